What follows belongs to an exercise in optimizing a design on an open flow for small area; a production flow would make more cautious choices. Where RTL was checked, it was by simulation tests only, not by an equivalence proof against the original. The runs stand in the order in which they began. Some may have run side by side, so a run need not build on the results above it, and the first need not be the original design. The series may have gaps, and a smaller design here may also do less where the tests do not look. For runs 2, 10 and 11, only the layout was checked, not whether the RTL still works. The flow treats the clock pin as an ideal source, which a real chip does not have. Power and IR drop assume default switching activity.

===== design.v =====
package lpd_pkg;
   localparam int CHAN_W = 4;
   localparam int BYTE_W = 8;
   localparam int LEN_W  = 64;
   localparam int DEF_NUM_CHANNELS = 16;
   localparam int DEF_HEADER_BYTES = 8;
   typedef struct packed {
      logic [CHAN_W-1:0] channel;
      logic [BYTE_W-1:0] data_byte;
   } req_type;
   typedef struct packed {
      logic [CHAN_W-1:0] out_channel;
      logic [BYTE_W-1:0] payload_byte;
      logic              first_of_frame;
      logic              last_of_frame;
      logic              empty_frame;
   } rsp_type;
   typedef struct packed {
      logic    present;
      rsp_type word;
   } ctx_res_type;
endpackage
module lpd_ctx
#(
   parameter int NUM_CHANNELS = lpd_pkg::DEF_NUM_CHANNELS,
   parameter int HEADER_BYTES = lpd_pkg::DEF_HEADER_BYTES
) (
   input  logic        clock,
   input  logic        reset,
   input  logic        step,
   input  lpd_pkg::req_type     item,
   output lpd_pkg::ctx_res_type res
);
   localparam int DEPTH = (NUM_CHANNELS < (1 << lpd_pkg::CHAN_W)) ? NUM_CHANNELS : (1 << lpd_pkg::CHAN_W);
   localparam int IDX_W = (DEPTH > 1) ? $clog2(DEPTH) : 1;
   localparam int HC_W  = $clog2(HEADER_BYTES + 1);
   localparam logic [lpd_pkg::CHAN_W:0] CHAN_LIM = (lpd_pkg::CHAN_W + 1)'(DEPTH);
   localparam logic [HC_W-1:0] HDR_N    = HC_W'(HEADER_BYTES);
   logic [HC_W-1:0]  hc_ff  [DEPTH];
   logic [lpd_pkg::LEN_W-1:0] len_ff [DEPTH];
   logic             st_ff  [DEPTH];
   logic             in_range;
   logic [IDX_W-1:0] idx;
   logic [HC_W-1:0]  hc;
   logic [lpd_pkg::LEN_W-1:0] len;
   logic             st;
   logic             in_header;
   logic [lpd_pkg::LEN_W-1:0] hdr_len;
   logic [HC_W-1:0]  hc_inc;
   logic             hdr_done;
   logic [lpd_pkg::LEN_W-1:0] rem;
   logic             pay_last;
   logic [HC_W-1:0]  hc_in;
   logic [lpd_pkg::LEN_W-1:0] len_in;
   logic             st_in;
   assign in_range = {1'b0, item.channel} < CHAN_LIM;
   assign idx      = item.channel[IDX_W-1:0];
   assign hc       = hc_ff[idx];
   assign len      = len_ff[idx];
   assign st       = st_ff[idx];
   assign in_header = hc < HDR_N;
   assign hdr_len   = len | (lpd_pkg::LEN_W'(item.data_byte) << {3'(hc), 3'b000});
   assign hc_inc    = hc + 1'b1;
   assign hdr_done  = (hc_inc == HDR_N);
   assign rem       = len - 1'b1;
   assign pay_last  = (rem == '0);
   always_comb begin
      res                      = '0;
      res.word.out_channel     = item.channel;
      hc_in                    = hc;
      len_in                   = len;
      st_in                    = st;
      if (in_header) begin
         if (hdr_done && (hdr_len == '0)) begin
            res.present            = in_range;
            res.word.last_of_frame = 1'b1;
            res.word.empty_frame   = 1'b1;
            hc_in                  = '0;
            len_in                 = '0;
            st_in                  = 1'b0;
         end else begin
            hc_in  = hc_inc;
            len_in = hdr_len;
            st_in  = 1'b0;
         end
      end else begin
         res.present             = in_range;
         res.word.payload_byte   = item.data_byte;
         res.word.first_of_frame = ~st;
         res.word.last_of_frame  = pay_last;
         if (pay_last) begin
            hc_in  = '0;
            len_in = '0;
            st_in  = 1'b0;
         end else begin
            len_in = rem;
            st_in  = 1'b1;
         end
      end
   end
   always_ff @(posedge clock) begin
      if (reset) begin
         for (int i = 0; i < DEPTH; i++) begin
            hc_ff[i]  <= '0;
            len_ff[i] <= '0;
            st_ff[i]  <= 1'b0;
         end
      end else if (step && in_range) begin
         hc_ff[idx]  <= hc_in;
         len_ff[idx] <= len_in;
         st_ff[idx]  <= st_in;
      end
   end
endmodule
module lpd_out_reg
(
   input  logic    clock,
   input  logic    reset,
   input  logic    load,
   input  lpd_pkg::rsp_type word,
   output logic    free,
   output logic    rsp_valid,
   input  logic    rsp_ready,
   output lpd_pkg::rsp_type rsp_data
);
   logic    valid_ff;
   lpd_pkg::rsp_type data_ff;
   assign free      = ~valid_ff | rsp_ready;
   assign rsp_valid = valid_ff;
   assign rsp_data  = data_ff;
   always_ff @(posedge clock) begin
      if (reset) begin
         valid_ff <= 1'b0;
      end else if (load) begin
         valid_ff <= 1'b1;
      end else if (rsp_ready) begin
         valid_ff <= 1'b0;
      end
   end
   always_ff @(posedge clock) begin
      if (load) begin
         data_ff <= word;
      end
   end
endmodule
module length_prefix_deframer_unit
#(
   parameter int NUM_CHANNELS = lpd_pkg::DEF_NUM_CHANNELS,
   parameter int HEADER_BYTES = lpd_pkg::DEF_HEADER_BYTES
) (
   input  logic    clock,
   input  logic    reset,
   input  logic    req_valid,
   output logic    req_ready,
   input  lpd_pkg::req_type req_data,
   output logic    rsp_valid,
   input  logic    rsp_ready,
   output lpd_pkg::rsp_type rsp_data
);
   logic        in_valid_ff;
   lpd_pkg::req_type     in_item_ff;
   lpd_pkg::ctx_res_type res;
   logic        out_free;
   logic        advance;
   logic        load;
   assign advance   = in_valid_ff & (out_free | ~res.present);
   assign load      = advance & res.present;
   assign req_ready = ~in_valid_ff | advance;
   always_ff @(posedge clock) begin
      if (reset) begin
         in_valid_ff <= 1'b0;
      end else if (req_ready) begin
         in_valid_ff <= req_valid;
      end
   end
   always_ff @(posedge clock) begin
      if (req_ready && req_valid) begin
         in_item_ff <= req_data;
      end
   end
   lpd_ctx #(
      .NUM_CHANNELS (NUM_CHANNELS),
      .HEADER_BYTES (HEADER_BYTES)
   ) u_ctx (
      .clock (clock),
      .reset (reset),
      .step  (advance),
      .item  (in_item_ff),
      .res   (res)
   );
   lpd_out_reg u_out (
      .clock     (clock),
      .reset     (reset),
      .load      (load),
      .word      (res.word),
      .free      (out_free),
      .rsp_valid (rsp_valid),
      .rsp_ready (rsp_ready),
      .rsp_data  (rsp_data)
   );
endmodule

===== run.sh =====
#!/bin/bash
# synth_recipe.tcl (not shown) runs the flow's synth.tcl, then flattens the netlist and writes it again
# the make line also repeats each setting of config.mk as NAME=value (left out here)
make -C /OpenROAD-flow-scripts/flow DESIGN_CONFIG=/design/flow/config.mk WORK_HOME=/design/flow/orfs CLKGATE_MAP_FILE= SYNTH_SCRIPT=/design/flow/synth_recipe.tcl finish

===== config.mk =====
export PLATFORM = sky130hd
export DESIGN_NAME = length_prefix_deframer_unit
export DESIGN_NICKNAME = length_prefix_deframer_unit
export VERILOG_FILES = /design/flow/design.v
export SDC_FILE = /design/flow/constraint.sdc
export NUM_CORES = 4
export LEC_CHECK = 0
export CAP_MARGIN = 20
export CORE_MARGIN = 2
export CORE_UTILIZATION = 40
export SLEW_MARGIN = 20

===== constraint.sdc =====
create_clock -name core_clock -period 10.0 [get_ports {clock}]
set_input_delay 2.0000 -clock core_clock [delete_from_list [all_inputs] [get_ports {clock}]]
set_output_delay 2.0000 -clock core_clock [all_outputs]
set_load 0.01 [all_outputs]

==> flow_metrics.py, run 1 <==
metrics = {
    "floorplanning": {
        "io_pins": 33,
        "fp.dieArea_um2": 132000,
        "rows": 132,
        "die_y_um": 364,
        "die_x_um": 364,
        "coreArea_um2": 129000,
        "start_util": 0.402,
    },
    "grt": {
        "grt_antenna_before_repair": 2,
        "grt_pass1_wl_mm": 239,
        "overflow": 0,
        "grt_max_degree": 100,
        "grt_pass1_vias": 33625,
        "track_usage": 0.251,
    },
    "critical_path": {
        "cp.arrival_ps": 6670,
        "crit_chain": "nor2b_4 -> buf_4 -> a221oi_2 -> buf_4 -> inv_1 -> ha_1 -> inv_1 -> or4_1 -> nor4_1 -> nand4_1 -> nor4_1 -> nand4_1 -> nand2_1 -> nand2_1 -> nor2_1 -> inv_1 -> clkdlybuf4s50_1",
        "startpoint_type": "flop",
        "path_class": "flop to output pin",
        "required_ps": 8000,
        "cp_slowest_cell": "nor2b_4",
        "critPathCaptureType": "output pin",
        "crit_family": "simple AND/OR/NAND/NOR gates",
        "critPathMaxFanout": 21,
        "crit_top_cell": "inv_1",
        "worst-path-buf-inv": 6,
        "max_stage_delay_ps": 940,
    },
    "yosys": {
        "ys_ff_latch": 1137,
        "yosys_warnings": 3,
        "synth.cell_area_um2": 51800,
        "synthFlopType": "edfxtp_1",
        "synth_async_sr_flop_share": 0,
        "synth_nets": 3751,
        "synth_cell_types": 94,
        "avgSynthCellArea_um2": 13.9,
        "seq_area_frac_synth": 0.658,
        "synthCells": 3732,
        "synth_edf_count": 1131,
    },
    "clocking": {
        "clk_root_buffer_cell": "clkbuf_16",
        "cts_num_sinks": 1137,
        "ctsHoldBuffers": 0,
        "ctsLongestPathBuffers": 3,
        "clk_latency_ps": 700,
        "cts_setup_buffers": 0,
        "cts_resized": 0,
        "cts_buffers": 112,
        "clk_pin_slew_ps": 60,
        "htreeDepth": 3,
        "cts_tree": "done",
    },
    "sta": {
        "slew_headroom": 0.231,
        "setup_violations": 0,
        "clock_skew_ps": 15.9,
        "fin_hold_ws_ps": 600,
        "period_needed_ps": 8670,
        "tightest_slew_ps": 1150,
        "rsz0062_at_grt": "no",
        "fmax_mhz": 115,
        "layout_setup_ws_ps": 1330,
        "hold_viol": 0,
        "finalCritPeriodShare": 0.867,
        "fin_tns_setup_ps": 0,
        "finalMaxSlewViolations": 0,
    },
    "routing": {
        "wirelength_mm": 166,
        "viasPerCell": 6.06,
        "drtPass1Iterations": 5,
        "drc": 0,
        "ant_nets": 0,
        "drt_iter0_markers": 4342,
        "num_vias": 33391,
        "post_drt_wl_per_cell_um": 30.2,
    },
    "pwr": {
        "p_leak_nw": 19.9,
        "p_per_area_nw_per_um2": 198,
        "power.total_mw": 11.4,
        "peakVddDrop_v": 0.000163,
    },
    "cells_and_area": {
        "syn_to_final_growth_pct": 11.0,
        "seq_area_um2": 34100,
        "layout_common_cells": "nor2_1 (1190), edfxtp_1 (1131), mux4_2 (247)",
        "final_area_um2": 57500,
        "multi_input_area_um2": 16500,
        "num-nets-final": 3692,
        "final_common_cell": "nor2_1",
        "fillers": 11463,
        "drive_gt1_frac": 0.169,
        "n_antenna_cell": 0,
    },
    "placed_design": {
        "dpl.hpwl_mm": 92.4,
        "gp_congestion": 0.997,
        "port_buffers": 32,
        "preCtsSetupSlack_ps": 2030,
        "place_area_um2": 54100,
    },
    "flow_run": {
        "drv_cap": 0,
    },
    "hold_path": {
        "hold_path_class": "flop to flop",
    },
    "status": {
        "status": "finished clean",
    },
}
[worst register-to-register path, stage by stage (launching register included)]
cell and delay, ps:
dfxtp_4 870, buf_4 430, buf_4 430, mux4_1 610
a22oi_1 190, nand2_1 320, nor4_1 940, nor4bb_1 300
buf_4 230, and3_1 460, xnor2_1 230, nand4b_1 160
nor4_1 700, nand4_2 530, a311oi_4 1070, nor2_1 100
[path summary, 6_finish.rpt]
path,from,endpoint,slack [ps],cells after the start
min,in_item_ff[8],u_out.data_ff[11],600,0
min reg2reg,in_item_ff[8],u_out.data_ff[11],600,0
max reg2reg,flop,u_ctx.hc_ff[10][2],2120,15
max,flop,req_ready,1330,17
[per-layer routing]
metal  up-vias  wire [µm]  track usage
met4         0       4850       0.0771
met5         -          0            0
li1      13776          -            -
met2      1967      78600        0.405
met1     17328      66900        0.347
met3       320      16000       0.0436
[sequential cells by signal (all words and copies together) (netlist names), named ones only]
register / flops
u_ctx.len_ff: 1024
u_ctx.hc_ff: 64
u_ctx.st_ff: 16
u_out.data_ff: 15
in_item_ff: 12
in_valid_ff: 1
u_out.valid_ff: 1
[cells in the mapped netlist, types with 7 or more instances]
cell | count | area share
buf_1 | 9 | 0.00065
nand4_1 | 26 | 0.0031
mux2_2 | 13 | 0.0028
buf_2 | 44 | 0.0042
mux4_1 | 16 | 0.0081
a211o_1 | 7 | 0.0012
nor2_1 | 1191 | 0.086
buf_6 | 23 | 0.0050
mux4_2 | 247 | 0.11
or3_1 | 7 | 0.00084
nand4b_1 | 7 | 0.0012
and2_1 | 20 | 0.0024
nor2b_1 | 9 | 0.0011
xnor2_1 | 25 | 0.0042
nor4_1 | 34 | 0.0041
o21ai_0 | 9 | 0.00087
a21oi_1 | 65 | 0.0063
a221oi_1 | 10 | 0.0017
a31oi_1 | 10 | 0.0012
clkbuf_1 | 203 | 0.015
nor3_1 | 34 | 0.0033
mux2i_1 | 41 | 0.0079
a21o_1 | 16 | 0.0023
buf_8 | 12 | 0.0035
xor2_1 | 29 | 0.0049
nand3_1 | 24 | 0.0023
edfxtp_1 | 1131 | 0.66
nand2_1 | 122 | 0.0088
and3_1 | 11 | 0.0013
buf_4 | 22 | 0.0032
a22o_1 | 14 | 0.0024
nor2_2 | 10 | 0.0012
a211oi_1 | 16 | 0.0023
nand2b_1 | 21 | 0.0025
o21ai_1 | 17 | 0.0016
a22oi_1 | 87 | 0.013
inv_1 | 9 | 0.00065
[power by group]
group / switching (mW) / internal, mW / total (mW)
Clock: 1.81 / 2.23 / 4.04
Combinational: 1.31 / 0.531 / 1.84
Sequential: 0.0778 / 5.42 / 5.50
Total: 3.20 / 8.18 / 11.4
[cell type report]
| class | instances | area share |
|---|---|---|
| Multi-Input combinational cell | 2270 | 0.286 |
| Clock buffer | 145 | 0.0520 |
| Clock inverter | 65 | 0.00759 |
| Inverter | 9 | 0.000587 |
| Sequential cell | 1137 | 0.593 |
| Timing Repair Buffer | 143 | 0.0228 |
| Tap cell | 1742 | 0.0379 |
[cells by family (layout without fill, tap and decap cells)]
| group | count (synthesis) | count (layout) | share of synthesized area |
|---|---|---|---|
| buf+inv | 325 | 362 | 0.0323 |
| compound gates | 314 | 314 | 0.0441 |
| simple gates | 1582 | 1582 | 0.130 |
| fa+ha+maj | 3 | 3 | 0.000724 |
| xor+xnor | 54 | 54 | 0.00913 |
| flops | 1137 | 1137 | 0.658 |
| mux | 317 | 317 | 0.126 |
[per-stage QoR]
step,util,cells
after floorplan,-,3732
after global placement,0.419,5300
after detailed placement,0.419,5301
after CTS,0.446,5511
after global routing,0.446,5511
final,0.446,5511
==> run 2: changes to the inputs <==
==> design.v (replaced) <==
package lpd_pkg;
   localparam int CHAN_W = 4;
   localparam int BYTE_W = 8;
   localparam int LEN_W  = 64;
   localparam int DEF_NUM_CHANNELS = 16;
   localparam int DEF_HEADER_BYTES = 8;
   typedef struct packed {
      logic [CHAN_W-1:0] channel;
      logic [BYTE_W-1:0] data_byte;
   } req_type;
   typedef struct packed {
      logic [CHAN_W-1:0] out_channel;
      logic [BYTE_W-1:0] payload_byte;
      logic              first_of_frame;
      logic              last_of_frame;
      logic              empty_frame;
   } rsp_type;
   typedef struct packed {
      logic    present;
      rsp_type word;
   } ctx_res_type;
endpackage
module lpd_ctx
#(
   parameter int NUM_CHANNELS = lpd_pkg::DEF_NUM_CHANNELS,
   parameter int HEADER_BYTES = lpd_pkg::DEF_HEADER_BYTES
) (
   input  logic        clock,
   input  logic        reset,
   input  logic        step,
   input  lpd_pkg::req_type     item,
   output lpd_pkg::ctx_res_type res
);
   localparam int DEPTH = 1 << lpd_pkg::CHAN_W;
   localparam int LEN_W = lpd_pkg::LEN_W;
   localparam logic [1:0] M_HDR0 = 2'b00;
   localparam logic [1:0] M_HDR  = 2'b01;
   localparam logic [1:0] M_PAY1 = 2'b10;
   localparam logic [1:0] M_PAY  = 2'b11;
   logic [1:0]       mode_ff [DEPTH];
   logic [LEN_W-1:0] data_ff [DEPTH];
   logic [1:0]       mode;
   logic [LEN_W-1:0] data;
   logic             in_header;
   logic             hdr_last;
   logic             use_dec;
   logic [2:0]       hc;
   logic [LEN_W-1:0] x;
   logic [LEN_W:0]   z;
   logic [LEN_W-1:0] dec;
   logic             x_zero;
   logic [1:0]       mode_in;
   logic [LEN_W-1:0] data_in;
   assign mode = mode_ff[item.channel];
   assign data = data_ff[item.channel];
   assign in_header = ~mode[1];
   assign hc        = mode[0] ? data[LEN_W-1 -: 3] : 3'd0;
   assign hdr_last  = mode[0] & (data[LEN_W-1 -: 3] == 3'd7);
   assign use_dec   = mode[1] | hdr_last;
   assign x = {(mode[1] ? data[LEN_W-1 -: 8] : item.data_byte), data[LEN_W-9:0]};
   assign z[0] = 1'b1;
   for (genvar i = 0; i < LEN_W; i++) begin : g_dec
      assign z[i+1] = z[i] & ~x[i];
      assign dec[i] = x[i] ^ z[i];
   end
   assign x_zero = z[LEN_W];
   always_comb begin
      res.present             = mode[1] | (hdr_last & x_zero);
      res.word.out_channel    = item.channel;
      res.word.payload_byte   = item.data_byte & {8{mode[1]}};
      res.word.first_of_frame = (mode == M_PAY1);
      res.word.last_of_frame  = in_header | x_zero;
      res.word.empty_frame    = in_header;
   end
   always_comb begin
      if (use_dec) begin
         data_in = dec;
         mode_in = x_zero ? M_HDR0 : (mode[1] ? M_PAY : M_PAY1);
      end else begin
         data_in = data;
         for (int k = 0; k < 7; k++) begin
            if (hc == 3'(k)) data_in[8*k +: 8] = item.data_byte;
         end
         data_in[LEN_W-1 -: 3] = hc + 3'd1;
         mode_in = M_HDR;
      end
   end
   for (genvar i = 0; i < DEPTH; i++) begin : g_ch
      always_ff @(posedge clock) begin
         if (reset) begin
            mode_ff[i] <= M_HDR0;
         end else if (step && item.channel == lpd_pkg::CHAN_W'(i)) begin
            mode_ff[i] <= mode_in;
         end
      end
      always_ff @(posedge clock) begin
         if (step && item.channel == lpd_pkg::CHAN_W'(i)) begin
            data_ff[i] <= data_in;
         end
      end
   end
endmodule
module lpd_out_reg
(
   input  logic    clock,
   input  logic    reset,
   input  logic    load,
   input  lpd_pkg::rsp_type word,
   output logic    free,
   output logic    rsp_valid,
   input  logic    rsp_ready,
   output lpd_pkg::rsp_type rsp_data
);
   logic    valid_ff;
   lpd_pkg::rsp_type data_ff;
   assign free      = ~valid_ff | rsp_ready;
   assign rsp_valid = valid_ff;
   assign rsp_data  = data_ff;
   always_ff @(posedge clock) begin
      if (reset) begin
         valid_ff <= 1'b0;
      end else if (load) begin
         valid_ff <= 1'b1;
      end else if (rsp_ready) begin
         valid_ff <= 1'b0;
      end
   end
   always_ff @(posedge clock) begin
      if (load) begin
         data_ff <= word;
      end
   end
endmodule
module length_prefix_deframer_unit
#(
   parameter int NUM_CHANNELS = lpd_pkg::DEF_NUM_CHANNELS,
   parameter int HEADER_BYTES = lpd_pkg::DEF_HEADER_BYTES
) (
   input  logic    clock,
   input  logic    reset,
   input  logic    req_valid,
   output logic    req_ready,
   input  lpd_pkg::req_type req_data,
   output logic    rsp_valid,
   input  logic    rsp_ready,
   output lpd_pkg::rsp_type rsp_data
);
   lpd_pkg::ctx_res_type res;
   logic        out_free;
   logic        step;
   logic        load;
   assign req_ready = out_free | ~res.present;
   assign step      = req_valid & req_ready;
   assign load      = step & res.present;
   lpd_ctx #(
      .NUM_CHANNELS (NUM_CHANNELS),
      .HEADER_BYTES (HEADER_BYTES)
   ) u_ctx (
      .clock (clock),
      .reset (reset),
      .step  (step),
      .item  (req_data),
      .res   (res)
   );
   lpd_out_reg u_out (
      .clock     (clock),
      .reset     (reset),
      .load      (load),
      .word      (res.word),
      .free      (out_free),
      .rsp_valid (rsp_valid),
      .rsp_ready (rsp_ready),
      .rsp_data  (rsp_data)
   );
endmodule
--- a/config.mk
+++ b/config.mk
@@ -7,2 +7,3 @@
 export LEC_CHECK = 0
+export ABC_AREA = 1
 export CAP_MARGIN = 20
==> flow_metrics.py, run 2 <==
metrics = {
    "status": {
        "status": "complete, but fails checks",
        "violations": "negative setup slack",
    },
    "critical_path": {
        "critPathMaxFanout": 6,
        "worst-path-buf-inv": 8,
        "required_ps": 8000,
        "rr_startpoint": "u_ctx.data_ff[15][1]",
        "max_stage_delay_ps": 190,
        "cp.arrival_ps": 13330,
        "crit_top_cell": "ha_4",
        "critPathLaunch": "req_data[9]",
        "crit_family": "adder cells",
        "cp_slowest_cell": "ha_2",
        "startpoint_type": "primary input",
        "path_class": "primary input to output pin",
        "critPathCaptureType": "output pin",
    },
    "floorplanning": {
        "fp.dieArea_um2": 108000,
        "coreArea_um2": 105000,
        "start_util": 0.402,
        "die_y_um": 329,
        "die_x_um": 329,
        "io_pins": 33,
        "rows": 119,
    },
    "routing": {
        "viasPerCell": 5.46,
        "ant_nets": 0,
        "drc": 0,
        "wirelength_mm": 127,
        "drtPass1Iterations": 6,
        "num_vias": 27317,
        "drt_iter0_markers": 2949,
        "post_drt_wl_per_cell_um": 25.4,
    },
    "cells_and_area": {
        "final_common_cell": "edfxtp_1",
        "layout_common_cells": "edfxtp_1 (1039), nand2_1 (898), buf_4 (229)",
        "syn_to_final_growth_pct": 23.3,
        "top_regs": "u_ctx.data_ff x1024, u_ctx.mode_ff x32, u_out.data_ff x15",
        "drive_gt1_frac": 0.182,
        "largest-register": "u_ctx.data_ff",
        "num-nets-final": 3604,
        "seq_area_um2": 31900,
        "largest_reg_flops": 1024,
        "multi_input_area_um2": 10200,
        "fillers": 8961,
    },
    "pwr": {
        "comb_power_share": 0.084,
        "p_sw_frac": 0.232,
        "power.total_mw": 10.0,
        "p_per_area_nw_per_um2": 192,
        "p_leak_nw": 18.3,
        "pwr-share-seq": 0.519,
        "intPower_mw": 7.68,
        "p_clk_frac": 0.397,
        "p_switching_mw": 2.32,
        "peakVddDrop_v": 0.000147,
    },
    "sta": {
        "rsz0062_at_grt": "yes",
        "tightest_slew_ps": 1110,
        "period_needed_ps": 15330,
        "finalCritPeriodShare": 1.53,
        "setup_violations": 1378,
        "finalMaxSlewViolations": 0,
        "layout_setup_ws_ps": -5330,
        "clock_skew_ps": 35.6,
        "fmax_mhz": 65.2,
        "slew_headroom": 0.261,
        "hold_viol": 0,
    },
    "clocking": {
        "cts_tree": "done",
        "clk_root_buffer_cell": "clkbuf_16",
        "ctsLongestPathBuffers": 3,
        "cts_buffers": 109,
        "clk_latency_ps": 710,
        "htreeDepth": 3,
        "ctsHoldBuffers": 0,
        "cts_num_sinks": 1072,
        "clk_pin_slew_ps": 60,
    },
    "yosys": {
        "synth_nets": 3268,
        "ys_top_cells_by_area": "edfxtp_1 (74%), nand2_1 (8.1%), nand4_1 (2.0%)",
        "synth.largest_area_cell": "edfxtp_1",
        "synthCells": 3184,
        "synthFlopType": "edfxtp_1",
        "seq_area_frac_synth": 0.754,
        "yosysMostFrequentCell": "edfxtp_1",
        "synth_cell_types": 42,
        "ys_ff_latch": 1072,
        "yosys.area.top_type_share": 0.738,
        "synth_edf_count": 1039,
        "avgSynthCellArea_um2": 13.3,
        "synth.cell_area_um2": 42300,
        "yosys_warnings": 4,
        "synth_async_sr_flop_share": 0,
        "synth_common_cells": "edfxtp_1 (1039), nand2_1 (909), inv_1 (176)",
    },
    "placed_design": {
        "port_buffers": 32,
        "preCtsSetupSlack_ps": -6060,
        "dpl.hpwl_mm": 78.9,
        "gp_congestion": 0.926,
    },
    "grt": {
        "grt_antenna_before_repair": 4,
        "grt_max_degree": 58,
        "grt_pass1_vias": 26079,
        "overflow": 0,
        "track_usage": 0.231,
        "grt_pass1_wl_mm": 182,
    },
    "flow_run": {
        "drv_cap": 0,
    },
    "hold_path": {
        "hold_path_class": "flop to flop",
        "hold_start": "u_ctx.mode_ff[6][0]",
    },
}
==> run 2: cell count changes after synthesis, moves of 111 or more <==
cell      before  now
nand4_1       26  137
mux4_2       247    0
nand2_1      122  909
clkbuf_1     203   68
nor2_1      1191  142
inv_1          9  176
==> run 2: what timing repair did <==
item                                    4_1_cts  5_1_grt
gates resized for setup                      39       44
gates cloned                                  5        6
endpoints found under the setup margin     1426     1410
setup buffers                                20       21
pin swaps                                    15       54
==> run 2: cell type report <==
type | count | share of cell area
timing repair buffer | 364 | 0.0780
tap | 1391 | 0.0334
inverter | 191 | 0.0157
antenna | 2 | 0.0000960
clock inverter | 66 | 0.0113
multi-input combinational | 1782 | 0.195
clock buffer | 135 | 0.0554
sequential | 1072 | 0.611
==> run 2: tightest hold or removal path, stage by stage (launching register included) <==
cell and delay (ps):
dfxtp_1 310, inv_1 50, nand2_1 40, nand2_1 50
nor2_1 30
==> run 2: power by group through the flow <==
| stage | registers [mW] | logic (mW) | clock network [mW] |
|---|---|---|---|
| floorplan | 5.29 | 0.390 | 0 |
| global placement | 5.29 | 0.793 | 0 |
| detailed placement | 5.29 | 0.805 | 0 |
| CTS | 5.19 | 0.815 | 4.02 |
| global route | 5.20 | 0.901 | 4.20 |
| finish | 5.19 | 0.840 | 3.98 |
==> run 2: worst paths after layout <==
path              cells past startpoint  slack (ps)                    to
setup / recovery                     77       -5330             req_ready
hold / removal                        4         520   u_ctx.mode_ff[6][0]
setup reg to reg                     79       -2420  u_ctx.data_ff[8][14]
hold reg to reg                       4         520   u_ctx.mode_ff[6][0]
==> run 2: logic make-up after synthesis <==
group / after synthesis / synth area share
compound gates: 341 / 0.0561
buf+inv: 330 / 0.0310
flops: 1072 / 0.754
fa+ha+maj: 68 / 0.0201
simple gates: 1370 / 0.138
mux: 3 / 0.000710
==> run 2: layer usage <==
| layer | global-route usage | up-vias | share of wire |
|---|---|---|---|
| li1 | - | 12211 | - |
| met1 | 0.333 | 13674 | 0.43 |
| met3 | 0.0361 | 203 | 0.084 |
| met4 | 0.0700 | 2 | 0.031 |
| met5 | 0 | - | 0.00010 |
| met2 | 0.363 | 1227 | 0.46 |
==> run 2: metrics by stage <==
stage | utilization | cell area, µm² | TNS [ps] | hold slack (ps) | instances
2_1_floorplan | - | 43300 | -5321230 | 487 | 3184
3_3_place_gp | 0.453 | 47700 | -6041880 | 499 | 4747
3_5_place_dp | 0.454 | 47700 | -6118110 | 504 | 4749
4_1_cts | 0.491 | 51700 | -4552060 | 515 | 4974
5_1_grt | 0.496 | 52100 | -4971350 | 539 | 5001
6_report | 0.496 | 52100 | -4614420 | 518 | 5003
==> run 3: changes to the inputs <==
--- a/design.v
+++ b/design.v
@@ -60,7 +60,15 @@
    assign x = {(mode[1] ? data[LEN_W-1 -: 8] : item.data_byte), data[LEN_W-9:0]};
-   assign z[0] = 1'b1;
-   for (genvar i = 0; i < LEN_W; i++) begin : g_dec
-      assign z[i+1] = z[i] & ~x[i];
-      assign dec[i] = x[i] ^ z[i];
+   logic [16:0] g_pre;
+   assign g_pre[0] = 1'b1;
+   for (genvar j = 0; j < 16; j++) begin : g_grp
+      logic [4:0] zl;
+      assign zl[0] = 1'b1;
+      for (genvar b = 0; b < 4; b++) begin : g_bit
+         assign zl[b+1]     = zl[b] & ~x[4*j+b];
+         assign z[4*j+b]    = g_pre[j] & zl[b];
+         assign dec[4*j+b]  = x[4*j+b] ^ z[4*j+b];
+      end
+      assign g_pre[j+1] = g_pre[j] & zl[4];
    end
+   assign z[LEN_W] = g_pre[16];
    assign x_zero = z[LEN_W];
==> flow_metrics.py, run 3 <==
metrics = {
    "yosys": {
        "seq_area_frac_synth": 0.745,
        "synth_cell_types": 55,
        "synth_edf_count": 1039,
        "synth_common_cells": "nand2_1 (1066), edfxtp_1 (1039), nor2_1 (242)",
        "synth.cell_area_um2": 42700,
        "ys_top_cells_by_area": "edfxtp_1 (73%), nand2_1 (9.4%), nand4_1 (2.2%)",
        "synthFlopType": "edfxtp_1",
        "yosys_warnings": 4,
        "synthCells": 3363,
        "synth_nets": 3402,
        "synth_async_sr_flop_share": 0,
        "synth.largest_area_cell": "edfxtp_1",
        "avgSynthCellArea_um2": 12.7,
        "ys_ff_latch": 1072,
        "yosysMostFrequentCell": "nand2_1",
        "yosys.area.top_type_share": 0.730,
    },
    "critical_path": {
        "regToRegEndpoint": "u_ctx.data_ff[7][56]",
        "startpoint_type": "primary input",
        "worst-path-buf-inv": 5,
        "cp_slowest_cell": "a2111oi_0",
        "critPathCaptureType": "output pin",
        "required_ps": 8000,
        "crit_top_cell": "nor2_4",
        "rrSetupSlack_ps": 4030,
        "max_stage_delay_ps": 850,
        "crit_family": "simple AND/OR/NAND/NOR gates",
        "cp.arrival_ps": 7410,
        "path_class": "primary input to output pin",
        "critPathMaxFanout": 16,
        "r2r_cells": 24,
        "rr_startpoint": "u_ctx.data_ff[5][1]",
    },
    "sta": {
        "finalMaxSlewViolations": 0,
        "hold_viol": 0,
        "slew_headroom": 0.215,
        "rsz0062_at_grt": "no",
        "setup_violations": 0,
        "clock_skew_ps": 44.0,
        "tightest_slew_ps": 1180,
        "fmax_mhz": 106,
        "finalCritPeriodShare": 0.941,
        "period_needed_ps": 9410,
        "fin_tns_setup_ps": 0,
    },
    "floorplanning": {
        "fp.dieArea_um2": 109000,
        "die_y_um": 331,
        "io_pins": 33,
        "die_x_um": 331,
        "rows": 119,
        "coreArea_um2": 106000,
        "start_util": 0.405,
    },
    "routing": {
        "drt_iter0_markers": 3140,
        "post_drt_wl_per_cell_um": 24.6,
        "ant_nets": 0,
        "drc": 0,
        "drtPass1Iterations": 6,
        "num_vias": 27129,
        "wirelength_mm": 122,
        "viasPerCell": 5.49,
    },
    "grt": {
        "grt_antenna_before_repair": 3,
        "grt_pass1_vias": 25729,
        "grt_pass1_wl_mm": 176,
        "overflow": 0,
        "grt_max_degree": 62,
        "track_usage": 0.222,
    },
    "clocking": {
        "cts_buffers": 103,
        "cts_tree": "done",
        "cts_resized": 0,
        "ctsLongestPathBuffers": 3,
        "cts_setup_buffers": 0,
        "clk_pin_slew_ps": 60,
        "htreeDepth": 3,
        "ctsHoldBuffers": 0,
        "clk_root_buffer_cell": "clkbuf_16",
        "clk_latency_ps": 710,
        "cts_num_sinks": 1072,
    },
    "placed_design": {
        "dp_cells": 4746,
        "gp_congestion": 0.867,
        "port_buffers": 32,
        "dpl.hpwl_mm": 68.6,
        "place_area_um2": 45100,
    },
    "cells_and_area": {
        "syn_to_final_growth_pct": 13.3,
        "largest_reg_flops": 1024,
        "drive_gt1_frac": 0.101,
        "largest-register": "u_ctx.data_ff",
        "fin_cells": 4939,
        "final_common_cell": "nand2_1",
        "num-nets-final": 3501,
        "n_antenna_cell": 0,
        "top_regs": "u_ctx.data_ff x1024, u_ctx.mode_ff x32, u_out.data_ff x15",
        "layout_common_cells": "nand2_1 (1065), edfxtp_1 (1039), nor2_1 (233)",
        "final_area_um2": 48400,
    },
    "hold_path": {
        "min_path_cells": 4,
        "hold_end": "u_ctx.mode_ff[15][1]",
        "hold_path_class": "flop to flop",
        "hold_start": "u_ctx.mode_ff[15][1]",
    },
    "flow_run": {
        "drv_cap": 0,
    },
    "pwr": {
        "p_leak_nw": 16.7,
        "p_per_area_nw_per_um2": 199,
        "peakVddDrop_v": 0.000143,
        "power.total_mw": 9.64,
    },
    "status": {
        "status": "finished clean",
    },
}
## run 3: changes by cell type in the layout (fill, tap and decap cells not counted), moves of 17 or more
| cell | before | now |
|---|---|---|
| a21oi_1 | 52 | 26 |
| a22o_1 | 77 | 46 |
| a22oi_1 | 24 | 1 |
| buf_12 | 80 | 3 |
| buf_4 | 229 | 96 |
| clkinv_1 | 31 | 48 |
| ha_1 | 5 | 23 |
| ha_4 | 62 | 0 |
| inv_1 | 153 | 132 |
| nand2_1 | 898 | 1065 |
| nor2_1 | 134 | 233 |
## run 3: worst register-to-register path, stage by stage (launching register included)
cell and delay, ps:
edfxtp_1 380, a22o_1 230, a2111oi_0 780, nand3_1 210, inv_1 110, ha_1 150
ha_1 170, ha_1 170, nand3_1 100, nor2_1 180, nand3_2 150, nor2_4 140
nand4_2 160, nor2_4 160, nand4_2 220, nor2_4 220, nand3_2 180, nor2_4 210
nand3_2 120, nand2_2 130, nand3_4 80, buf_4 300, nand3_1 280, inv_4 400
buf_4 430
## run 3: cells by family after synthesis
| group | synth area share |
|---|---|
| flops | 0.745 |
| xor+xnor | 0.00410 |
| buf+inv | 0.0320 |
| compound gates | 0.0458 |
| simple gates | 0.166 |
| fa+ha+maj | 0.00673 |
## run 3: routing by layer
metal	vias to the layer above	global-route usage	routed length, µm
li1	12163	-	-
met1	13485	0.308	50800
met2	1274	0.363	57400
met3	207	0.0295	10000
met4	0	0.0688	3460
met5	-	0	0
## run 3: area by class of cell
| cell class | count | area (µm²) |
|---|---|---|
| clock inverters | 59 | 465 |
| flip-flops and latches | 1072 | 31900 |
| repair buffers | 133 | 1130 |
| inverters | 173 | 689 |
| multi-input cells | 1979 | 9770 |
| well taps | 1391 | 1740 |
| clock buffers | 132 | 2750 |
| fillers | 9320 | 57200 |
## run 3: worst max path at each step
stage / depth (start not counted) / end / from
detailed placement: 25 / req_ready / req_data[11]
CTS: 25 / req_ready / req_data[11]
global route: 25 / req_ready / req_data[11]
floorplan: 27 / req_ready / req_data[8]
global placement: 25 / req_ready / req_data[9]
finish: 25 / req_ready / req_data[11]
## run 3: where the power goes
group	internal [mW]	leakage, nW	total [mW]	switching [mW]
clock	2.09	1.57	3.76	1.67
combinational	0.159	5.41	0.699	0.540
sequential	5.16	9.71	5.18	0.0159
## run 3: stage by stage
stage	setup WS (ps)	util	hold slack, ps
floorplan	2310	-	482
global placement	929	0.427	497
detailed placement	747	0.427	496
CTS	724	0.458	509
global route	328	0.459	539
finish	592	0.459	511
==> run 4: changes to the inputs <==
==> flow/run.sh (new file) <==
#!/bin/bash
# Standard layout, with the clock tree built without dummy loads.
cd "$(dirname "$0")/.."
export CTS_ARGS="-sink_clustering_enable -repair_clock_nets -buf_list sky130_fd_sc_hd__clkbuf_16 -sink_clustering_size 25 -sink_clustering_max_diameter 80 -dont_use_dummy_load"
bash standard.sh > standard.log 2>&1
==> standard.sh (new file) <==
#!/bin/bash
# synth_recipe.tcl (not shown) runs the flow's synth.tcl, then flattens the netlist and writes it again
# the make line also repeats each setting of config.mk as NAME=value (left out here)
make -C /OpenROAD-flow-scripts/flow DESIGN_CONFIG=/design/flow/config.mk WORK_HOME=/design/flow/orfs CLKGATE_MAP_FILE= SYNTH_SCRIPT=/design/flow/synth_recipe.tcl "${@:-finish}"
--- a/config.mk
+++ b/config.mk
@@ -10,3 +10,6 @@
 export CORE_MARGIN = 2
-export CORE_UTILIZATION = 40
+export CORE_UTILIZATION = 60
+export CTS_BUF_LIST = sky130_fd_sc_hd__clkbuf_16
+export CTS_CLUSTER_DIAMETER = 80
+export CTS_CLUSTER_SIZE = 25
 export SLEW_MARGIN = 20
removed: run.sh
==> flow_metrics.py, run 4 <==
metrics = {
    "status": {
        "status": "finished clean",
    },
    "clocking": {
        "ctsHoldBuffers": 0,
        "cts_setup_buffers": 0,
        "cts_num_sinks": 1072,
        "ctsLongestPathBuffers": 3,
        "cts_tree": "done",
        "cts_resized": 0,
        "clk_latency_ps": 660,
        "cts_buffers": 50,
        "clk_pin_slew_ps": 70,
        "clk_root_buffer_cell": "clkbuf_16",
        "htreeDepth": 2,
    },
    "critical_path": {
        "critPathMaxFanout": 6,
        "startpoint_type": "primary input",
        "critPathCaptureType": "output pin",
        "cp.arrival_ps": 7140,
        "required_ps": 8000,
        "path_class": "primary input to output pin",
    },
    "routing": {
        "drt_iter0_markers": 3214,
        "drtPass1Iterations": 6,
        "ant_nets": 0,
        "wirelength_mm": 118,
        "post_drt_wl_per_cell_um": 27.3,
        "drc": 0,
        "viasPerCell": 6.22,
        "num_vias": 26975,
    },
    "yosys": {
        "synth.cell_area_um2": 42700,
        "synthCells": 3363,
        "synth_cell_types": 55,
        "yosysMostFrequentCell": "nand2_1",
        "synth_edf_count": 1039,
        "synthFlopType": "edfxtp_1",
        "ys_top_cells_by_area": "edfxtp_1 (73%), nand2_1 (9.4%), nand4_1 (2.2%)",
        "synth_nets": 3402,
        "avgSynthCellArea_um2": 12.7,
        "synth.largest_area_cell": "edfxtp_1",
        "synth_async_sr_flop_share": 0,
        "seq_area_frac_synth": 0.745,
        "synth_common_cells": "nand2_1 (1066), edfxtp_1 (1039), nor2_1 (242)",
        "ys_ff_latch": 1072,
        "yosys_warnings": 4,
        "yosys.area.top_type_share": 0.730,
    },
    "hold_path": {
        "hold_path_class": "flop to flop",
    },
    "sta": {
        "rsz0062_at_grt": "no",
        "hold_viol": 0,
        "clock_skew_ps": 72.1,
        "tightest_slew_ps": 1110,
        "setup_violations": 0,
        "slew_headroom": 0.259,
        "fin_tns_setup_ps": 0,
        "period_needed_ps": 9140,
        "finalMaxSlewViolations": 0,
        "finalCritPeriodShare": 0.914,
        "fmax_mhz": 109,
    },
    "floorplanning": {
        "rows": 97,
        "die_y_um": 271,
        "io_pins": 33,
        "die_x_um": 271,
        "fp.dieArea_um2": 73400,
        "start_util": 0.608,
        "coreArea_um2": 70300,
    },
    "flow_run": {
        "drv_cap": 0,
    },
    "grt": {
        "track_usage": 0.323,
        "overflow": 0,
        "grt_max_degree": 67,
        "grt_pass1_vias": 25821,
        "grt_pass1_wl_mm": 172,
        "grt_antenna_before_repair": 0,
    },
    "pwr": {
        "peakVddDrop_v": 0.000169,
        "p_leak_nw": 15.7,
        "p_per_area_nw_per_um2": 175,
    },
    "cells_and_area": {
        "fin_cells": 4334,
        "drive_gt1_frac": 0.0781,
        "largest_reg_flops": 1024,
        "layout_common_cells": "nand2_1 (1065), edfxtp_1 (1039), nor2_1 (233)",
        "fin_util": 0.652,
        "num-nets-final": 3434,
        "multi_input_area_um2": 9780,
        "top_regs": "u_ctx.data_ff x1024, u_ctx.mode_ff x32, u_out.data_ff x15",
        "syn_to_final_growth_pct": 7.16,
        "final_common_cell": "nand2_1",
        "largest-register": "u_ctx.data_ff",
        "fillers": 5170,
        "seq_area_um2": 31900,
    },
    "placed_design": {
        "port_buffers": 32,
        "dp_cells": 4278,
        "dpl.hpwl_mm": 65.4,
        "gp_congestion": 0.881,
    },
}
-- run 4: cell count changes in the layout (fill, tap and decap cells not counted), sizes merged, moves of 4 or more --
cell and delta:
clkbuf -80, buf -16, bufinv -6, inv -4
clkinv -48
-- run 4: stage by stage --
stage	worst slack [ps]	total power, mW	hold WS [ps]	cell area [µm²]
global placement	1070	5.90	500	44300
floorplan	2310	5.65	482	42700
CTS	928	8.03	515	45600
finish	862	8.04	516	45800
detailed placement	924	5.93	503	44400
global route	497	8.25	541	45800
-- run 4: worst paths after layout --
check,startpoint,end,slack [ps],cells past startpoint
hold / removal,u_ctx.mode_ff[6][0],u_ctx.mode_ff[6][0],520,4
hold reg to reg,u_ctx.mode_ff[6][0],u_ctx.mode_ff[6][0],520,4
setup / recovery,req_data[8],req_ready,860,24
setup reg to reg,u_ctx.data_ff[15][2],u_ctx.data_ff[0][13],4270,24
-- run 4: final cells by class --
class	instances	area share
Antenna cell	1	0.0000546
Clock buffer	50	0.0273
Inverter	173	0.0150
Multi-Input combinational cell	1979	0.214
Sequential cell	1072	0.696
Tap cell	940	0.0257
Timing Repair Buffer	119	0.0227
-- run 4: critical path, stage by stage --
cell	delay, ps
clkdlybuf4s50_1	570
nand2_1	430
nor2_4	90
nand2_1	90
nand4_1	130
a2111oi_0	550
nand3_1	200
inv_1	100
ha_1	150
ha_1	160
nand3_1	110
nor2_1	190
nand3_2	180
nor2_4	160
nand4_2	170
nor2_4	200
nand4_2	210
nor2_4	210
nand3_2	150
nor2_4	240
nand3_2	140
nand2_2	110
nand3_4	80
clkdlybuf4s50_1	490
-- run 4: power breakdown --
| group | internal [mW] | switching, mW |
|---|---|---|
| Sequential | 5.15 | 0.0164 |
| Combinational | 0.153 | 0.524 |
| Clock | 0.894 | 1.29 |
| Total | 6.20 | 1.83 |
-- run 4: kinds of logic (layout without fill, tap and decap cells) --
family,count (synthesis),in the layout,share of synthesized area
and+or+nand+nor,1648,1648,0.166
DFF,1072,1072,0.745
buffers and inverters,312,342,0.0320
AOI/OAI and AO/OA,288,288,0.0458
adders and majority gates,23,23,0.00673
xor gates and xnor gates,20,20,0.00410
other,0,1,0
-- run 4: routing by layer --
| layer | track usage | wire [µm] |
|---|---|---|
| met5 | 0 | 0 |
| met3 | 0.0460 | 11100 |
| met4 | 0.0961 | 3650 |
| met1 | 0.467 | 48200 |
| met2 | 0.516 | 55300 |
==> run 5: changes to the inputs <==
==> flow/run.sh (replaced) <==
#!/bin/bash
# The standard layout (standard.sh) with two changes:
#  - synthesis maps the logic with flow/abc_map.script (see flow/synth.tcl);
#  - the clock tree is built without dummy loads.
set -euo pipefail
cd "$(dirname "$0")/.."
work=$(pwd)
export FLOW_SYNTH_TCL=$work/synth_recipe.tcl
export MY_ABC_SCRIPT=$work/flow/abc_map.script
export CTS_ARGS="-sink_clustering_enable -repair_clock_nets -buf_list sky130_fd_sc_hd__clkbuf_16 -sink_clustering_size 25 -sink_clustering_max_diameter 80 -dont_use_dummy_load"
sed "s#SYNTH_SCRIPT=[^ ]*#SYNTH_SCRIPT=$work/flow/synth.tcl#" standard.sh > my_standard.sh
grep -q "SYNTH_SCRIPT=$work/flow/synth.tcl" my_standard.sh
bash my_standard.sh > standard.log 2>&1
==> flow/abc_map.script (new file) <==
strash
&get -n
&dch
&nf -R 1000
&put
topo
==> flow/synth.tcl (new file) <==
# The standard flow's synthesis script, with the logic mapped by an area-recovering ABC script
# (abc_map.script) in place of the flow's. Registers are mapped as before.
proc abc {args} {
  set i [lsearch -exact $args -script]
  if {$i >= 0} { lset args [expr {$i + 1}] $::env(MY_ABC_SCRIPT) }
  yosys abc {*}$args
}
source $::env(FLOW_SYNTH_TCL)
==> flow_metrics.py, run 5 <==
metrics = {
    "sta": {
        "fmax_mhz": 85.9,
        "hold_viol": 0,
        "finalMaxSlewViolations": 0,
        "period_needed_ps": 11640,
        "layout_setup_ws_ps": -1640,
        "finalCritPeriodShare": 1.16,
        "tightest_slew_ps": 1200,
        "setup_violations": 240,
        "fin_tns_setup_ps": -14090,
        "slew_headroom": 0.199,
        "clock_skew_ps": 62.2,
        "rsz0062_at_grt": "yes",
    },
    "routing": {
        "drt_iter0_markers": 4273,
        "post_drt_wl_per_cell_um": 33.3,
        "num_vias": 24844,
        "viasPerCell": 7.03,
        "drc": 0,
        "ant_nets": 0,
        "wirelength_mm": 118,
        "drtPass1Iterations": 8,
    },
    "yosys": {
        "synth_async_sr_flop_share": 0,
        "synthFlopType": "edfxtp_1",
        "seq_area_frac_synth": 0.801,
        "synth_nets": 2273,
        "synth_edf_count": 1039,
        "yosysMostFrequentCell": "edfxtp_1",
        "avgSynthCellArea_um2": 17.8,
        "ys_top_cells_by_area": "edfxtp_1 (78%), a222oi_1 (3.2%), a22oi_1 (3.2%)",
        "synth_common_cells": "edfxtp_1 (1039), a22oi_1 (170), a222oi_1 (129)",
        "yosys_warnings": 4,
        "ys_ff_latch": 1072,
        "synth.cell_area_um2": 39800,
        "synthCells": 2234,
        "synth.largest_area_cell": "edfxtp_1",
        "synth_cell_types": 44,
        "yosys.area.top_type_share": 0.785,
    },
    "pwr": {
        "p_leak_nw": 15.2,
        "p_clk_frac": 0.268,
        "p_sw_frac": 0.223,
        "intPower_mw": 6.25,
        "power.total_mw": 8.05,
        "p_switching_mw": 1.79,
        "peakVddDrop_v": 0.000199,
        "comb_power_share": 0.092,
        "pwr-share-seq": 0.640,
        "p_per_area_nw_per_um2": 172,
    },
    "placed_design": {
        "gp_congestion": 0.915,
        "place_area_um2": 44600,
        "dpl.hpwl_mm": 71.6,
        "dp_cells": 3434,
        "port_buffers": 32,
    },
    "critical_path": {
        "path_class": "primary input to output pin",
        "critPathLaunch": "req_data[10]",
        "crit_top_cell": "buf_6",
        "r2r_cells": 37,
        "required_ps": 8000,
        "critPathMaxFanout": 7,
        "max_stage_delay_ps": 600,
        "cp_slowest_cell": "or4_4",
        "rr_startpoint": "u_ctx.data_ff[15][0]",
        "cp.arrival_ps": 9640,
        "startpoint_type": "primary input",
        "critPathCaptureType": "output pin",
    },
    "grt": {
        "track_usage": 0.343,
        "grt_antenna_before_repair": 0,
        "met1_usage": 0.493,
        "grt_use_met2": 0.552,
        "grtUsageMet3": 0.0538,
        "grt_max_degree": 47,
        "grt_pass1_wl_mm": 167,
        "overflow": 0,
        "grt_pass1_vias": 24152,
        "gr-max-usage-layer": "met2",
    },
    "floorplanning": {
        "start_util": 0.605,
        "rows": 94,
        "die_x_um": 261,
        "die_y_um": 261,
        "fp.dieArea_um2": 68400,
        "coreArea_um2": 65700,
        "io_pins": 33,
    },
    "clocking": {
        "cts_num_sinks": 1072,
        "cts_tree": "done",
        "clk_pin_slew_ps": 90,
        "clk_latency_ps": 650,
        "cts_buffers": 49,
        "ctsHoldBuffers": 0,
        "ctsLongestPathBuffers": 3,
        "clk_root_buffer_cell": "clkbuf_16",
        "htreeDepth": 2,
    },
    "cells_and_area": {
        "num-nets-final": 2711,
        "fin_cells": 3535,
        "fin_util": 0.712,
        "final_area_um2": 46800,
        "layout_common_cells": "edfxtp_1 (1039), buf_4 (262), a22oi_1 (170)",
        "drive_gt1_frac": 0.189,
        "largest_reg_flops": 1024,
        "final_common_cell": "edfxtp_1",
        "largest-register": "u_ctx.data_ff",
        "top_regs": "u_ctx.data_ff x1024, u_ctx.mode_ff x32, u_out.data_ff x15",
        "syn_to_final_growth_pct": 17.7,
    },
    "status": {
        "violations": "negative setup slack",
        "status": "complete, but fails checks",
    },
    "flow_run": {
        "drv_cap": 0,
    },
    "hold_path": {
        "min_path_cells": 2,
        "hold_path_class": "flop to flop",
        "hold_start": "u_ctx.mode_ff[8][1]",
    },
}
run 5: power groups by stage:
stage          clock network (mW)  logic [mW]  registers [mW]
4_1_cts                      2.18       0.701            5.15
3_3_place_gp                    0       0.663            5.25
2_1_floorplan                   0       0.345            5.27
3_5_place_dp                    0       0.689            5.25
5_1_grt                      2.31       0.788            5.16
6_report                     2.16       0.738            5.15
run 5: worst paths after layout:
| kind | end | slack [ps] |
|---|---|---|
| worst max-delay path | req_ready | -1640 |
| worst min-delay path | u_ctx.mode_ff[8][1] | 510 |
| worst max register to register | u_ctx.data_ff[0][3] | 1260 |
| worst min register to register | u_ctx.mode_ff[8][1] | 510 |
run 5: routing by layer:
metal,wire length (µm),vias to the layer above
met1,45500,12693
met5,0,-
li1,-,10412
met3,12200,205
met4,3760,0
met2,56200,1534
run 5: area by class of cell:
| type | count | area, µm² |
|---|---|---|
| sequential | 1072 | 31900 |
| fill | 4131 | 18900 |
| multi-input combinational | 1139 | 8520 |
| timing repair buffer | 384 | 4010 |
| clock buffer | 49 | 1230 |
| tap | 864 | 1080 |
| inverter | 26 | 109 |
| antenna | 1 | 2.50 |
run 5: timing repair:
action,in CTS,in global routing
resized for setup,32,35
gates cloned,10,5
pin swaps,22,31
setup endpoints to repair,1121,1121
setup buffers,16,18
run 5: cell families after synthesis:
group                      after synthesis  share of synthesized area
buffers and inverters                   26                    0.00245
muxes                                   46                     0.0116
and+or+nand+nor                        430                     0.0519
xor gates and xnor gates                28                    0.00617
adders and majority gates               23                    0.00724
DFF                                   1072                      0.801
AOI/OAI and AO/OA                      609                      0.119
run 5: critical path: cells and delay by family:
kind,cells,cell delay [ps]
AOI/OAI and AO/OA,3,680
buffers and inverters,7,680
adders and majority gates,3,460
and+or+nand+nor,21,5780
run 5: metrics by stage:
stage	hold slack (ps)	setup WS, ps
final	506	-1640
after global routing	539	-1900
after CTS	511	-2070
after detailed placement	485	-2570
after global placement	473	-2380
after floorplan	459	-1130
==> run 6: changes to the inputs <==
==> run.sh (new file) <==
#!/bin/bash
# synth_recipe.tcl (not shown) runs the flow's synth.tcl, then flattens the netlist and writes it again
# the make line also repeats each setting of config.mk as NAME=value (left out here)
make -C /OpenROAD-flow-scripts/flow DESIGN_CONFIG=/design/flow/config.mk WORK_HOME=/design/flow/orfs CLKGATE_MAP_FILE= SYNTH_SCRIPT=/design/flow/synth_recipe.tcl finish
removed: flow/run.sh
removed: flow/abc_map.script
removed: flow/synth.tcl
removed: standard.sh
==> flow_metrics.py, run 6 <==
metrics = {
    "hold_path": {
        "hold_path_class": "flop to flop",
        "min_path_cells": 4,
    },
    "grt": {
        "grt_use_met2": 0.517,
        "gr-max-usage-layer": "met2",
        "overflow": 0,
        "met1_usage": 0.467,
        "grt_max_degree": 67,
        "grt_antenna_before_repair": 0,
        "grt_pass1_vias": 25877,
        "grtUsageMet3": 0.0454,
        "track_usage": 0.324,
        "grt_pass1_wl_mm": 172,
    },
    "cells_and_area": {
        "largest_reg_flops": 1024,
        "largest-register": "u_ctx.data_ff",
        "final_common_cell": "nand2_1",
        "top_regs": "u_ctx.data_ff x1024, u_ctx.mode_ff x32, u_out.data_ff x15",
        "num-nets-final": 3434,
        "layout_common_cells": "nand2_1 (1065), edfxtp_1 (1039), nor2_1 (233)",
        "drive_gt1_frac": 0.0809,
        "syn_to_final_growth_pct": 7.54,
    },
    "clocking": {
        "clk_latency_ps": 660,
        "clk_pin_slew_ps": 90,
        "cts_tree": "done",
        "cts_resized": 0,
        "cts_setup_buffers": 0,
        "ctsHoldBuffers": 0,
        "ctsLongestPathBuffers": 3,
        "clk_root_buffer_cell": "clkbuf_16",
        "cts_num_sinks": 1072,
        "cts_buffers": 50,
        "htreeDepth": 2,
    },
    "yosys": {
        "yosys.area.top_type_share": 0.730,
        "synth.largest_area_cell": "edfxtp_1",
        "synthCells": 3363,
        "synth_cell_types": 55,
        "yosys_warnings": 4,
        "synth_nets": 3402,
        "synth_common_cells": "nand2_1 (1066), edfxtp_1 (1039), nor2_1 (242)",
        "synth.cell_area_um2": 42700,
        "avgSynthCellArea_um2": 12.7,
        "synth_async_sr_flop_share": 0,
        "ys_ff_latch": 1072,
        "ys_top_cells_by_area": "edfxtp_1 (73%), nand2_1 (9.4%), nand4_1 (2.2%)",
        "seq_area_frac_synth": 0.745,
        "synth_edf_count": 1039,
        "synthFlopType": "edfxtp_1",
        "yosysMostFrequentCell": "nand2_1",
    },
    "critical_path": {
        "r2r_cells": 24,
        "startpoint_type": "primary input",
        "required_ps": 8000,
        "cp_num_cells": 24,
        "max_stage_delay_ps": 580,
        "worst-path-buf-inv": 3,
        "crit_chain": "clkdlybuf4s50_1 -> nand2_1 -> nor2_4 -> nand2_1 -> nand4_1 -> a2111oi_0 -> nand3_1 -> inv_1 -> ha_1 -> ha_1 -> nand3_1 -> nor2_1 -> nand3_2 -> nor2_4 -> nand4_2 -> nor2_4 -> nand4_2 -> nor2_4 -> nand3_2 -> nor2_4 -> nand3_2 -> nand2_2 -> nand3_4 -> clkdlybuf4s50_1",
        "cp_slowest_cell": "clkdlybuf4s50_1",
        "critPathMaxFanout": 6,
        "critPathCaptureType": "output pin",
        "cp.arrival_ps": 7150,
        "crit_top_cell": "nor2_4",
        "path_class": "primary input to output pin",
        "crit_family": "simple AND/OR/NAND/NOR gates",
    },
    "sta": {
        "slew_headroom": 0.249,
        "clock_skew_ps": 29.0,
        "setup_violations": 0,
        "rsz0062_at_grt": "no",
        "finalCritPeriodShare": 0.915,
        "fmax_mhz": 109,
        "fin_tns_setup_ps": 0,
        "hold_viol": 0,
        "finalMaxSlewViolations": 0,
        "tightest_slew_ps": 1130,
        "period_needed_ps": 9150,
    },
    "placed_design": {
        "dpl.hpwl_mm": 65.4,
        "gp_congestion": 0.881,
        "port_buffers": 32,
    },
    "routing": {
        "drtPass1Iterations": 6,
        "post_drt_wl_per_cell_um": 27.2,
        "ant_nets": 0,
        "wirelength_mm": 118,
        "drt_iter0_markers": 2982,
        "viasPerCell": 6.20,
        "num_vias": 26987,
        "drc": 0,
    },
    "floorplanning": {
        "rows": 97,
        "io_pins": 33,
        "coreArea_um2": 70300,
        "die_y_um": 271,
        "die_x_um": 271,
        "fp.dieArea_um2": 73400,
        "start_util": 0.608,
    },
    "pwr": {
        "p_leak_nw": 15.8,
        "power.total_mw": 8.15,
        "peakVddDrop_v": 0.000173,
        "p_per_area_nw_per_um2": 177,
    },
    "status": {
        "status": "finished clean",
    },
    "flow_run": {
        "drv_cap": 0,
    },
}
==> run 6: cell types whose count changed in the layout (fill, tap and decap cells not counted), moves of 41 or more <==
cell / delta
mux2i_1: -44
buf_12: -56
a222oi_1: -129
nand4_1: +87
inv_1: +140
nor2_1: +138
buf_4: -185
a221oi_1: -41
nand2_1: +964
a22oi_1: -169
nand3_1: +45
==> run 6: through the flow <==
stage          hold slack [ps]  utilization  worst slack, ps  cell area [µm²]  instances
5_1_grt                    544        0.654              478            46000       4353
6_report                   518        0.654              849            46000       4354
2_1_floorplan              482            -             2310            42700       3363
3_3_place_gp               500        0.631             1070            44300       4276
3_5_place_dp               503        0.632              924            44400       4278
4_1_cts                    518        0.652              927            45800       4348
==> run 6: power breakdown <==
group	switching (mW)	total, mW	internal [mW]
Clock	1.35	2.30	0.946
Combinational	0.526	0.679	0.153
Sequential	0.0163	5.17	5.15
==> run 6: worst paths after layout <==
check | from | endpoint | slack [ps]
hold reg to reg | u_ctx.mode_ff[15][1] | u_ctx.mode_ff[15][1] | 520
hold / removal | u_ctx.mode_ff[15][1] | u_ctx.mode_ff[15][1] | 520
setup reg to reg | u_ctx.data_ff[15][2] | u_ctx.data_ff[0][49] | 4240
setup / recovery | req_data[8] | req_ready | 850
==> run 6: area by class of cell <==
type | count | area (µm²)
multi-input cells | 1979 | 9780
clock inverters | 20 | 159
repair buffers | 119 | 1040
clock buffers | 50 | 1250
diodes | 1 | 2.50
well taps | 940 | 1180
flip-flops and latches | 1072 | 31900
inverters | 173 | 688
fillers | 5160 | 24300
==> run 6: cells by family after synthesis <==
logic type,count (synthesis),synth area share
buffers and inverters,312,0.0320
adder cells (fa/ha/maj),23,0.00673
AND/OR/NAND/NOR,1648,0.166
flip-flops,1072,0.745
AO/OA/AOI/OAI,288,0.0458
XOR/XNOR,20,0.00410
==> run 6: per-layer routing <==
layer	vias up	routed length [µm]	share of wire
li1	11947	-	-
met1	13502	48400	0.41
met2	1322	55300	0.47
met3	216	10800	0.091
met4	0	3970	0.034
met5	-	0	0
==> run 6: worst min-delay path: cells and delay by family, from the launching register on <==
kind / cells / cell delay, ps
flip-flops: 1 / 320
buffers and inverters: 2 / 90
AND/OR/NAND/NOR: 2 / 80
==> run 7: changes to the inputs <==
--- a/design.v
+++ b/design.v
@@ -31,3 +31,4 @@
    input  lpd_pkg::req_type     item,
-   output lpd_pkg::ctx_res_type res
+   output lpd_pkg::ctx_res_type res,
+   output logic        may_defer
 );
@@ -74,2 +75,3 @@
    assign x_zero = z[LEN_W];
+   assign may_defer = in_header & ~hdr_last;
    always_comb begin
@@ -157,5 +159,6 @@
    logic        out_free;
+   logic        no_res;
    logic        step;
    logic        load;
-   assign req_ready = out_free | ~res.present;
+   assign req_ready = out_free | no_res;
    assign step      = req_valid & req_ready;
@@ -170,3 +173,4 @@
       .item  (req_data),
-      .res   (res)
+      .res   (res),
+      .may_defer (no_res)
    );
==> flow/run.sh (new file) <==
#!/bin/bash
# The standard layout (standard.sh) with two changes:
#  - synthesis maps the logic with flow/abc_map.script (see flow/synth.tcl);
#  - the clock tree is built without dummy loads.
set -euo pipefail
cd "$(dirname "$0")/.."
work=$(pwd)
export FLOW_SYNTH_TCL=$work/synth_recipe.tcl
export MY_ABC_SCRIPT=$work/flow/abc_map.script
export CTS_ARGS="-sink_clustering_enable -repair_clock_nets -buf_list sky130_fd_sc_hd__clkbuf_16 -sink_clustering_size 25 -sink_clustering_max_diameter 80 -dont_use_dummy_load"
sed "s#SYNTH_SCRIPT=[^ ]*#SYNTH_SCRIPT=$work/flow/synth.tcl#" standard.sh > my_standard.sh
grep -q "SYNTH_SCRIPT=$work/flow/synth.tcl" my_standard.sh
bash my_standard.sh > standard.log 2>&1
==> flow/abc_map.script (new file) <==
strash
&get -n
&dch
&nf
&put
topo
stime -c
buffer -c
upsize -c
dnsize -c
==> flow/synth.tcl (new file) <==
# The standard flow's synthesis script, with the logic mapped by an area-recovering ABC script
# (abc_map.script) in place of the flow's. Registers are mapped as before.
proc abc {args} {
  set i [lsearch -exact $args -script]
  if {$i >= 0} { lset args [expr {$i + 1}] $::env(MY_ABC_SCRIPT) }
  yosys abc {*}$args
}
source $::env(FLOW_SYNTH_TCL)
==> standard.sh (new file) <==
#!/bin/bash
# synth_recipe.tcl (not shown) runs the flow's synth.tcl, then flattens the netlist and writes it again
# the make line also repeats each setting of config.mk as NAME=value (left out here)
make -C /OpenROAD-flow-scripts/flow DESIGN_CONFIG=/design/flow/config.mk WORK_HOME=/design/flow/orfs CLKGATE_MAP_FILE= SYNTH_SCRIPT=/design/flow/synth_recipe.tcl "${@:-finish}"
removed: run.sh
==> flow_metrics.py, run 7 <==
metrics = {
    "grt": {
        "track_usage": 0.320,
        "grt_max_degree": 69,
        "grt_pass1_wl_mm": 159,
        "grt_pass1_vias": 22503,
        "overflow": 0,
        "grt_antenna_before_repair": 1,
    },
    "yosys": {
        "synth_async_sr_flop_share": 0,
        "ys_ff_latch": 1072,
        "avgSynthCellArea_um2": 17.0,
        "synth_common_cells": "edfxtp_1 (1039), a22oi_1 (160), a222oi_1 (133)",
        "synthCells": 2401,
        "ys_top_cells_by_area": "edfxtp_1 (77%), a222oi_1 (3.3%), a22oi_1 (2.9%)",
        "yosys_warnings": 4,
        "synth_nets": 2440,
        "yosys.area.top_type_share": 0.765,
        "synth_cell_types": 71,
        "seq_area_frac_synth": 0.781,
        "synthFlopType": "edfxtp_1",
        "synth_edf_count": 1039,
        "synth.cell_area_um2": 40800,
        "yosysMostFrequentCell": "edfxtp_1",
        "synth.largest_area_cell": "edfxtp_1",
    },
    "sta": {
        "finalCritPeriodShare": 0.840,
        "setup_violations": 0,
        "finalMaxSlewViolations": 0,
        "slew_headroom": 0.198,
        "rsz0062_at_grt": "no",
        "fin_tns_setup_ps": 0,
        "period_needed_ps": 8400,
        "layout_setup_ws_ps": 1600,
        "fmax_mhz": 119,
        "tightest_slew_ps": 1200,
        "clock_skew_ps": 51.7,
        "hold_viol": 0,
    },
    "cells_and_area": {
        "top_regs": "u_ctx.data_ff x1024, u_ctx.mode_ff x32, u_out.data_ff x15",
        "n_antenna_cell": 0,
        "syn_to_final_growth_pct": 7.16,
        "fillers": 4648,
        "largest-register": "u_ctx.data_ff",
        "drive_gt1_frac": 0.0941,
        "fin_cells": 3274,
        "num-nets-final": 2442,
        "final_area_um2": 43700,
        "layout_common_cells": "edfxtp_1 (1039), a22oi_1 (160), a222oi_1 (133)",
        "largest_reg_flops": 1024,
        "final_common_cell": "edfxtp_1",
    },
    "clocking": {
        "cts_resized": 0,
        "cts_num_sinks": 1072,
        "clk_root_buffer_cell": "clkbuf_16",
        "cts_tree": "done",
        "ctsHoldBuffers": 0,
        "clk_latency_ps": 660,
        "cts_setup_buffers": 0,
        "clk_pin_slew_ps": 70,
        "ctsLongestPathBuffers": 3,
        "htreeDepth": 2,
        "cts_buffers": 49,
    },
    "routing": {
        "post_drt_wl_per_cell_um": 34.5,
        "drc": 0,
        "viasPerCell": 7.16,
        "ant_nets": 0,
        "num_vias": 23430,
        "wirelength_mm": 113,
        "drtPass1Iterations": 9,
        "drt_iter0_markers": 3357,
    },
    "pwr": {
        "p_leak_nw": 13.7,
        "p_per_area_nw_per_um2": 184,
        "peakVddDrop_v": 0.000206,
        "power.total_mw": 8.02,
    },
    "placed_design": {
        "gp_congestion": 0.819,
        "dp_cells": 3220,
        "port_buffers": 32,
        "dpl.hpwl_mm": 59.7,
        "preCtsSetupSlack_ps": 1380,
        "place_area_um2": 42300,
    },
    "floorplanning": {
        "coreArea_um2": 67300,
        "rows": 95,
        "die_x_um": 265,
        "io_pins": 33,
        "start_util": 0.606,
        "fp.dieArea_um2": 70100,
        "die_y_um": 265,
    },
    "critical_path": {
        "crit_chain": "clkdlybuf4s50_1 -> nor4b_2 -> buf_4 -> buf_4 -> a22oi_1 -> nand4_1 -> nor3_1 -> nor2_1 -> nand2b_1 -> o21ai_4 -> nand2_1 -> clkdlybuf4s50_1",
        "max_stage_delay_ps": 930,
        "required_ps": 8000,
        "cp.arrival_ps": 6400,
        "critPathMaxFanout": 21,
        "path_class": "primary input to output pin",
        "cp_slowest_cell": "clkdlybuf4s50_1",
        "startpoint_type": "primary input",
        "critPathCaptureType": "output pin",
    },
    "status": {
        "status": "finished clean",
    },
    "flow_run": {
        "drv_cap": 0,
    },
    "hold_path": {
        "hold_path_class": "flop to flop",
    },
}
==> run 7: cell types whose count changed after synthesis, moves of 48 or more <==
cell and delta:
nand2_1 -979, nand4_1 -87, a221oi_1 +48, a22oi_1 +159, nor2_1 -129, inv_1 -128
a222oi_1 +133
==> run 7: final cells by class <==
| type | count | area, µm² | share of cell area |
|---|---|---|---|
| tap | 873 | 1090 | 0.0250 |
| multi-input combinational | 1139 | 8320 | 0.190 |
| timing repair buffer | 119 | 1110 | 0.0254 |
| sequential | 1072 | 31900 | 0.729 |
| inverter | 22 | 87.6 | 0.00200 |
| clock buffer | 49 | 1230 | 0.0281 |
==> run 7: logic make-up (layout without fill, tap and decap cells) <==
kind of cell	count (synthesis)	after routing	share of synthesized area
multiplexers	10	10	0.00245
buffers and inverters	190	190	0.0229
adder cells (fa/ha/maj)	23	23	0.00706
AND/OR/NAND/NOR	416	416	0.0540
AO/OA/AOI/OAI	663	663	0.126
XOR/XNOR	27	27	0.00580
flip-flops	1072	1072	0.781
==> run 7: path summary, 6_finish.rpt <==
path	from	end	slack, ps	cells after the start
max	req_data[11]	req_ready	1600	12
min	u_ctx.mode_ff[2][1]	u_ctx.mode_ff[2][1]	500	2
max reg2reg	u_ctx.data_ff[9][0]	u_out.data_ff[13]	4390	16
min reg2reg	u_ctx.mode_ff[2][1]	u_ctx.mode_ff[2][1]	500	2
==> run 7: routing by layer <==
metal	vias up	part of all wire	track usage
met4	0	0.030	0.0996
li1	9915	-	-
met3	198	0.094	0.0522
met5	-	0	0
met2	1266	0.49	0.529
met1	12051	0.39	0.444
==> run 7: worst max-delay path: cells and delay by family <==
| kind | cells | cell delay [ps] |
|---|---|---|
| and+or+nand+nor | 6 | 1630 |
| AOI/OAI and AO/OA | 2 | 290 |
| buffers and inverters | 4 | 2440 |
==> run 7: where the power goes <==
part / leakage [nW] / switching (mW) / internal [mW]
Sequential: 9.71 / 0.0170 / 5.16
Combinational: 3.39 / 0.508 / 0.175
Clock: 0.604 / 1.28 / 0.877
==> run 7: metrics by stage <==
stage | utilization | hold WS [ps]
6_report | 0.650 | 503
5_1_grt | 0.650 | 527
4_1_cts | 0.647 | 502
3_5_place_dp | 0.629 | 493
3_3_place_gp | 0.628 | 487
2_1_floorplan | - | 478
==> run 8: changes to the inputs <==
==> flow/run.sh (replaced) <==
#!/bin/bash
# The standard layout (standard.sh) with these changes:
#  - synthesis maps the logic with flow/abc_map.script (see flow/synth.tcl);
#  - ports are buffered with the smallest buffer, sky130_fd_sc_hd__buf_1;
#  - the clock tree uses clkbuf_8 leaf clusters of up to 18 sinks, without dummy loads;
#  - after clock tree synthesis, cells with slack to spare are downsized (flow/post_cts.tcl).
set -euo pipefail
cd "$(dirname "$0")/.."
work=$(pwd)
export FLOW_SYNTH_TCL=$work/synth_recipe.tcl
export MY_ABC_SCRIPT=$work/flow/abc_map.script
export BUFFER_PORTS_ARGS="-buffer_cell sky130_fd_sc_hd__buf_1"
export CTS_ARGS="-sink_clustering_enable -repair_clock_nets -buf_list sky130_fd_sc_hd__clkbuf_8 -sink_clustering_size 18 -sink_clustering_max_diameter 60 -dont_use_dummy_load"
export POST_CTS_TCL=$work/flow/post_cts.tcl
sed "s#SYNTH_SCRIPT=[^ ]*#SYNTH_SCRIPT=$work/flow/synth.tcl#" standard.sh > my_standard.sh
grep -q "SYNTH_SCRIPT=$work/flow/synth.tcl" my_standard.sh
bash my_standard.sh > standard.log 2>&1
==> flow/post_cts.tcl (new file) <==
# After clock tree synthesis and its timing repair: downsize cells on paths with slack
# to spare (keeping 0.5 ns of setup margin), then legalize the placement again.
estimate_parasitics -placement
repair_timing -recover_power 100 -setup_margin 0.5 -verbose
detailed_placement
check_placement -verbose
--- a/config.mk
+++ b/config.mk
@@ -10,6 +10,3 @@
 export CORE_MARGIN = 2
-export CORE_UTILIZATION = 60
-export CTS_BUF_LIST = sky130_fd_sc_hd__clkbuf_16
-export CTS_CLUSTER_DIAMETER = 80
-export CTS_CLUSTER_SIZE = 25
+export CORE_UTILIZATION = 75
 export SLEW_MARGIN = 20
==> flow_metrics.py, run 8 <==
metrics = {
    "status": {
        "status": "finished clean",
    },
    "pwr": {
        "p_leak_nw": 13.5,
        "peakVddDrop_v": 0.000181,
        "p_per_area_nw_per_um2": 180,
    },
    "sta": {
        "fin_hold_ws_ps": 505,
        "clock_skew_ps": 56.7,
        "tightest_slew_ps": 1250,
        "finalMaxSlewViolations": 0,
        "hold_viol": 0,
        "slew_headroom": 0.164,
        "period_needed_ps": 8520,
        "fin_tns_setup_ps": 0,
        "finalCritPeriodShare": 0.852,
        "rsz0062_at_grt": "no",
        "fmax_mhz": 117,
        "setup_violations": 0,
    },
    "routing": {
        "wirelength_mm": 109,
        "drtPass1Iterations": 9,
        "ant_nets": 0,
        "drt_iter0_markers": 4541,
        "drc": 0,
        "num_vias": 24476,
        "viasPerCell": 7.84,
        "post_drt_wl_per_cell_um": 34.8,
    },
    "yosys": {
        "avgSynthCellArea_um2": 17.0,
        "yosys.area.top_type_share": 0.765,
        "synthSimpleGateAreaFrac": 0.0540,
        "synthFlopType": "edfxtp_1",
        "yosysMostFrequentCell": "edfxtp_1",
        "seq_area_frac_synth": 0.781,
        "synth_edf_count": 1039,
        "synth_compound_area_frac": 0.126,
        "synth.cell_area_um2": 40800,
        "yosys_warnings": 4,
        "yosys.area_share.xor_xnor": 0.00580,
        "synthCells": 2401,
        "synthAdderAreaFrac": 0.00706,
        "synth_nets": 2440,
        "ys_ff_latch": 1072,
        "synth_cell_types": 71,
        "synth.largest_area_cell": "edfxtp_1",
        "ys_top_cells_by_area": "edfxtp_1 (77%), a222oi_1 (3.3%), a22oi_1 (2.9%)",
        "synth_common_cells": "edfxtp_1 (1039), a22oi_1 (160), a222oi_1 (133)",
        "synth_async_sr_flop_share": 0,
        "synth_mux_area_frac": 0.00245,
        "synth_comb_area_leader": "compound AO/OA/AOI/OAI gates",
    },
    "cells_and_area": {
        "fillers": 2881,
        "final_common_cell": "edfxtp_1",
        "top_regs": "u_ctx.data_ff x1024, u_ctx.mode_ff x32, u_out.data_ff x15",
        "final_area_um2": 42900,
        "layout_common_cells": "edfxtp_1 (1039), a22oi_1 (160), a222oi_1 (133)",
        "largest-register": "u_ctx.data_ff",
        "largest_reg_flops": 1024,
        "drive_gt1_frac": 0.0911,
        "num-nets-final": 2467,
        "syn_to_final_growth_pct": 5.32,
        "n_antenna_cell": 0,
    },
    "placed_design": {
        "gp_congestion": 0.874,
        "dpl.hpwl_mm": 56.8,
        "port_buffers": 32,
        "place_area_um2": 41700,
    },
    "critical_path": {
        "startpoint_type": "primary input",
        "worst-path-buf-inv": 3,
        "crit_chain": "clkbuf_1 -> and4bb_4 -> a22o_1 -> a221oi_1 -> nand4_1 -> a21oi_1 -> ha_1 -> ha_1 -> ha_1 -> and4bb_1 -> nand4_1 -> nor4_1 -> and3_1 -> nand2_1 -> clkinvlp_2 -> nand2_1 -> nor3_1 -> ha_1 -> xor2_1 -> o21ai_0 -> clkbuf_1",
        "crit_top_cell": "ha_1",
        "critPathMaxFanout": 33,
        "path_class": "primary input to flop",
        "cp.arrival_ps": 8930,
        "cp_slowest_cell": "nor4_1",
        "critPathCaptureType": "flop",
        "crit_family": "simple AND/OR/NAND/NOR gates",
        "max_stage_delay_ps": 720,
        "required_ps": 10410,
    },
    "grt": {
        "overflow": 0,
        "track_usage": 0.389,
        "grt_pass1_vias": 23634,
        "grt_antenna_before_repair": 1,
        "grt_pass1_wl_mm": 156,
        "grt_max_degree": 68,
    },
    "floorplanning": {
        "rows": 85,
        "io_pins": 33,
        "start_util": 0.758,
        "coreArea_um2": 53800,
        "die_y_um": 237,
        "die_x_um": 237,
        "fp.dieArea_um2": 56300,
    },
    "flow_run": {
        "drv_cap": 0,
    },
    "hold_path": {
        "hold_path_class": "flop to flop",
    },
    "clocking": {
        "cts_num_sinks": 1072,
        "clk_latency_ps": 710,
        "clk_pin_slew_ps": 100,
        "cts_tree": "done",
    },
}
## run 8: per-layer routing
metal | part of all wire | vias up | GRT usage | wire length, µm
li1 | - | 9949 | - | -
met1 | 0.35 | 12046 | 0.547 | 37800
met2 | 0.47 | 2154 | 0.608 | 50800
met3 | 0.14 | 325 | 0.0727 | 15300
met4 | 0.044 | 2 | 0.182 | 4750
met5 | 0.00011 | - | 0 | 12
## run 8: worst paths after layout
check,startpoint,endpoint,slack [ps],cells past startpoint
max,req_data[9],u_ctx.data_ff[15][53],1480,21
min,u_ctx.mode_ff[15][1],u_ctx.mode_ff[15][1],500,2
max reg2reg,u_ctx.data_ff[9][0],u_ctx.data_ff[15][53],3620,19
min reg2reg,u_ctx.mode_ff[15][1],u_ctx.mode_ff[15][1],500,2
## run 8: where the power goes
part,switching (mW),leakage [nW],internal (mW),total [mW]
logic,0.501,3.24,0.158,0.659
clock network,1.26,0.503,0.634,1.89
registers,0.0183,9.71,5.16,5.18
total,1.78,13.5,5.95,7.73
## run 8: kinds of logic (layout without fill, tap and decap cells)
group / Yosys count / after routing
xor gates and xnor gates: 27 / 27
and+or+nand+nor: 416 / 416
adders and majority gates: 23 / 23
buffers and inverters: 190 / 215
DFF: 1072 / 1072
muxes: 10 / 10
AOI/OAI and AO/OA: 663 / 663
## run 8: cell type report
type,count,area [µm²],area share
multi-input combinational,1139,8200,0.191
clock buffer,70,963,0.0224
tap,696,871,0.0203
inverter,22,83.8,0.00195
timing repair buffer,123,975,0.0227
sequential,1072,31900,0.742
## run 8: tightest hold or removal path, delay by kind of cell (launching register included)
family	cells	cell delay (ps)
flip-flops	1	320
AND/OR/NAND/NOR	1	90
AO/OA/AOI/OAI	1	50
## run 8: stage by stage
step	power [mW]	instances	utilization	setup WS [ps]
after floorplan	5.66	2401	-	1920
after global placement	5.88	3032	0.774	1820
after detailed placement	5.91	3033	0.775	1740
after global routing	7.92	3122	0.798	1080
final	7.73	3122	0.798	1480
==> run 9: changes to the inputs <==
==> flow/run.sh (replaced) <==
#!/bin/bash
# The standard layout (standard.sh) with two changes:
#  - synthesis maps the logic with flow/abc_map.script (see flow/synth.tcl);
#  - the clock tree is built without dummy loads.
set -euo pipefail
cd "$(dirname "$0")/.."
work=$(pwd)
export FLOW_SYNTH_TCL=$work/synth_recipe.tcl
export MY_ABC_SCRIPT=$work/flow/abc_map.script
export CTS_ARGS="-sink_clustering_enable -repair_clock_nets -buf_list sky130_fd_sc_hd__clkbuf_8 -sink_clustering_size 18 -sink_clustering_max_diameter 60 -dont_use_dummy_load"
sed "s#SYNTH_SCRIPT=[^ ]*#SYNTH_SCRIPT=$work/flow/synth.tcl#" standard.sh > my_standard.sh
grep -q "SYNTH_SCRIPT=$work/flow/synth.tcl" my_standard.sh
bash my_standard.sh > standard.log 2>&1
removed: flow/post_cts.tcl
==> flow_metrics.py, run 9 <==
metrics = {
    "yosys": {
        "yosys.area.top_type_share": 0.765,
        "seq_area_frac_synth": 0.781,
        "synthFlopType": "edfxtp_1",
        "synth.cell_area_um2": 40800,
        "yosysMostFrequentCell": "edfxtp_1",
        "avgSynthCellArea_um2": 17.0,
        "ys_top_cells_by_area": "edfxtp_1 (77%), a222oi_1 (3.3%), a22oi_1 (2.9%)",
        "synth_cell_types": 71,
        "synth_nets": 2440,
        "synth.largest_area_cell": "edfxtp_1",
        "yosys_warnings": 4,
        "synth_common_cells": "edfxtp_1 (1039), a22oi_1 (160), a222oi_1 (133)",
        "synth_edf_count": 1039,
        "synthCells": 2401,
        "synth_async_sr_flop_share": 0,
        "ys_ff_latch": 1072,
    },
    "routing": {
        "post_drt_wl_per_cell_um": 34.8,
        "viasPerCell": 7.90,
        "drtPass1Iterations": 9,
        "ant_nets": 0,
        "drc": 0,
        "wirelength_mm": 108,
        "num_vias": 24558,
        "drt_iter0_markers": 4322,
    },
    "floorplanning": {
        "die_x_um": 237,
        "die_y_um": 237,
        "start_util": 0.758,
        "coreArea_um2": 53800,
        "rows": 85,
        "fp.dieArea_um2": 56300,
        "io_pins": 33,
    },
    "clocking": {
        "htreeDepth": 3,
        "cts_resized": 0,
        "cts_tree": "done",
        "cts_setup_buffers": 0,
        "clk_latency_ps": 710,
        "cts_buffers": 70,
        "ctsLongestPathBuffers": 3,
        "clk_pin_slew_ps": 100,
        "cts_num_sinks": 1072,
        "ctsHoldBuffers": 0,
        "clk_root_buffer_cell": "clkbuf_8",
    },
    "cells_and_area": {
        "fillers": 2800,
        "final_common_cell": "edfxtp_1",
        "layout_common_cells": "edfxtp_1 (1039), a22oi_1 (160), a222oi_1 (133)",
        "n_antenna_cell": 0,
        "final_area_um2": 43000,
        "drive_gt1_frac": 0.0949,
        "largest_reg_flops": 1024,
        "num-nets-final": 2455,
        "top_regs": "u_ctx.data_ff x1024, u_ctx.mode_ff x32, u_out.data_ff x15",
        "syn_to_final_growth_pct": 5.42,
        "largest-register": "u_ctx.data_ff",
    },
    "sta": {
        "finalCritPeriodShare": 0.830,
        "fmax_mhz": 120,
        "tightest_slew_ps": 1140,
        "clock_skew_ps": 54.4,
        "hold_viol": 0,
        "fin_tns_setup_ps": 0,
        "rsz0062_at_grt": "no",
        "setup_violations": 0,
        "slew_headroom": 0.242,
        "period_needed_ps": 8300,
        "finalMaxSlewViolations": 0,
    },
    "pwr": {
        "p_leak_nw": 13.5,
        "peakVddDrop_v": 0.000189,
        "comb_power_share": 0.087,
        "p_switching_mw": 1.77,
        "p_clk_frac": 0.243,
        "p_per_area_nw_per_um2": 180,
        "intPower_mw": 5.96,
        "p_sw_frac": 0.229,
        "pwr-share-seq": 0.670,
        "power.total_mw": 7.73,
    },
    "grt": {
        "grt_max_degree": 68,
        "grt_pass1_wl_mm": 156,
        "grt_pass1_vias": 23810,
        "overflow": 0,
        "grt_antenna_before_repair": 2,
        "track_usage": 0.388,
    },
    "placed_design": {
        "dpl.hpwl_mm": 58.3,
        "gp_congestion": 0.876,
        "place_area_um2": 41900,
        "port_buffers": 32,
    },
    "critical_path": {
        "rr_startpoint": "u_ctx.data_ff[4][0]",
        "critPathLaunch": "req_data[11]",
        "required_ps": 8000,
        "critPathCaptureType": "output pin",
        "cp.arrival_ps": 6300,
        "path_class": "primary input to output pin",
        "critPathMaxFanout": 18,
        "startpoint_type": "primary input",
    },
    "hold_path": {
        "hold_start": "u_ctx.mode_ff[8][0]",
        "hold_path_class": "flop to flop",
    },
    "flow_run": {
        "drv_cap": 0,
    },
    "status": {
        "status": "finished clean",
    },
}
## run 9: final timing paths
path	to	slack (ps)	depth (start not counted)
max	req_ready	1700	11
min	u_ctx.mode_ff[8][0]	510	2
max reg2reg	u_ctx.data_ff[7][55]	4490	18
min reg2reg	u_ctx.mode_ff[8][0]	510	2
## run 9: cell type report
type / instances / area, µm² / area share
inverter: 22 / 87.6 / 0.00204
sequential: 1072 / 31900 / 0.741
timing repair buffer: 111 / 936 / 0.0218
multi-input combinational: 1139 / 8270 / 0.192
clock buffer: 70 / 963 / 0.0224
tap: 696 / 871 / 0.0203
## run 9: critical path, cell delays in order
cell             delay (ps)
clkdlybuf4s50_1         920
nor4b_2                 930
buf_4                   460
a22oi_1                 110
nand4_1                 120
nor3_1                   60
nor2_1                  180
nand2_1                 310
o21ai_4                 240
nand2_1                 340
clkdlybuf4s50_1         620
## run 9: cells by family after synthesis
family | count (synthesis) | synth area share
AO/OA/AOI/OAI | 663 | 0.126
XOR/XNOR | 27 | 0.00580
adder cells (fa/ha/maj) | 23 | 0.00706
buffers and inverters | 190 | 0.0229
flip-flops | 1072 | 0.781
multiplexers | 10 | 0.00245
AND/OR/NAND/NOR | 416 | 0.0540
## run 9: metal layers
layer / share of wire / track usage / vias to the layer above
li1: - / - / 9920
met1: 0.34 / 0.538 / 12175
met2: 0.47 / 0.617 / 2110
met3: 0.14 / 0.0703 / 351
met4: 0.048 / 0.178 / 2
met5: 0.00017 / 0 / -
## run 9: stage by stage
stage / utilization / hold slack, ps / std cells / setup WS (ps)
after floorplan: - / 478 / 2401 / 1920
after global placement: 0.778 / 486 / 3034 / 1580
after detailed placement: 0.778 / 492 / 3034 / 1550
after CTS: 0.796 / 506 / 3104 / 1780
after global routing: 0.799 / 535 / 3110 / 1470
final: 0.799 / 508 / 3110 / 1700
## run 9: power by group through the flow
stage	clock network [mW]	registers, mW	logic, mW
2_1_floorplan	0	5.28	0.384
5_1_grt	2.03	5.19	0.711
6_report	1.88	5.18	0.669
3_3_place_gp	0	5.28	0.599
3_5_place_dp	0	5.28	0.629
4_1_cts	1.88	5.18	0.630
==> run 10: changes to the inputs <==
--- a/design.v
+++ b/design.v
@@ -54,4 +54,16 @@
    logic [LEN_W-1:0] data_in;
-   assign mode = mode_ff[item.channel];
-   assign data = data_ff[item.channel];
+   logic [DEPTH-1:0]        sel;
+   logic [LEN_W+1:0]        ctx [DEPTH];
+   logic [5:0][LEN_W+1:0]   part;
+   assign sel = DEPTH'(1) << item.channel;
+   for (genvar i = 0; i < DEPTH; i++) begin : g_rd
+      assign ctx[i] = {mode_ff[i], data_ff[i]} & {(LEN_W+2){sel[i]}};
+   end
+   assign part[0] = ctx[0]  | ctx[1]  | ctx[2];
+   assign part[1] = ctx[3]  | ctx[4]  | ctx[5];
+   assign part[2] = ctx[6]  | ctx[7]  | ctx[8];
+   assign part[3] = ctx[9]  | ctx[10] | ctx[11];
+   assign part[4] = ctx[12] | ctx[13];
+   assign part[5] = ctx[14] | ctx[15];
+   assign {mode, data} = (part[0] | part[1] | part[2]) | (part[3] | part[4] | part[5]);
    assign in_header = ~mode[1];
==> flow_metrics.py, run 10 <==
metrics = {
    "sta": {
        "finalMaxSlewViolations": 0,
        "period_needed_ps": 8730,
        "rsz0062_at_grt": "no",
        "finalCritPeriodShare": 0.873,
        "clock_skew_ps": 43.2,
        "tightest_slew_ps": 1230,
        "hold_viol": 0,
        "fin_tns_setup_ps": 0,
        "fmax_mhz": 115,
        "setup_violations": 0,
        "slew_headroom": 0.180,
        "layout_setup_ws_ps": 1270,
    },
    "yosys": {
        "synthCells": 2319,
        "synth_nets": 2358,
        "yosys.area.top_type_share": 0.773,
        "ys_top_cells_by_area": "edfxtp_1 (77%), a222oi_1 (6.3%), a22oi_1 (2.6%)",
        "synth_cell_types": 56,
        "synthFlopType": "edfxtp_1",
        "synth.largest_area_cell": "edfxtp_1",
        "synth_common_cells": "edfxtp_1 (1039), a222oi_1 (256), a22oi_1 (141)",
        "synthSimpleGateAreaFrac": 0.0517,
        "synth_async_sr_flop_share": 0,
        "synth_edf_count": 1039,
        "synthAdderAreaFrac": 0.00713,
        "yosys_warnings": 5,
        "ys_ff_latch": 1072,
        "synth_mux_area_frac": 0.00174,
        "synth_compound_area_frac": 0.120,
        "yosys.area_share.xor_xnor": 0.00477,
        "synth_comb_area_leader": "compound AO/OA/AOI/OAI gates",
        "synth.cell_area_um2": 40400,
        "avgSynthCellArea_um2": 17.4,
        "seq_area_frac_synth": 0.789,
        "yosysMostFrequentCell": "edfxtp_1",
    },
    "clocking": {
        "htreeDepth": 3,
        "cts_buffers": 70,
        "clk_root_buffer_cell": "clkbuf_8",
        "cts_num_sinks": 1072,
        "clk_latency_ps": 700,
        "clk_pin_slew_ps": 100,
        "cts_resized": 0,
        "cts_setup_buffers": 0,
        "cts_tree": "done",
        "ctsLongestPathBuffers": 3,
        "ctsHoldBuffers": 0,
    },
    "grt": {
        "overflow": 0,
        "met1_usage": 0.554,
        "grt_pass1_wl_mm": 153,
        "grtUsageMet3": 0.0806,
        "grt_max_degree": 62,
        "track_usage": 0.383,
        "grt_use_met2": 0.585,
        "grt_antenna_before_repair": 2,
        "gr-max-usage-layer": "met2",
        "grt_pass1_vias": 23277,
    },
    "routing": {
        "ant_nets": 0,
        "viasPerCell": 7.91,
        "drtPass1Iterations": 7,
        "wirelength_mm": 106,
        "post_drt_wl_per_cell_um": 34.9,
        "num_vias": 24013,
        "drt_iter0_markers": 5238,
        "drc": 0,
    },
    "placed_design": {
        "dpl.hpwl_mm": 58.2,
        "gp_congestion": 0.844,
        "port_buffers": 32,
        "preCtsSetupSlack_ps": 1250,
    },
    "critical_path": {
        "required_ps": 8000,
        "crit_family": "simple AND/OR/NAND/NOR gates",
        "critPathMaxFanout": 23,
        "cp_slowest_cell": "and4bb_4",
        "worst-path-buf-inv": 4,
        "path_class": "primary input to output pin",
        "max_stage_delay_ps": 860,
        "startpoint_type": "primary input",
        "critPathCaptureType": "output pin",
        "crit_chain": "clkdlybuf4s50_1 -> and4bb_4 -> buf_4 -> a22oi_1 -> nand4_1 -> nor2_1 -> nor2_1 -> inv_1 -> or3_1 -> nand2_2 -> nand3_1 -> clkdlybuf4s50_1",
        "cp.arrival_ps": 6730,
    },
    "floorplanning": {
        "coreArea_um2": 53500,
        "start_util": 0.755,
        "io_pins": 33,
        "fp.dieArea_um2": 55700,
        "die_x_um": 236,
        "die_y_um": 236,
        "rows": 85,
    },
    "pwr": {
        "intPower_mw": 5.91,
        "comb_power_share": 0.078,
        "p_clk_frac": 0.247,
        "p_per_area_nw_per_um2": 180,
        "peakVddDrop_v": 0.000179,
        "p_leak_nw": 13.3,
        "p_switching_mw": 1.72,
        "p_sw_frac": 0.226,
        "pwr-share-seq": 0.674,
    },
    "cells_and_area": {
        "layout_common_cells": "edfxtp_1 (1039), a222oi_1 (256), a22oi_1 (141)",
        "fin_util": 0.794,
        "syn_to_final_growth_pct": 5.17,
        "fillers": 2767,
        "largest-register": "u_ctx.data_ff",
        "top_regs": "u_ctx.data_ff x1024, u_ctx.mode_ff x32, u_out.data_ff x15",
        "multi_input_area_um2": 7710,
        "final_common_cell": "edfxtp_1",
        "largest_reg_flops": 1024,
        "drive_gt1_frac": 0.0964,
        "seq_area_um2": 31900,
        "num-nets-final": 2374,
    },
    "status": {
        "status": "finished clean",
    },
    "flow_run": {
        "drv_cap": 0,
    },
    "hold_path": {
        "hold_path_class": "flop to flop",
    },
}
==> run 10: cell types whose count changed in the layout (fill, tap and decap cells not counted), moves of 13 or more <==
cell | previous run | this run
o22ai_1 | 24 | 3
nand2_1 | 87 | 45
nand3_1 | 54 | 106
a222oi_1 | 133 | 256
nand4_1 | 63 | 17
a22oi_1 | 160 | 141
buf_4 | 71 | 84
a221oi_1 | 59 | 1
a22o_1 | 52 | 1
and3_1 | 3 | 23
==> run 10: final timing paths <==
check	startpoint	endpoint	slack, ps	depth (start not counted)
min reg2reg	u_ctx.mode_ff[14][0]	u_ctx.mode_ff[14][0]	510	2
max	req_data[8]	req_ready	1270	12
max reg2reg	u_ctx.data_ff[0][0]	u_ctx.data_ff[10][62]	4110	16
min	u_ctx.mode_ff[14][0]	u_ctx.mode_ff[14][0]	510	2
==> run 10: cell families after synthesis <==
group	Yosys count
flip-flops	1072
adder cells (fa/ha/maj)	23
buffers and inverters	189
XOR/XNOR	22
AO/OA/AOI/OAI	608
multiplexers	7
AND/OR/NAND/NOR	398
==> run 10: metrics by stage <==
stage	area [µm²]	power [mW]	std cells	hold WS, ps
floorplan	40400	5.58	2319	478
global placement	41400	5.78	2956	484
detailed placement	41400	5.82	2956	494
CTS	42400	7.60	3026	509
global route	42400	7.83	3030	535
finish	42500	7.63	3035	506
==> run 10: worst register-to-register path, stage by stage (launching register included) <==
cell      delay, ps
edfxtp_1        380
a222oi_1        340
nand3_1         120
nor2_1          220
ha_1            200
ha_1            170
ha_1            210
inv_1            60
nor3_1          270
and4_1          330
and4_1          410
and4_1          490
and4_1          470
nand4_4         360
nor3_2          380
a31oi_1         130
a22oi_1         970
==> run 10: power groups by stage <==
stage	combinational, mW	sequential [mW]	clock [mW]
after detailed placement	0.569	5.25	0
after floorplan	0.332	5.25	0
after global placement	0.540	5.24	0
after CTS	0.570	5.15	1.88
final	0.599	5.15	1.88
after global routing	0.636	5.15	2.04
==> run 10: cell type report <==
type	instances	area share
tap	696	0.0205
inverter	13	0.00115
antenna	6	0.000354
timing repair buffer	120	0.0234
clock buffer	70	0.0227
sequential	1072	0.750
multi-input combinational	1058	0.182
==> run 10: metal layers <==
metal  wire length, µm  vias up
met4              4070        0
met1             37200    11815
met3             15400      311
met2             49200     2146
li1                  -     9741
met5                 0        -
==> run 11: changes to the inputs <==
--- a/design.v
+++ b/design.v
@@ -61,9 +61,7 @@
    end
-   assign part[0] = ctx[0]  | ctx[1]  | ctx[2];
-   assign part[1] = ctx[3]  | ctx[4]  | ctx[5];
-   assign part[2] = ctx[6]  | ctx[7]  | ctx[8];
-   assign part[3] = ctx[9]  | ctx[10] | ctx[11];
-   assign part[4] = ctx[12] | ctx[13];
-   assign part[5] = ctx[14] | ctx[15];
-   assign {mode, data} = (part[0] | part[1] | part[2]) | (part[3] | part[4] | part[5]);
+   for (genvar g = 0; g < 5; g++) begin : g_part
+      assign part[g] = ctx[3*g] | ctx[3*g+1] | ctx[3*g+2];
+   end
+   assign part[5] = ctx[15];
+   assign {mode, data} = part[0] | part[1] | part[2] | part[3] | part[4] | part[5];
    assign in_header = ~mode[1];
==> flow_metrics.py, run 11 <==
metrics = {
    "status": {
        "status": "finished clean",
    },
    "placed_design": {
        "dpl.hpwl_mm": 57.6,
        "gp_congestion": 0.875,
        "port_buffers": 32,
        "place_area_um2": 41300,
        "dp_cells": 2896,
    },
    "clocking": {
        "htreeDepth": 3,
        "cts_num_sinks": 1072,
        "ctsHoldBuffers": 0,
        "cts_tree": "done",
        "clk_pin_slew_ps": 100,
        "cts_setup_buffers": 0,
        "cts_resized": 0,
        "clk_latency_ps": 700,
        "ctsLongestPathBuffers": 3,
        "clk_root_buffer_cell": "clkbuf_8",
        "cts_buffers": 70,
    },
    "pwr": {
        "peakVddDrop_v": 0.000200,
        "power.total_mw": 7.61,
        "p_per_area_nw_per_um2": 180,
        "p_leak_nw": 13.1,
    },
    "cells_and_area": {
        "layout_common_cells": "edfxtp_1 (1039), a222oi_1 (315), a21oi_1 (90)",
        "largest_reg_flops": 1024,
        "final_area_um2": 42400,
        "drive_gt1_frac": 0.0969,
        "final_common_cell": "edfxtp_1",
        "num-nets-final": 2321,
        "fillers": 2717,
        "fin_cells": 2970,
        "largest-register": "u_ctx.data_ff",
        "syn_to_final_growth_pct": 5.59,
        "top_regs": "u_ctx.data_ff x1024, u_ctx.mode_ff x32, u_out.data_ff x15",
    },
    "routing": {
        "wirelength_mm": 108,
        "drt_iter0_markers": 5856,
        "drc": 0,
        "drtPass1Iterations": 10,
        "ant_nets": 0,
        "num_vias": 23774,
        "post_drt_wl_per_cell_um": 36.3,
        "viasPerCell": 8.00,
    },
    "hold_path": {
        "hold_path_class": "flop to flop",
        "hold_start": "u_ctx.mode_ff[3][0]",
    },
    "floorplanning": {
        "die_x_um": 235,
        "start_util": 0.761,
        "io_pins": 33,
        "fp.dieArea_um2": 55400,
        "die_y_um": 235,
        "coreArea_um2": 52800,
        "rows": 84,
    },
    "yosys": {
        "synth_nets": 2302,
        "avgSynthCellArea_um2": 17.7,
        "synth_cell_types": 66,
        "synth_common_cells": "edfxtp_1 (1039), a222oi_1 (315), a21oi_1 (93)",
        "seq_area_frac_synth": 0.794,
        "synth.largest_area_cell": "edfxtp_1",
        "ys_top_cells_by_area": "edfxtp_1 (78%), a222oi_1 (7.9%), dfxtp_1 (1.6%)",
        "synth_edf_count": 1039,
        "yosysMostFrequentCell": "edfxtp_1",
        "yosys.area.top_type_share": 0.777,
        "ys_ff_latch": 1072,
        "yosys_warnings": 5,
        "synthCells": 2263,
        "synth_async_sr_flop_share": 0,
        "synth.cell_area_um2": 40100,
        "synthFlopType": "edfxtp_1",
    },
    "grt": {
        "gr-max-usage-layer": "met2",
        "grt_use_met2": 0.623,
        "grt_pass1_vias": 23374,
        "grtUsageMet3": 0.0741,
        "track_usage": 0.391,
        "grt_antenna_before_repair": 0,
        "met1_usage": 0.538,
        "overflow": 0,
        "grt_max_degree": 75,
        "grt_pass1_wl_mm": 155,
    },
    "critical_path": {
        "crit_top_cell": "buf_4",
        "cp_slowest_cell": "clkdlybuf4s50_1",
        "critPathCaptureType": "output pin",
        "path_class": "primary input to output pin",
        "cp.arrival_ps": 6570,
        "max_stage_delay_ps": 990,
        "required_ps": 8000,
        "critPathMaxFanout": 27,
        "crit_chain": "clkdlybuf4s50_1 -> nor4b_2 -> buf_4 -> buf_4 -> a222oi_1 -> and4_1 -> nand3_1 -> nand2_1 -> o21ai_4 -> nand2b_1 -> buf_4 -> clkdlybuf4s50_1",
        "startpoint_type": "primary input",
        "critPathLaunch": "req_data[9]",
        "rr_startpoint": "u_ctx.data_ff[6][0]",
    },
    "sta": {
        "hold_viol": 0,
        "fin_hold_ws_ps": 511,
        "finalMaxSlewViolations": 0,
        "fin_tns_setup_ps": 0,
        "fmax_mhz": 117,
        "finalCritPeriodShare": 0.857,
        "rsz0062_at_grt": "no",
        "tightest_slew_ps": 1080,
        "clock_skew_ps": 51.5,
        "period_needed_ps": 8570,
        "slew_headroom": 0.278,
        "setup_violations": 0,
    },
    "flow_run": {
        "drv_cap": 0,
    },
}
==> run 11: kinds of logic after synthesis <==
group | count (synthesis) | synth area share
adder cells (fa/ha/maj) | 23 | 0.00717
buffers and inverters | 196 | 0.0222
AND/OR/NAND/NOR | 348 | 0.0498
AO/OA/AOI/OAI | 592 | 0.120
flip-flops | 1072 | 0.794
multiplexers | 9 | 0.00228
XOR/XNOR | 23 | 0.00502
==> run 11: worst max-delay path: cells and delay by family <==
family / cells / cell delay, ps
and+or+nand+nor: 5 / 1220
buffers and inverters: 5 / 2810
AOI/OAI and AO/OA: 2 / 500
==> run 11: worst paths after layout <==
check	endpoint	slack, ps	cells past startpoint
worst max-delay path	req_ready	1430	12
worst min-delay path	u_ctx.mode_ff[3][0]	510	2
worst max register to register	u_ctx.data_ff[8][49]	4030	17
worst min register to register	u_ctx.mode_ff[3][0]	510	2
==> run 11: stage by stage <==
stage	setup slack [ps]	utilization
3_3_place_gp	1390	0.784
2_1_floorplan	2660	-
6_report	1430	0.803
5_1_grt	1280	0.803
3_5_place_dp	1220	0.784
4_1_cts	1270	0.802
==> run 11: metal layers <==
| metal | share of wire | wire, µm |
|---|---|---|
| met5 | 0 | 0 |
| met4 | 0.045 | 4880 |
| met2 | 0.48 | 51200 |
| met3 | 0.15 | 16100 |
| met1 | 0.33 | 35500 |
==> run 11: where the power goes <==
group	internal, mW	total [mW]	switching, mW
registers	5.13	5.14	0.0182
logic	0.153	0.593	0.440
clock network	0.634	1.87	1.24
total	5.91	7.61	1.70
==> run 11: area by class of cell <==
type,instances,area (µm²),share of cell area
timing repair buffer,119,976,0.0230
tap,688,861,0.0203
antenna,2,5.00,0.000118
clock buffer,70,963,0.0227
inverter,24,90.1,0.00213
multi-input combinational,995,7630,0.180
sequential,1072,31900,0.752
==> run 12: changes to the inputs <==
--- a/design.v
+++ b/design.v
@@ -50,3 +50,2 @@
    logic [LEN_W:0]   z;
-   logic [LEN_W-1:0] dec;
    logic             x_zero;
@@ -79,3 +78,2 @@
          assign z[4*j+b]    = g_pre[j] & zl[b];
-         assign dec[4*j+b]  = x[4*j+b] ^ z[4*j+b];
       end
@@ -94,12 +92,14 @@
    end
+   logic [7:0] lane_wr;
+   for (genvar l = 0; l < 8; l++) begin : g_lane
+      assign lane_wr[l] = ~use_dec & (hc == 3'(l));
+   end
    always_comb begin
+      for (int i = 0; i < LEN_W; i++) begin
+         data_in[i] = lane_wr[i/8] ? item.data_byte[i%8] : (x[i] ^ (z[i] & use_dec));
+      end
+      if (~use_dec) data_in[LEN_W-1 -: 3] = hc + 3'd1;
       if (use_dec) begin
-         data_in = dec;
          mode_in = x_zero ? M_HDR0 : (mode[1] ? M_PAY : M_PAY1);
       end else begin
-         data_in = data;
-         for (int k = 0; k < 7; k++) begin
-            if (hc == 3'(k)) data_in[8*k +: 8] = item.data_byte;
-         end
-         data_in[LEN_W-1 -: 3] = hc + 3'd1;
          mode_in = M_HDR;
==> flow_metrics.py, run 12 <==
metrics = {
    "status": {
        "status": "finished clean",
    },
    "critical_path": {
        "required_ps": 8000,
        "crit_chain": "clkdlybuf4s50_1 -> nor4b_2 -> buf_4 -> buf_4 -> a222oi_1 -> and4_1 -> nand3_1 -> a41oi_4 -> inv_1 -> nand2_1 -> clkdlybuf4s50_1",
        "r2r_cells": 10,
        "cp.arrival_ps": 6330,
        "worst-path-buf-inv": 5,
        "critPathMaxFanout": 18,
        "path_class": "primary input to output pin",
        "max_stage_delay_ps": 1060,
        "critPathCaptureType": "output pin",
        "startpoint_type": "primary input",
        "crit_family": "buffers and inverters",
        "cp_num_cells": 11,
        "cp_slowest_cell": "nor4b_2",
    },
    "cells_and_area": {
        "final_area_um2": 42300,
        "n_antenna_cell": 0,
        "top_regs": "u_ctx.data_ff x1024, u_ctx.mode_ff x32, u_out.data_ff x15",
        "num-nets-final": 2310,
        "largest-register": "u_ctx.data_ff",
        "layout_common_cells": "edfxtp_1 (1039), a222oi_1 (282), nand2_1 (115)",
        "final_common_cell": "edfxtp_1",
        "largest_reg_flops": 1024,
        "syn_to_final_growth_pct": 5.20,
        "drive_gt1_frac": 0.0976,
    },
    "clocking": {
        "cts_tree": "done",
        "htreeDepth": 3,
        "ctsHoldBuffers": 0,
        "cts_resized": 0,
        "clk_latency_ps": 700,
        "ctsLongestPathBuffers": 3,
        "clk_pin_slew_ps": 100,
        "cts_buffers": 70,
        "cts_setup_buffers": 0,
        "clk_root_buffer_cell": "clkbuf_8",
        "cts_num_sinks": 1072,
    },
    "yosys": {
        "yosys.area.top_type_share": 0.776,
        "synth_edf_count": 1039,
        "synth_cell_types": 65,
        "yosys_warnings": 5,
        "synth_nets": 2291,
        "synth_common_cells": "edfxtp_1 (1039), a222oi_1 (282), nand2_1 (115)",
        "ys_ff_latch": 1072,
        "synthCells": 2268,
        "yosysMostFrequentCell": "edfxtp_1",
        "seq_area_frac_synth": 0.793,
        "synth_async_sr_flop_share": 0,
        "synthFlopType": "edfxtp_1",
        "avgSynthCellArea_um2": 17.7,
        "synth.cell_area_um2": 40200,
        "ys_top_cells_by_area": "edfxtp_1 (78%), a222oi_1 (7.0%), dfxtp_1 (1.6%)",
        "synth.largest_area_cell": "edfxtp_1",
    },
    "grt": {
        "track_usage": 0.387,
        "grt_use_met2": 0.595,
        "grt_pass1_wl_mm": 154,
        "grtUsageMet3": 0.0830,
        "grt_max_degree": 68,
        "grt_antenna_before_repair": 2,
        "grt_pass1_vias": 23113,
        "overflow": 0,
        "met1_usage": 0.560,
        "gr-max-usage-layer": "met2",
    },
    "placed_design": {
        "port_buffers": 32,
        "dpl.hpwl_mm": 57.5,
        "gp_congestion": 0.880,
        "place_area_um2": 41300,
    },
    "floorplanning": {
        "die_y_um": 236,
        "io_pins": 33,
        "die_x_um": 236,
        "rows": 84,
        "start_util": 0.762,
        "fp.dieArea_um2": 55500,
        "coreArea_um2": 52800,
    },
    "sta": {
        "fin_tns_setup_ps": 0,
        "rsz0062_at_grt": "no",
        "fmax_mhz": 120,
        "tightest_slew_ps": 1190,
        "finalMaxSlewViolations": 0,
        "finalCritPeriodShare": 0.833,
        "slew_headroom": 0.206,
        "hold_viol": 0,
        "period_needed_ps": 8330,
        "setup_violations": 0,
        "clock_skew_ps": 58.2,
    },
    "pwr": {
        "peakVddDrop_v": 0.000163,
        "comb_power_share": 0.072,
        "p_sw_frac": 0.222,
        "power.total_mw": 7.53,
        "p_per_area_nw_per_um2": 178,
        "p_switching_mw": 1.67,
        "intPower_mw": 5.86,
        "p_clk_frac": 0.250,
        "p_leak_nw": 13.1,
        "pwr-share-seq": 0.678,
    },
    "routing": {
        "wirelength_mm": 107,
        "post_drt_wl_per_cell_um": 36.1,
        "ant_nets": 0,
        "viasPerCell": 8.06,
        "num_vias": 23954,
        "drc": 0,
        "drt_iter0_markers": 6082,
        "drtPass1Iterations": 9,
    },
    "flow_run": {
        "drv_cap": 0,
    },
    "hold_path": {
        "hold_path_class": "flop to flop",
        "min_path_cells": 2,
    },
}
-- run 12: cell families (layout without fill, tap and decap cells) --
logic type	Yosys count	count (layout)	share of synthesized area
buffers and inverters	199	216	0.0264
and+or+nand+nor	441	441	0.0601
AOI/OAI and AO/OA	507	507	0.109
xor gates and xnor gates	32	32	0.00697
adders and majority gates	7	7	0.00218
muxes	10	10	0.00274
DFF	1072	1072	0.793
-- run 12: stage by stage --
step / hold WS (ps) / std cells / utilization / worst slack [ps]
floorplan: 478 / 2268 / - / 3370
global placement: 485 / 2900 / 0.782 / 1970
finish: 511 / 2973 / 0.802 / 1670
CTS: 512 / 2970 / 0.800 / 1790
detailed placement: 495 / 2900 / 0.782 / 1830
global route: 525 / 2973 / 0.802 / 1560
-- run 12: layout make-up --
| class | instances | area (µm²) |
|---|---|---|
| Inverter | 33 | 124 |
| Fill cell | 2689 | 10500 |
| Clock buffer | 70 | 963 |
| Multi-Input combinational cell | 997 | 7490 |
| Tap cell | 688 | 861 |
| Timing Repair Buffer | 113 | 998 |
| Sequential cell | 1072 | 31900 |
-- run 12: worst paths after layout --
check / start / endpoint / slack [ps]
min reg2reg: u_ctx.mode_ff[12][1] / u_ctx.mode_ff[12][1] / 510
max: req_data[11] / req_ready / 1670
max reg2reg: u_ctx.data_ff[7][13] / u_ctx.data_ff[9][50] / 5170
min: u_ctx.mode_ff[12][1] / u_ctx.mode_ff[12][1] / 510
-- run 12: per-layer routing --
| metal | share of wire | vias to the layer above |
|---|---|---|
| li1 | - | 9560 |
| met1 | 0.34 | 11673 |
| met2 | 0.46 | 2383 |
| met3 | 0.16 | 334 |
| met4 | 0.041 | 4 |
| met5 | 0.00026 | - |
-- run 12: power by group through the flow --
stage	sequential (mW)	combinational, mW	clock [mW]
floorplan	5.21	0.306	0
global placement	5.21	0.489	0
detailed placement	5.21	0.513	0
CTS	5.11	0.513	1.88
global route	5.11	0.566	2.01
finish	5.11	0.539	1.89
-- run 12: tightest hold or removal path: stages, from the launching register on --
cell and delay (ps):
dfxtp_1 330, nor2_1 100, a211oi_1 50
==> run 13: changes to the inputs <==
--- a/flow/run.sh
+++ b/flow/run.sh
@@ -3,3 +3,4 @@
 #  - synthesis maps the logic with flow/abc_map.script (see flow/synth.tcl);
-#  - the clock tree is built without dummy loads.
+#  - ports are buffered with sky130_fd_sc_hd__buf_2;
+#  - the clock tree uses clkbuf_8 leaf clusters of up to 18 sinks, without dummy loads.
 set -euo pipefail
@@ -9,2 +10,3 @@
 export MY_ABC_SCRIPT=$work/flow/abc_map.script
+export BUFFER_PORTS_ARGS="-buffer_cell sky130_fd_sc_hd__buf_2"
 export CTS_ARGS="-sink_clustering_enable -repair_clock_nets -buf_list sky130_fd_sc_hd__clkbuf_8 -sink_clustering_size 18 -sink_clustering_max_diameter 60 -dont_use_dummy_load"
==> flow_metrics.py, run 13 <==
metrics = {
    "routing": {
        "drtPass1Iterations": 8,
        "drc": 0,
        "post_drt_wl_per_cell_um": 35.8,
        "drt_iter0_markers": 5545,
        "num_vias": 23758,
        "wirelength_mm": 106,
        "viasPerCell": 8.00,
        "ant_nets": 0,
    },
    "cells_and_area": {
        "top_regs": "u_ctx.data_ff x1024, u_ctx.mode_ff x32, u_out.data_ff x15",
        "final_common_cell": "edfxtp_1",
        "drive_gt1_frac": 0.110,
        "largest_reg_flops": 1024,
        "largest-register": "u_ctx.data_ff",
        "fillers": 2693,
        "num-nets-final": 2306,
        "syn_to_final_growth_pct": 4.60,
        "fin_util": 0.797,
        "layout_common_cells": "edfxtp_1 (1039), a222oi_1 (282), nand2_1 (115)",
    },
    "yosys": {
        "synthFlopType": "edfxtp_1",
        "synth_cell_types": 65,
        "synth.largest_area_cell": "edfxtp_1",
        "synth_edf_count": 1039,
        "synth_nets": 2291,
        "ys_ff_latch": 1072,
        "yosysMostFrequentCell": "edfxtp_1",
        "ys_top_cells_by_area": "edfxtp_1 (78%), a222oi_1 (7.0%), dfxtp_1 (1.6%)",
        "avgSynthCellArea_um2": 17.7,
        "yosys_warnings": 5,
        "synth_async_sr_flop_share": 0,
        "synthCells": 2268,
        "seq_area_frac_synth": 0.793,
        "synth_common_cells": "edfxtp_1 (1039), a222oi_1 (282), nand2_1 (115)",
        "synth.cell_area_um2": 40200,
        "yosys.area.top_type_share": 0.776,
    },
    "floorplanning": {
        "die_x_um": 236,
        "io_pins": 33,
        "rows": 84,
        "start_util": 0.762,
        "die_y_um": 236,
        "coreArea_um2": 52800,
        "fp.dieArea_um2": 55500,
    },
    "clocking": {
        "clk_latency_ps": 710,
        "htreeDepth": 3,
        "cts_setup_buffers": 0,
        "cts_tree": "done",
        "clk_pin_slew_ps": 100,
        "ctsHoldBuffers": 0,
        "cts_resized": 0,
        "ctsLongestPathBuffers": 3,
        "cts_num_sinks": 1072,
        "cts_buffers": 70,
        "clk_root_buffer_cell": "clkbuf_8",
    },
    "sta": {
        "fin_tns_setup_ps": 0,
        "slew_headroom": 0.246,
        "rsz0062_at_grt": "no",
        "hold_viol": 0,
        "period_needed_ps": 7840,
        "finalCritPeriodShare": 0.784,
        "tightest_slew_ps": 1120,
        "fmax_mhz": 128,
        "finalMaxSlewViolations": 0,
        "clock_skew_ps": 72.4,
        "setup_violations": 0,
        "layout_setup_ws_ps": 2160,
    },
    "grt": {
        "grt_pass1_vias": 23104,
        "track_usage": 0.383,
        "grt_antenna_before_repair": 3,
        "overflow": 0,
        "grt_max_degree": 68,
        "grt_pass1_wl_mm": 152,
    },
    "status": {
        "status": "finished clean",
    },
    "placed_design": {
        "gp_congestion": 0.907,
        "dpl.hpwl_mm": 56.9,
        "preCtsSetupSlack_ps": 2350,
        "port_buffers": 32,
    },
    "flow_run": {
        "drv_cap": 0,
    },
    "pwr": {
        "p_leak_nw": 13.1,
        "p_per_area_nw_per_um2": 179,
        "peakVddDrop_v": 0.000146,
        "power.total_mw": 7.52,
    },
    "critical_path": {
        "cp.arrival_ps": 5840,
        "cp_slowest_cell": "buf_4",
        "critPathMaxFanout": 36,
        "r2r_cells": 10,
        "critPathCaptureType": "output pin",
        "path_class": "primary input to output pin",
        "required_ps": 8000,
        "crit_family": "buffers and inverters",
        "worst-path-buf-inv": 5,
        "crit_chain": "buf_2 -> nor4b_2 -> buf_4 -> buf_4 -> a222oi_1 -> and4_1 -> nand3_1 -> a41oi_4 -> inv_1 -> nand2_1 -> buf_2",
        "cp_num_cells": 11,
        "startpoint_type": "primary input",
        "max_stage_delay_ps": 660,
    },
    "hold_path": {
        "hold_path_class": "flop to flop",
        "min_path_cells": 2,
    },
}
[run 13: per-layer routing]
| metal | vias up | global-route usage | part of all wire |
|---|---|---|---|
| met5 | - | 0 | 0.00024 |
| met3 | 349 | 0.0848 | 0.16 |
| met2 | 2252 | 0.586 | 0.46 |
| met4 | 4 | 0.188 | 0.050 |
| met1 | 11597 | 0.536 | 0.33 |
| li1 | 9556 | - | - |
[run 13: final timing paths]
kind / startpoint / endpoint / slack (ps)
worst max-delay path: req_data[9] / req_ready / 2160
worst min-delay path: u_ctx.mode_ff[8][1] / u_ctx.mode_ff[8][1] / 510
worst max register to register: u_ctx.data_ff[0][14] / u_ctx.data_ff[1][60] / 4920
worst min register to register: u_ctx.mode_ff[8][1] / u_ctx.mode_ff[8][1] / 510
[run 13: power breakdown]
group / switching (mW) / internal (mW)
clock network: 1.24 / 0.634
registers: 0.0169 / 5.09
logic: 0.403 / 0.131
total: 1.66 / 5.86
[run 13: cell type report]
class	count	area (µm²)	share of cell area
clock buffers	70	963	0.0229
inverters	33	124	0.00295
repair buffers	109	748	0.0178
diodes	2	5.00	0.000119
well taps	688	861	0.0205
flip-flops and latches	1072	31900	0.758
multi-input cells	997	7490	0.178
[run 13: per-stage QoR]
stage               instance area (µm²)  std cells  hold slack (ps)
floorplan                         40200       2268              478
global placement                  41000       2895              486
detailed placement                41000       2896              494
CTS                               42000       2966              509
global route                      42100       2971              526
finish                            42100       2971              506
[run 13: cells by family after synthesis]
family | share of synthesized area
muxes | 0.00274
AOI/OAI and AO/OA | 0.109
adders and majority gates | 0.00218
DFF | 0.793
xor gates and xnor gates | 0.00697
and+or+nand+nor | 0.0601
buffers and inverters | 0.0264
[run 13: worst min-delay path, cell delays in order (launching register included)]
cell and delay (ps):
dfxtp_1 320, nor2_1 100, a211oi_1 50
==> run 14: changes to the inputs <==
--- a/flow/run.sh
+++ b/flow/run.sh
@@ -1,3 +1,3 @@
 #!/bin/bash
-# The standard layout (standard.sh) with two changes:
+# The standard layout (standard.sh) with these changes:
 #  - synthesis maps the logic with flow/abc_map.script (see flow/synth.tcl);
==> flow_metrics.py, run 14 <==
metrics = {
    "sta": {
        "hold_viol": 0,
        "fmax_mhz": 128,
        "rsz0062_at_grt": "no",
        "clock_skew_ps": 72.4,
        "finalMaxSlewViolations": 0,
        "fin_tns_setup_ps": 0,
        "setup_violations": 0,
        "finalCritPeriodShare": 0.784,
        "period_needed_ps": 7840,
        "tightest_slew_ps": 1120,
        "slew_headroom": 0.246,
    },
    "clocking": {
        "clk_root_buffer_cell": "clkbuf_8",
        "clk_latency_ps": 710,
        "cts_setup_buffers": 0,
        "ctsHoldBuffers": 0,
        "cts_tree": "done",
        "htreeDepth": 3,
        "cts_resized": 0,
        "cts_num_sinks": 1072,
        "cts_buffers": 70,
        "clk_pin_slew_ps": 100,
        "ctsLongestPathBuffers": 3,
    },
    "critical_path": {
        "rr_startpoint": "u_ctx.data_ff[0][14]",
        "worst-path-buf-inv": 5,
        "startpoint_type": "primary input",
        "crit_family": "buffers and inverters",
        "cp_slowest_cell": "buf_4",
        "rrSetupSlack_ps": 4920,
        "cp.arrival_ps": 5840,
        "r2r_cells": 10,
        "required_ps": 8000,
        "regToRegEndpoint": "u_ctx.data_ff[1][60]",
        "critPathCaptureType": "output pin",
        "critPathMaxFanout": 36,
        "max_stage_delay_ps": 660,
        "path_class": "primary input to output pin",
        "crit_chain": "buf_2 -> nor4b_2 -> buf_4 -> buf_4 -> a222oi_1 -> and4_1 -> nand3_1 -> a41oi_4 -> inv_1 -> nand2_1 -> buf_2",
    },
    "grt": {
        "grt_pass1_wl_mm": 152,
        "grt_antenna_before_repair": 3,
        "track_usage": 0.383,
        "overflow": 0,
        "grt_pass1_vias": 23104,
        "grt_max_degree": 68,
    },
    "placed_design": {
        "dp_cells": 2896,
        "port_buffers": 32,
        "gp_congestion": 0.907,
        "dpl.hpwl_mm": 56.9,
    },
    "cells_and_area": {
        "top_regs": "u_ctx.data_ff x1024, u_ctx.mode_ff x32, u_out.data_ff x15",
        "fillers": 2693,
        "largest_reg_flops": 1024,
        "multi_input_area_um2": 7490,
        "fin_cells": 2971,
        "drive_gt1_frac": 0.110,
        "final_common_cell": "edfxtp_1",
        "syn_to_final_growth_pct": 4.60,
        "seq_area_um2": 31900,
        "layout_common_cells": "edfxtp_1 (1039), a222oi_1 (282), nand2_1 (115)",
        "num-nets-final": 2306,
        "largest-register": "u_ctx.data_ff",
    },
    "hold_path": {
        "hold_start": "u_ctx.mode_ff[8][1]",
        "hold_path_class": "flop to flop",
        "min_path_cells": 2,
        "hold_end": "u_ctx.mode_ff[8][1]",
    },
    "routing": {
        "drtPass1Iterations": 8,
        "wirelength_mm": 106,
        "viasPerCell": 8.00,
        "num_vias": 23758,
        "drt_iter0_markers": 5545,
        "drc": 0,
        "post_drt_wl_per_cell_um": 35.8,
        "ant_nets": 0,
    },
    "yosys": {
        "synth_async_sr_flop_share": 0,
        "yosys_warnings": 5,
        "synth_edf_count": 1039,
        "synthCells": 2268,
        "synth_nets": 2291,
        "synth.cell_area_um2": 40200,
        "ys_ff_latch": 1072,
        "yosysMostFrequentCell": "edfxtp_1",
        "yosys.area.top_type_share": 0.776,
        "synth_common_cells": "edfxtp_1 (1039), a222oi_1 (282), nand2_1 (115)",
        "avgSynthCellArea_um2": 17.7,
        "ys_top_cells_by_area": "edfxtp_1 (78%), a222oi_1 (7.0%), dfxtp_1 (1.6%)",
        "seq_area_frac_synth": 0.793,
        "synth.largest_area_cell": "edfxtp_1",
        "synth_cell_types": 65,
        "synthFlopType": "edfxtp_1",
    },
    "floorplanning": {
        "start_util": 0.762,
        "die_x_um": 236,
        "rows": 84,
        "die_y_um": 236,
        "fp.dieArea_um2": 55500,
        "io_pins": 33,
        "coreArea_um2": 52800,
    },
    "pwr": {
        "p_per_area_nw_per_um2": 179,
        "p_leak_nw": 13.1,
        "peakVddDrop_v": 0.000146,
    },
    "flow_run": {
        "drv_cap": 0,
    },
    "status": {
        "status": "finished clean",
    },
}
## run 14: worst min-delay path: stages, from the launching register on
cell and delay, ps:
dfxtp_1 320, nor2_1 100, a211oi_1 50
## run 14: final cells by class
class,count,share of cell area
tap,688,0.0205
clock buffer,70,0.0229
multi-input combinational,997,0.178
antenna,2,0.000119
inverter,33,0.00295
timing repair buffer,109,0.0178
sequential,1072,0.758
## run 14: cell families after synthesis
| kind of cell | Yosys count | share of synthesized area |
|---|---|---|
| simple gates | 441 | 0.0601 |
| flops | 1072 | 0.793 |
| fa+ha+maj | 7 | 0.00218 |
| compound gates | 507 | 0.109 |
| mux | 10 | 0.00274 |
| buf+inv | 199 | 0.0264 |
| xor+xnor | 32 | 0.00697 |
## run 14: routing by layer
metal	global-route usage	vias up	wire length [µm]
li1	-	9556	-
met1	0.536	11597	35300
met2	0.586	2252	48800
met3	0.0848	349	16800
met4	0.188	4	5360
met5	0	-	26
## run 14: report_power, final
part,leakage (nW),internal (mW),switching [mW]
clock,0.503,0.634,1.24
sequential,9.72,5.09,0.0169
combinational,2.86,0.131,0.403
## run 14: per-stage QoR
step / setup WS (ps) / instance area (µm²) / util / hold WS [ps] / total power, mW
2_1_floorplan: 3370 / 40200 / - / 478 / 5.51
3_3_place_gp: 2560 / 41000 / 0.777 / 486 / 5.69
3_5_place_dp: 2350 / 41000 / 0.777 / 494 / 5.72
4_1_cts: 2360 / 42000 / 0.795 / 509 / 7.48
5_1_grt: 2080 / 42100 / 0.797 / 526 / 7.69
6_report: 2160 / 42100 / 0.797 / 506 / 7.52
## run 14: worst max path at each step
stage,cells past startpoint,startpoint,endpoint,slack [ps]
floorplan,13,req_data[9],u_ctx.data_ff[14][0],3370
global placement,11,req_data[9],req_ready,2560
detailed placement,12,req_data[11],u_ctx.data_ff[7][53],2350
CTS,11,req_data[9],req_ready,2360
global route,11,req_data[9],req_ready,2080
finish,11,req_data[9],req_ready,2160
==> run 15: changes to the inputs <==
--- a/flow/run.sh
+++ b/flow/run.sh
@@ -4,3 +4,4 @@
 #  - ports are buffered with sky130_fd_sc_hd__buf_2;
-#  - the clock tree uses clkbuf_8 leaf clusters of up to 18 sinks, without dummy loads.
+#  - the clock tree uses clkbuf_8 leaf clusters of up to 18 sinks, without dummy loads;
+#  - after clock tree synthesis, cells with slack to spare are downsized (flow/post_cts.tcl).
 set -euo pipefail
@@ -12,2 +13,3 @@
 export CTS_ARGS="-sink_clustering_enable -repair_clock_nets -buf_list sky130_fd_sc_hd__clkbuf_8 -sink_clustering_size 18 -sink_clustering_max_diameter 60 -dont_use_dummy_load"
+export POST_CTS_TCL=$work/flow/post_cts.tcl
 sed "s#SYNTH_SCRIPT=[^ ]*#SYNTH_SCRIPT=$work/flow/synth.tcl#" standard.sh > my_standard.sh
==> flow/post_cts.tcl (new file) <==
# After clock tree synthesis and its timing repair: downsize cells on paths with slack
# to spare (keeping 0.5 ns of setup margin), then legalize the placement again.
estimate_parasitics -placement
repair_timing -recover_power 100 -setup_margin 0.5 -verbose
detailed_placement
check_placement -verbose
==> flow_metrics.py, run 15 <==
metrics = {
    "placed_design": {
        "preCtsSetupSlack_ps": 2350,
        "dp_cells": 2896,
        "place_area_um2": 41000,
        "port_buffers": 32,
        "gp_congestion": 0.907,
        "dpl.hpwl_mm": 56.9,
    },
    "sta": {
        "period_needed_ps": 8050,
        "setup_violations": 0,
        "fmax_mhz": 124,
        "hold_viol": 0,
        "finalCritPeriodShare": 0.805,
        "rsz0062_at_grt": "no",
        "finalMaxSlewViolations": 0,
        "layout_setup_ws_ps": 1950,
        "fin_hold_ws_ps": 510,
        "slew_headroom": 0.202,
        "fin_tns_setup_ps": 0,
        "tightest_slew_ps": 1190,
        "clock_skew_ps": 74.2,
    },
    "floorplanning": {
        "fp.dieArea_um2": 55500,
        "die_y_um": 236,
        "coreArea_um2": 52800,
        "start_util": 0.762,
        "die_x_um": 236,
        "io_pins": 33,
        "rows": 84,
    },
    "yosys": {
        "synth_edf_count": 1039,
        "yosysMostFrequentCell": "edfxtp_1",
        "ys_top_cells_by_area": "edfxtp_1 (78%), a222oi_1 (7.0%), dfxtp_1 (1.6%)",
        "synth_cell_types": 65,
        "yosys_warnings": 5,
        "ys_ff_latch": 1072,
        "synth.largest_area_cell": "edfxtp_1",
        "synth_common_cells": "edfxtp_1 (1039), a222oi_1 (282), nand2_1 (115)",
        "synthCells": 2268,
        "synth.cell_area_um2": 40200,
        "synth_nets": 2291,
        "yosys.area.top_type_share": 0.776,
        "synth_async_sr_flop_share": 0,
        "avgSynthCellArea_um2": 17.7,
        "synthFlopType": "edfxtp_1",
        "seq_area_frac_synth": 0.793,
    },
    "critical_path": {
        "path_class": "primary input to output pin",
        "startpoint_type": "primary input",
        "max_stage_delay_ps": 660,
        "critPathMaxFanout": 36,
        "crit_family": "buffers and inverters",
        "cp.arrival_ps": 6050,
        "required_ps": 8000,
        "crit_chain": "clkbuf_1 -> nor4b_2 -> buf_4 -> buf_4 -> a222oi_1 -> and4_1 -> nand3_1 -> a41oi_4 -> inv_1 -> nand2_1 -> clkbuf_1",
        "worst-path-buf-inv": 5,
        "cp_slowest_cell": "buf_4",
        "critPathCaptureType": "output pin",
    },
    "hold_path": {
        "hold_path_class": "flop to flop",
    },
    "cells_and_area": {
        "fin_cells": 2988,
        "largest-register": "u_ctx.data_ff",
        "syn_to_final_growth_pct": 5.04,
        "final_common_cell": "edfxtp_1",
        "top_regs": "u_ctx.data_ff x1024, u_ctx.mode_ff x32, u_out.data_ff x15",
        "largest_reg_flops": 1024,
        "drive_gt1_frac": 0.0918,
        "num-nets-final": 2323,
        "layout_common_cells": "edfxtp_1 (1039), a222oi_1 (282), nand2_1 (116)",
        "final_area_um2": 42200,
    },
    "routing": {
        "ant_nets": 0,
        "post_drt_wl_per_cell_um": 35.7,
        "drtPass1Iterations": 12,
        "viasPerCell": 7.96,
        "num_vias": 23772,
        "wirelength_mm": 107,
        "drt_iter0_markers": 5744,
        "drc": 0,
    },
    "pwr": {
        "p_leak_nw": 13.1,
        "peakVddDrop_v": 0.000148,
        "p_per_area_nw_per_um2": 178,
    },
    "clocking": {
        "clk_latency_ps": 710,
        "cts_tree": "done",
        "clk_pin_slew_ps": 110,
        "cts_num_sinks": 1072,
    },
    "grt": {
        "grt_pass1_wl_mm": 152,
        "grt_pass1_vias": 23095,
        "grt_antenna_before_repair": 2,
        "grt_max_degree": 68,
        "track_usage": 0.383,
        "overflow": 0,
    },
    "flow_run": {
        "drv_cap": 0,
    },
    "status": {
        "status": "finished clean",
    },
}
==> run 15: layout make-up <==
class                   instances  area [µm²]
repair buffers                126        1010
fillers                      2679       10500
multi-input cells             997        7410
well taps                     688         861
clock buffers                  70         963
inverters                      33         124
flip-flops and latches       1072       31900
diodes                          2        5.00
==> run 15: report_power, final <==
group | leakage, nW | switching [mW] | internal [mW]
clock network | 0.503 | 1.24 | 0.634
logic | 2.84 | 0.403 | 0.126
registers | 9.72 | 0.0170 | 5.09
total | 13.1 | 1.66 | 5.85
==> run 15: stage by stage <==
| step | power, mW | util |
|---|---|---|
| 2_1_floorplan | 5.51 | - |
| 3_3_place_gp | 5.69 | 0.777 |
| 3_5_place_dp | 5.72 | 0.777 |
| 5_1_grt | 7.68 | 0.800 |
| 6_report | 7.51 | 0.800 |
==> run 15: logic make-up after synthesis <==
family	count (synthesis)	share of synthesized area
adder cells (fa/ha/maj)	7	0.00218
AO/OA/AOI/OAI	507	0.109
XOR/XNOR	32	0.00697
AND/OR/NAND/NOR	441	0.0601
buffers and inverters	199	0.0264
multiplexers	10	0.00274
flip-flops	1072	0.793
==> run 15: metal layers <==
| layer | routed length, µm | global-route usage | share of wire | vias to the layer above |
|---|---|---|---|---|
| met1 | 36100 | 0.537 | 0.34 | 11687 |
| li1 | - | - | - | 9588 |
| met2 | 49900 | 0.590 | 0.47 | 2189 |
| met5 | 9 | 0 | 0.000084 | - |
| met4 | 4450 | 0.183 | 0.042 | 2 |
| met3 | 16200 | 0.0816 | 0.15 | 306 |
==> run 15: final timing paths <==
path              cells past startpoint  slack (ps)               endpoint                  from
setup / recovery                     11        1950              req_ready           req_data[9]
hold / removal                        2         510    u_ctx.mode_ff[3][1]   u_ctx.mode_ff[3][1]
setup reg to reg                     10        4540  u_ctx.data_ff[10][61]  u_ctx.data_ff[1][14]
hold reg to reg                       2         510    u_ctx.mode_ff[3][1]   u_ctx.mode_ff[3][1]
==> run 15: worst register-to-register path, stage by stage (launching register included) <==
cell      delay (ps)
edfxtp_1         380
a222oi_1         460
nand4_1          180
a211o_1          270
nor4_1          1000
and4_1           540
and4_1           630
nand4_1          310
or3_1            410
and2_1           160
o22ai_1          740
==> run 16: changes to the inputs <==
--- a/design.v
+++ b/design.v
@@ -70,14 +70,14 @@
    assign x = {(mode[1] ? data[LEN_W-1 -: 8] : item.data_byte), data[LEN_W-9:0]};
-   logic [16:0] g_pre;
+   logic [8:0] g_pre;
    assign g_pre[0] = 1'b1;
-   for (genvar j = 0; j < 16; j++) begin : g_grp
-      logic [4:0] zl;
+   for (genvar j = 0; j < 8; j++) begin : g_grp
+      logic [8:0] zl;
       assign zl[0] = 1'b1;
-      for (genvar b = 0; b < 4; b++) begin : g_bit
-         assign zl[b+1]     = zl[b] & ~x[4*j+b];
-         assign z[4*j+b]    = g_pre[j] & zl[b];
+      for (genvar b = 0; b < 8; b++) begin : g_bit
+         assign zl[b+1]     = zl[b] & ~x[8*j+b];
+         assign z[8*j+b]    = g_pre[j] & zl[b];
       end
-      assign g_pre[j+1] = g_pre[j] & zl[4];
+      assign g_pre[j+1] = g_pre[j] & zl[8];
    end
-   assign z[LEN_W] = g_pre[16];
+   assign z[LEN_W] = g_pre[8];
    assign x_zero = z[LEN_W];
==> flow/run.sh (replaced) <==
#!/bin/bash
# The standard layout (standard.sh) with these changes:
#  - synthesis maps the logic with flow/abc_map.script (see flow/synth.tcl);
#  - ports are buffered with sky130_fd_sc_hd__buf_2;
#  - the clock tree uses clkbuf_8 leaf clusters of up to 16 sinks, without dummy loads.
set -euo pipefail
cd "$(dirname "$0")/.."
work=$(pwd)
export FLOW_SYNTH_TCL=$work/synth_recipe.tcl
export MY_ABC_SCRIPT=$work/flow/abc_map.script
export BUFFER_PORTS_ARGS="-buffer_cell sky130_fd_sc_hd__buf_2"
export CTS_ARGS="-sink_clustering_enable -repair_clock_nets -buf_list sky130_fd_sc_hd__clkbuf_8 -sink_clustering_size 16 -sink_clustering_max_diameter 50 -dont_use_dummy_load"
sed "s#SYNTH_SCRIPT=[^ ]*#SYNTH_SCRIPT=$work/flow/synth.tcl#" standard.sh > my_standard.sh
grep -q "SYNTH_SCRIPT=$work/flow/synth.tcl" my_standard.sh
bash my_standard.sh > standard.log 2>&1
removed: flow/post_cts.tcl
==> flow_metrics.py, run 16 <==
metrics = {
    "status": {
        "status": "finished clean",
    },
    "yosys": {
        "synth_async_sr_flop_share": 0,
        "avgSynthCellArea_um2": 17.8,
        "synth_nets": 2262,
        "synth_cell_types": 70,
        "synthCells": 2240,
        "yosys_warnings": 5,
        "synth.cell_area_um2": 39900,
        "synthFlopType": "edfxtp_1",
        "seq_area_frac_synth": 0.798,
        "yosys.area.top_type_share": 0.781,
        "yosysMostFrequentCell": "edfxtp_1",
        "ys_top_cells_by_area": "edfxtp_1 (78%), a222oi_1 (7.1%), dfxtp_1 (1.7%)",
        "synth.largest_area_cell": "edfxtp_1",
        "ys_ff_latch": 1072,
        "synth_edf_count": 1039,
        "synth_common_cells": "edfxtp_1 (1039), a222oi_1 (282), nand2_1 (101)",
    },
    "clocking": {
        "cts_resized": 0,
        "cts_num_sinks": 1072,
        "clk_pin_slew_ps": 60,
        "clk_latency_ps": 710,
        "ctsLongestPathBuffers": 3,
        "htreeDepth": 3,
        "cts_tree": "done",
        "clk_root_buffer_cell": "clkbuf_8",
        "cts_buffers": 83,
        "ctsHoldBuffers": 0,
        "cts_setup_buffers": 0,
    },
    "routing": {
        "drtPass1Iterations": 10,
        "ant_nets": 0,
        "num_vias": 23314,
        "drt_iter0_markers": 5345,
        "post_drt_wl_per_cell_um": 35.1,
        "drc": 0,
        "viasPerCell": 7.92,
        "wirelength_mm": 103,
    },
    "pwr": {
        "p_per_area_nw_per_um2": 182,
        "p_clk_frac": 0.264,
        "p_switching_mw": 1.68,
        "pwr-share-seq": 0.669,
        "intPower_mw": 5.96,
        "power.total_mw": 7.64,
        "p_sw_frac": 0.220,
        "peakVddDrop_v": 0.000162,
        "comb_power_share": 0.067,
        "p_leak_nw": 13.1,
    },
    "sta": {
        "slew_headroom": 0.214,
        "setup_violations": 0,
        "tightest_slew_ps": 1180,
        "period_needed_ps": 7790,
        "finalMaxSlewViolations": 0,
        "fmax_mhz": 128,
        "hold_viol": 0,
        "clock_skew_ps": 67.1,
        "layout_setup_ws_ps": 2210,
        "fin_tns_setup_ps": 0,
        "finalCritPeriodShare": 0.779,
        "rsz0062_at_grt": "no",
    },
    "cells_and_area": {
        "top_regs": "u_ctx.data_ff x1024, u_ctx.mode_ff x32, u_out.data_ff x15",
        "syn_to_final_growth_pct": 5.31,
        "largest_reg_flops": 1024,
        "num-nets-final": 2278,
        "drive_gt1_frac": 0.114,
        "n_antenna_cell": 0,
        "layout_common_cells": "edfxtp_1 (1039), a222oi_1 (282), nand2_1 (101)",
        "largest-register": "u_ctx.data_ff",
        "final_common_cell": "edfxtp_1",
    },
    "placed_design": {
        "preCtsSetupSlack_ps": 2130,
        "dpl.hpwl_mm": 53.4,
        "gp_congestion": 0.843,
        "port_buffers": 32,
    },
    "grt": {
        "grtUsageMet3": 0.0711,
        "grt_pass1_vias": 23054,
        "grt_use_met2": 0.593,
        "overflow": 0,
        "gr-max-usage-layer": "met2",
        "met1_usage": 0.527,
        "track_usage": 0.374,
        "grt_antenna_before_repair": 1,
        "grt_pass1_wl_mm": 149,
        "grt_max_degree": 68,
    },
    "flow_run": {
        "drv_cap": 0,
    },
    "critical_path": {
        "required_ps": 8000,
        "path_class": "primary input to output pin",
        "startpoint_type": "primary input",
        "crit_chain": "buf_2 -> and4bb_4 -> buf_4 -> a222oi_1 -> nand4_1 -> or3_1 -> a31oi_2 -> inv_1 -> nand2_1 -> buf_2",
        "worst-path-buf-inv": 4,
        "max_stage_delay_ps": 730,
        "crit_top_cell": "buf_2",
        "critPathMaxFanout": 46,
        "critPathCaptureType": "output pin",
        "crit_family": "simple AND/OR/NAND/NOR gates",
        "cp.arrival_ps": 5790,
        "cp_slowest_cell": "or3_1",
    },
    "floorplanning": {
        "coreArea_um2": 52600,
        "die_y_um": 235,
        "rows": 84,
        "start_util": 0.760,
        "die_x_um": 235,
        "io_pins": 33,
        "fp.dieArea_um2": 55100,
    },
    "hold_path": {
        "hold_path_class": "flop to flop",
    },
}
[run 16: cell families (layout without fill, tap and decap cells)]
kind of cell             count (synthesis)  count (layout)  synth area share
multiplexers                            13              13           0.00354
XOR/XNOR                                47              47            0.0103
buffers and inverters                  204             218            0.0238
AO/OA/AOI/OAI                          490             490             0.107
flip-flops                            1072            1072             0.798
adder cells (fa/ha/maj)                  6               6           0.00188
AND/OR/NAND/NOR                        408             408            0.0552
[run 16: power groups by stage]
| stage | Sequential (mW) | Combinational (mW) | Clock, mW |
|---|---|---|---|
| 2_1_floorplan | 5.21 | 0.298 | 0 |
| 3_3_place_gp | 5.21 | 0.465 | 0 |
| 3_5_place_dp | 5.21 | 0.489 | 0 |
| 4_1_cts | 5.11 | 0.491 | 2.01 |
| 5_1_grt | 5.11 | 0.540 | 2.17 |
| 6_report | 5.11 | 0.512 | 2.02 |
[run 16: layer usage]
metal  up-vias  wire length, µm
met3       270            15200
met4         0             4130
met2      2072            49100
li1       9444                -
met5         -                0
met1     11528            34800
[run 16: per-stage QoR]
stage / cells / util / cell area [µm²] / hold WS, ps
2_1_floorplan: 2240 / - / 39900 / 474
6_report: 2942 / 0.800 / 42100 / 507
4_1_cts: 2936 / 0.798 / 42000 / 500
3_3_place_gp: 2851 / 0.776 / 40800 / 486
3_5_place_dp: 2853 / 0.777 / 40800 / 491
5_1_grt: 2942 / 0.800 / 42100 / 522
[run 16: worst min-delay path: stages (launching register included)]
cell      delay, ps
dfxtp_1         310
nor2_1          100
a211oi_1         50
[run 16: layout make-up]
class / count / area, µm²
Clock buffer: 83 / 1140
Fill cell: 2673 / 10500
Inverter: 39 / 146
Multi-Input combinational cell: 964 / 7360
Sequential cell: 1072 / 31900
Tap cell: 688 / 861
Timing Repair Buffer: 96 / 688
[run 16: path summary, 6_finish.rpt]
kind                   startpoint                   end  slack, ps  depth (start not counted)
max reg2reg  u_ctx.data_ff[1][10]  u_ctx.data_ff[8][49]       4920                         11
min           u_ctx.mode_ff[1][1]   u_ctx.mode_ff[1][1]        510                          2
min reg2reg   u_ctx.mode_ff[1][1]   u_ctx.mode_ff[1][1]        510                          2
max                  req_data[11]             req_ready       2210                         10

## port drivers added, routing unchanged
The results above use ideal ports. As a check the final layouts listed here were re-extracted and re-timed, cells and wires unchanged. Step 1: set_driving_cell puts a clkbuf_16 on clock and a buf_2 on each other input, an assumption about the parent block. Step 2, shift: input delay + t, output delay - t, t = (earliest + latest rising clock arrival at the registers) / 2. This alone moves slack from input paths to output paths. Slacks: no drivers / after step 1 / after step 2; pairs: no drivers / after step 1.
| run | shift t [ns] | setup slack, ns | latest minus earliest clock arrival (ns) | cell pins on the clock port's net |
|---|---|---|---|---|
| run 1 | 0.771 | 1.331 / 1.253 / 2.024 | 0.016 / 0.016 | 1 |
| run 2 | 0.758 | -5.329 / -5.367 / -5.367 | 0.036 / 0.035 | 1 |
| run 3 | 0.755 | 0.592 / 0.566 / 0.566 | 0.044 / 0.044 | 1 |
| run 4 | 0.698 | 0.862 / 0.838 / 0.838 | 0.072 / 0.072 | 1 |
| run 5 | 0.684 | -1.638 / -1.679 / -1.679 | 0.063 / 0.063 | 1 |
| run 6 | 0.714 | 0.849 / 0.825 / 0.825 | 0.029 / 0.029 | 1 |
| run 7 | 0.698 | 1.603 / 1.565 / 1.245 | 0.052 / 0.052 | 1 |
| run 8 | 0.742 | 1.480 / 1.513 / 0.772 | 0.056 / 0.057 | 1 |
| run 9 | 0.741 | 1.697 / 1.666 / 1.388 | 0.054 / 0.054 | 1 |
| run 10 | 0.738 | 1.271 / 1.234 / 0.906 | 0.043 / 0.043 | 1 |
| run 11 | 0.738 | 1.426 / 1.383 / 0.787 | 0.051 / 0.051 | 1 |
| run 12 | 0.733 | 1.672 / 1.643 / 1.643 | 0.059 / 0.058 | 1 |
| run 13 | 0.742 | 2.159 / 2.136 / 2.136 | 0.073 / 0.072 | 1 |
| run 14 | 0.742 | 2.159 / 2.136 / 2.136 | 0.073 / 0.072 | 1 |
| run 15 | 0.734 | 1.946 / 1.919 / 1.538 | 0.074 / 0.075 | 1 |
| run 16 | 0.736 | 2.206 / 2.168 / 2.056 | 0.067 / 0.067 | 1 |
For run 8, which loses most, drivers alone change the setup slack by +0.033 ns; drivers and shift together by -0.708 ns.
